This is an optimization exercise on Yosys and OpenROAD, whose aim is small area, not a production implementation. At most, simulation tests tie the RTL to the original design; equivalence was not proved. The runs stand in the order in which they began. Some may have run side by side, so a run need not build on the results above it, and the first need not be the original design. Some runs may be left out. An edit can pass the tests and still lose a function that they never use. The RTL of runs 1 to 3 was laid out without a check of its function. No activity file was given, so power comes from the tool's default toggle rates. The flow treats the clock pin as an ideal source, which a real chip does not have.

### design/flow/config.mk
export PLATFORM = sky130hd
export DESIGN_NAME = switch_top
export DESIGN_NICKNAME = switch_top
export VERILOG_FILES = /design/flow/design.v
export SDC_FILE = /design/flow/constraint.sdc
export NUM_CORES = 4
export LEC_CHECK = 0
export CAP_MARGIN = 20
export CORE_MARGIN = 2
export CORE_UTILIZATION = 65
export SLEW_MARGIN = 20
### design/flow/constraint.sdc
create_clock -name core_clock -period 7.0 [get_ports {clk}]
set_input_delay 1.4000 -clock core_clock [delete_from_list [all_inputs] [get_ports {clk}]]
set_output_delay 1.4000 -clock core_clock [all_outputs]
set_load 0.01 [all_outputs]
### design/flow/design.v
`default_nettype none
package switch_pkg;
   typedef logic [3:0] nibble_t;
endpackage
`default_nettype wire
`timescale 1ns/1ps
`default_nettype none
module ingress_buffer
#(
   parameter int PORT_ID = 0
)
(
   input  logic       clk,
   input  logic       rst_n_i,
   input  logic       rx_dv_i,
   input  logic [3:0] rx_nibble_i,
   input  logic       gnt_i,       
   output logic       req_o,       
   output logic       own_o,       
   output logic       send_o,      
   output logic [2:0] dst_o,       
   output logic [3:0] nib_o        
);
   localparam int R = 116;
   localparam int K = 5;
   localparam int TAP0 = 10;
   localparam int TAP1 = 33;
   localparam int TAP2 = 56;
   localparam int TAP3 = 80;
   localparam int TAP4 = 103;
   logic [2:0] st_q;
   logic [6:0] c_q;
   logic [6:0] b_q;      
   logic       ok_q;     
   logic [2:0] dst_q;
   logic [2:0] tap_q;
   logic [4*R-1:0] ring_q;
   wire s_idle = st_q == 3'b000;
   wire s_recv = st_q[0] & ~st_q[2];
   wire s_wait = st_q[1];
   wire s_gnt  = st_q[2] & ~st_q[0];
   wire s_send = st_q[2] & st_q[0];
   wire [6:0] c_inc = c_q + 7'd1;
   wire wr = rx_dv_i & ~(s_recv & b_q[6]);
   always_ff @(posedge clk)
      ring_q <= {ring_q[4*R-5:0], wr ? rx_nibble_i : ring_q[4*R-1 -: 4]};
   wire at_tap = (c_q == 7'(TAP0 - 1)) | (c_q == 7'(TAP1 - 1)) | (c_q == 7'(TAP2 - 1)) |
                 (c_q == 7'(TAP3 - 1)) | (c_q == 7'(TAP4 - 1));
   logic [2:0] tap_sel;
   always_comb
   begin
      tap_sel = 3'd0;
      if (c_q == 7'(TAP1 - 1)) tap_sel = 3'd1;
      if (c_q == 7'(TAP2 - 1)) tap_sel = 3'd2;
      if (c_q == 7'(TAP3 - 1)) tap_sel = 3'd3;
      if (c_q == 7'(TAP4 - 1)) tap_sel = 3'd4;
   end
   wire       hdr     = (b_q[6:3] == 4'd0) & ~(b_q[2] & b_q[1]);    
   wire       dst_nib = (b_q[2:0] == 3'd5) & c_q[0];                
   wire       dst_bad = rx_nibble_i[3] | (rx_nibble_i[2:0] == 3'd0) | (rx_nibble_i[2:0] == 3'd7) |
                        (rx_nibble_i[2:0] == 3'(PORT_ID + 1));
   wire       bad     = hdr & (dst_nib ? dst_bad : (rx_nibble_i != 4'd0));
   wire       accept  = ok_q & (b_q[6:3] != 4'd0) & ~(b_q[6] & b_q[0]);
   wire       last    = c_inc == {b_q[5:0], 1'b0};
   always_ff @(posedge clk)
   begin
      if ((s_idle & rx_dv_i) | (s_gnt & at_tap) | (~s_send & (c_q == 7'(R - 1))))
         c_q <= '0;
      else
         c_q <= c_inc;
      if (s_idle)
         b_q <= '0;
      else if (s_recv & rx_dv_i & ~c_q[0] & ~(b_q[6] & b_q[0]))
         b_q <= b_q + 7'd1;
      if (s_idle)
         ok_q <= rx_nibble_i == 4'd2;
      else if (s_recv & rx_dv_i & bad)
         ok_q <= 1'b0;
      if (s_recv & rx_dv_i & hdr & dst_nib)
         dst_q <= rx_nibble_i[2:0];
      if (s_gnt)
         tap_q <= tap_sel;
   end
   always_ff @(posedge clk)
   begin
      if (!rst_n_i)
         st_q <= 3'b000;
      else if (s_idle)
      begin
         if (rx_dv_i)
            st_q <= 3'b001;
      end
      else if (s_recv)
      begin
         if (!rx_dv_i)
            st_q <= accept ? 3'b010 : 3'b000;
      end
      else if (s_wait)
      begin
         if (gnt_i)
            st_q <= 3'b100;
      end
      else if (s_gnt)
      begin
         if (at_tap)
            st_q <= 3'b101;
      end
      else if (last)
         st_q <= 3'b000;
   end
   logic [3:0] tap_nib;
   always_comb
   begin
      case (tap_q)
         3'd1:    tap_nib = ring_q[4*TAP1 +: 4];
         3'd2:    tap_nib = ring_q[4*TAP2 +: 4];
         3'd3:    tap_nib = ring_q[4*TAP3 +: 4];
         3'd4:    tap_nib = ring_q[4*TAP4 +: 4];
         default: tap_nib = ring_q[4*TAP0 +: 4];
      endcase
   end
   logic [3:0] nib;
   always_comb
   begin
      if (c_q[6:4] != 3'd0 || c_q[3:2] == 2'b11)
         nib = tap_nib;                  
      else if (c_q[3:0] == 4'd0)
         nib = 4'h2;
      else if (c_q[3:0] == 4'd10)
         nib = {1'b0, dst_q};
      else
         nib = 4'h0;
   end
   assign req_o  = s_wait;
   assign own_o  = st_q[2];
   assign send_o = s_send;
   assign dst_o  = dst_q;
   assign nib_o  = s_send ? nib : 4'h0;
endmodule
`default_nettype wire
`timescale 1ns/1ps
`default_nettype none
module switch_fabric
(
   input  logic                          clk,
   input  logic                          rst_n_i,
   input  logic [6-1:0]      req_i,
   input  logic [6-1:0]      own_i,
   input  logic [6-1:0]      send_i,
   input  logic [6-1:0][2:0] dst_i,
   input  logic [6-1:0][3:0] nib_i,
   output logic [6-1:0]      gnt_o,
   output logic [6-1:0]      tx_en_o,
   output logic [4*6-1:0]    tx_nibble_o
);
   localparam int N = 6;
   logic [2:0]   ptr_q [N];
   logic [N-1:0] res;
   logic [N-1:0] gnt_mat [N];    
   always_comb
   begin
      for (int o = 0; o < N; o++)
      begin
         res[o]             = 1'b0;
         tx_en_o[o]         = 1'b0;
         tx_nibble_o[4*o +: 4] = 4'h0;
         for (int i = 0; i < N; i++)
            if (i != o)
            begin
               res[o]     = res[o] | (own_i[i] & dst_i[i] == 3'(o + 1));
               tx_en_o[o] = tx_en_o[o] | (send_i[i] & dst_i[i] == 3'(o + 1));
               if (dst_i[i] == 3'(o + 1))
                  tx_nibble_o[4*o +: 4] = tx_nibble_o[4*o +: 4] | nib_i[i];
            end
      end
      for (int i = 0; i < N; i++)
         for (int o = 0; o < N; o++)
            gnt_mat[i][o] = (i != o) && req_i[i] && dst_i[i] == 3'(o + 1) &&
                            ptr_q[o] == 3'(i) && !res[o];
      for (int i = 0; i < N; i++)
         gnt_o[i] = |gnt_mat[i];
   end
   for (genvar o = 0; o < N; o++)
   begin : g_out
      always_ff @(posedge clk)
      begin
         if (!rst_n_i)
            ptr_q[o] <= '0;
         else if (!res[o])
            ptr_q[o] <= (ptr_q[o] == 3'(N - 1)) ? '0 : ptr_q[o] + 3'd1;
      end
   end
endmodule
`default_nettype wire
`timescale 1ns/1ps
`default_nettype none
module switch_top
(
   input  logic                      clk,
   input  logic                      rst_n_i,
   input  logic [6-1:0]  rx_dv_i,
   input  logic [4*6-1:0] rx_nibble_i,
   output logic [6-1:0]  tx_en_o,
   output logic [4*6-1:0] tx_nibble_o
);
   wire [6-1:0]      req;
   wire [6-1:0]      own;
   wire [6-1:0]      send;
   wire [6-1:0]      gnt;
   wire [6-1:0][2:0] dst;
   wire [6-1:0][3:0] nib;
   for (genvar g = 0; g < 6; g++)
   begin : g_port
      ingress_buffer #(.PORT_ID(g)) u_ibuf
      (
         .clk         (clk),
         .rst_n_i     (rst_n_i),
         .rx_dv_i     (rx_dv_i[g]),
         .rx_nibble_i (rx_nibble_i[4*g +: 4]),
         .gnt_i       (gnt[g]),
         .req_o       (req[g]),
         .own_o       (own[g]),
         .send_o      (send[g]),
         .dst_o       (dst[g]),
         .nib_o       (nib[g])
      );
   end
   switch_fabric u_fabric
   (
      .clk         (clk),
      .rst_n_i     (rst_n_i),
      .req_i       (req),
      .own_i       (own),
      .send_i      (send),
      .dst_i       (dst),
      .nib_i       (nib),
      .gnt_o       (gnt),
      .tx_en_o     (tx_en_o),
      .tx_nibble_o (tx_nibble_o)
   );
endmodule
`default_nettype wire
### design/flow/run.sh
#!/bin/bash
# synth_recipe.tcl (not shown) runs the flow's synth.tcl, then flattens the netlist and writes it again
# the make line also repeats each setting of config.mk as NAME=value (left out here)
make -C /OpenROAD-flow-scripts/flow DESIGN_CONFIG=/design/flow/config.mk WORK_HOME=/design/flow/orfs CLKGATE_MAP_FILE= SYNTH_SCRIPT=/design/flow/synth_recipe.tcl finish
==> results of run 1 <==
how the worst max path moves through the flow:
stage | to | slack [ns] | cells after the start
2_1_floorplan | tx_nibble_o[6] | 3.57 | 8
3_3_place_gp | tx_nibble_o[0] | 2.13 | 8
3_5_place_dp | tx_nibble_o[0] | 2.06 | 8
4_1_cts | tx_nibble_o[0] | 1.22 | 8
5_1_grt | tx_nibble_o[21] | 1.17 | 8
6_report | tx_nibble_o[21] | 1.38 | 8
per-layer routing:
metal | share of wire, % | wire (um) | track usage (%)
met1 | 48 | 54800 | 31.4
met2 | 45 | 51300 | 32.9
met3 | 5.7 | 6540 | 5.31
met4 | 2.0 | 2320 | 6.62
met5 | 0.038 | 44 | 0
stage by stage:
step,total power [mW],hold WS [ns],utilization (%)
floorplan,18.0,0.310,-
global placement,18.2,0.310,67.2
detailed placement,18.2,0.312,67.2
CTS,32.1,0.278,75.3
global route,32.9,0.282,75.3
finish,31.8,0.275,75.4
sequential cells by signal (all words and copies together), names as in the netlist:
| register | count |
|---|---|
| g_port.u_ibuf.ok_q | 6 |
| g_port.u_ibuf.c_q | 42 |
| g_port.u_ibuf.dst_q | 18 |
| g_port.u_ibuf.b_q | 42 |
| u_fabric.ptr_q | 18 |
| g_port.u_ibuf.st_q | 18 |
| g_port.u_ibuf.tap_q | 18 |
| g_port.u_ibuf.ring_q | 2784 |
report_power, final:
group | switching, mW | internal [mW] | total (mW)
logic | 0.263 | 0.199 | 0.462
clock network | 5.93 | 8.02 | 13.9
registers | 0.223 | 17.2 | 17.4
cell usage after synthesis (7+ instances only):
cell | n | area share [%]
a211oi_1 | 20 | 0.22
nor4bb_1 | 8 | 0.12
nand3b_1 | 26 | 0.29
nor2_1 | 173 | 0.95
nand2_1 | 132 | 0.72
nand4_1 | 39 | 0.36
mux2i_1 | 31 | 0.45
and3_1 | 32 | 0.29
nor4_1 | 16 | 0.15
a31oi_1 | 26 | 0.24
and2_1 | 21 | 0.19
and3b_1 | 7 | 0.090
o32a_1 | 7 | 0.10
o211ai_1 | 13 | 0.14
nand4b_1 | 7 | 0.090
nor3b_1 | 23 | 0.25
and4b_1 | 7 | 0.10
o22ai_1 | 13 | 0.12
xor2_1 | 48 | 0.61
ha_1 | 41 | 0.75
a32oi_1 | 7 | 0.090
a221o_1 | 9 | 0.13
clkbuf_1 | 60 | 0.33
or3_1 | 8 | 0.073
o221ai_1 | 14 | 0.18
nand2b_1 | 24 | 0.22
inv_1 | 57 | 0.31
nor2b_1 | 31 | 0.28
or4_1 | 8 | 0.088
a21oi_1 | 63 | 0.46
buf_2 | 15 | 0.11
dfxtp_1 | 2904 | 85
edfxtp_1 | 42 | 1.8
nor3_1 | 34 | 0.25
mux4_2 | 9 | 0.30
nand3_1 | 63 | 0.46
o21ai_0 | 60 | 0.44
a211o_1 | 8 | 0.10
a22oi_1 | 8 | 0.088
mux2_2 | 35 | 0.58
xnor2_1 | 50 | 0.64
final cells by class:
cell class	instances	area [sq um]	share of cell area (%)
clock inverter	88	1300	1.65
sequential	2946	59400	75.2
inverter	58	218	0.276
timing repair buffer	74	708	0.897
antenna	5	12.5	0.0158
multi-input combinational	1237	8400	10.6
clock buffer	360	7210	9.13
tap	1391	1740	2.20
cell families (layout without fill, tap and decap cells):
| family | count (synthesis) | after routing | synth area share, % |
|---|---|---|---|
| multiplexers | 75 | 75 | 1.33 |
| other | 0 | 5 | 0 |
| adder cells (fa/ha/maj) | 42 | 42 | 0.764 |
| AND/OR/NAND/NOR | 701 | 701 | 5.55 |
| buffers and inverters | 148 | 580 | 0.992 |
| flip-flops | 2946 | 2946 | 86.8 |
| XOR/XNOR | 99 | 99 | 1.29 |
| AO/OA/AOI/OAI | 320 | 320 | 3.32 |
==> flow_metrics.env, run 1 <==
export IMPL_finish_instance_area_sq_um=79000
export IMPL_async_reset_ff_share_pct=0
export IMPL_wirelength_mm=115
export IMPL_worstPathCellList="nand3b_1 -> a21oi_1 -> a2111oi_0 -> o22ai_1 -> inv_1 -> o22ai_1 -> or3_1 -> clkdlybuf4s50_1"
export IMPL_path_delay_family="compound AO/OA/AOI/OAI gates"
export IMPL_outcome="timing/DRC/antenna clean"
export IMPL_gr_total_overflow=0
export IMPL_worstSetupStartpoint="g_port[1].u_ibuf.tap_q[0]$_SDFFCE_PN0P_"
export IMPL_min_to="g_port[5].u_ibuf.ring_q[11]$_DFF_P_"
export IMPL_cpMostUsedCell="o22ai_1"
export IMPL_routedWlPerCell_um=18.7
export IMPL_path_max_fanout=16
export IMPL_dieArea_sq_um=108000
export IMPL_syn_to_final_growth_pct=15.4
export IMPL_vias_per_cell=4.91
export IMPL_cts_root_buf="clkbuf_16"
export IMPL_drive_above_1_share_pct=10.4
export IMPL_hold_violations=0
export IMPL_slowest_delay_ns=0.73
export IMPL_grt_pass1_vias=31000
export IMPL_cp_arrival_ns=4.22
export IMPL_cp_slowest_cell="a2111oi_0"
export IMPL_layout_min_cycle_time_ns=5.62
export IMPL_fill_cells=5988
export IMPL_synth_cell_type_count=108
export IMPL_rrSetupSlack_ns=4.11
export IMPL_nets=4629
export IMPL_cts_hold_buf=0
export IMPL_gp_congestion=0.890
export IMPL_synth_top_flop_cell="dfxtp_1"
export IMPL_drt_iter0_drc=1930
export IMPL_initial_core_util_pct=65.3
export IMPL_cts_htree_levels=4
export IMPL_pin_count=62
export IMPL_r2r_start="g_port[1].u_ibuf.dst_q[1]$_DFFE_PP_"
export IMPL_tightest_slew_ns=1.14
export IMPL_cts_buffer_depth=3
export IMPL_hold_path_class="reg2reg"
export IMPL_synth_edf_count=42
export IMPL_drc=0
export IMPL_avgSynthCellArea_sq_um=15.8
export IMPL_slew_viol_final=0
export IMPL_crit_type="reg2out"
export IMPL_cts_resized_gates=0
export IMPL_cp_required_ns=5.60
export IMPL_drv_cap=0
export IMPL_peakVddDrop_mv=0.455
export IMPL_io_buffers=61
export IMPL_clk_latency_ns=0.83
export IMPL_synth_seq_area_share_pct=86.8
export IMPL_cp_num_buf_inv=2
export IMPL_ys_seq_elements=2946
export IMPL_netlist_area_sq_um=68500
export IMPL_die_w_um=329
export IMPL_skew_ns=0.0611
export IMPL_grt_antenna_before_repair=14
export IMPL_layout_common_cells="2904 x dfxtp_1, 244 x clkbuf_16, 173 x nor2_1"
export IMPL_dp_cells=5706
export IMPL_worst_r2r_cell_count=7
export IMPL_ys_warn_count=9
export IMPL_hpwl_mm=63.8
export IMPL_clkTransAtPathRegs_ns=0.07
export IMPL_synth_cells=4331
export IMPL_postLayoutSetupSlackWorst_ns=1.38
export IMPL_fmax_ghz=0.178
export IMPL_reg2reg_to="g_port[1].u_ibuf.st_q[1]$_SDFFE_PN0P_"
export IMPL_grt_max_degree=27
export IMPL_drtAntennaViolNets=0
export IMPL_finalSetupTns_ns=0
export IMPL_die_height_um=329
export IMPL_syn_num_nets=4404
export IMPL_relSlewSlack_pct=23.5
export IMPL_design_core_area_sq_um=105000
export IMPL_row_count=119
export IMPL_layout_cells_non_filler=6159
export IMPL_num_vias=30200
export IMPL_power_per_cell_area_nw_per_um2=403
export IMPL_hp_start="g_port[5].u_ibuf.ring_q[7]$_DFF_P_"
export IMPL_fin_crit_sh_pct=80.3
export IMPL_rsz0062_at_grt="false"
export IMPL_grt_pass1_wl_mm=179
export IMPL_cts_tree="done"
export IMPL_grt_usage_pct=21.8
export IMPL_power_leakage_nw=31.7
export IMPL_endpoint_kind="output pin"
export IMPL_holdPathStages=0
export IMPL_first_pass_iters=5
export IMPL_post_cts_buffers=0
export IMPL_setup_viol=0
export IMPL_layout_commonest_cell="dfxtp_1"
export IMPL_critPathLaunchType="register"
export IMPL_cts_buffers=239
export IMPL_pre_cts_ws_ns=2.06
export IMPL_detailed_place_area_sq_um=70400
export IMPL_cts_sinks=2946
==> inputs of run 2 (changes only) <==
--- a/design/flow/design.v
+++ b/design/flow/design.v
@@ -22,12 +22,11 @@
    output logic [3:0] nib_o        
 );
    localparam int R = 116;
-   localparam int K = 5;
-   localparam int TAP0 = 10;
-   localparam int TAP1 = 33;
-   localparam int TAP2 = 56;
-   localparam int TAP3 = 80;
-   localparam int TAP4 = 103;
+   localparam int TAP0 = 1;
+   localparam int TAP1 = 25;
+   localparam int TAP2 = 49;
+   localparam int TAP3 = 73;
+   localparam int TAP4 = 97;
    logic [2:0] st_q;
    logic [6:0] c_q;
    logic [6:0] b_q;      
@@ -44,37 +43,30 @@
    wire wr = rx_dv_i & ~(s_recv & b_q[6]);
    always_ff @(posedge clk)
       ring_q <= {ring_q[4*R-5:0], wr ? rx_nibble_i : ring_q[4*R-1 -: 4]};
-   wire at_tap = (c_q == 7'(TAP0 - 1)) | (c_q == 7'(TAP1 - 1)) | (c_q == 7'(TAP2 - 1)) |
-                 (c_q == 7'(TAP3 - 1)) | (c_q == 7'(TAP4 - 1));
-   logic [2:0] tap_sel;
-   always_comb
-   begin
-      tap_sel = 3'd0;
-      if (c_q == 7'(TAP1 - 1)) tap_sel = 3'd1;
-      if (c_q == 7'(TAP2 - 1)) tap_sel = 3'd2;
-      if (c_q == 7'(TAP3 - 1)) tap_sel = 3'd3;
-      if (c_q == 7'(TAP4 - 1)) tap_sel = 3'd4;
-   end
+   wire [3:0] ch = c_q[6:3];
+   wire at_tap = (c_q[2:0] == 3'd0) &
+                 ((ch == 4'd0) | (ch == 4'd3) | (ch == 4'd6) | (ch == 4'd9) | (ch == 4'd12));
+   wire [2:0] tap_sel = {c_q[6], c_q[5], c_q[3]};
    wire       hdr     = (b_q[6:3] == 4'd0) & ~(b_q[2] & b_q[1]);    
    wire       dst_nib = (b_q[2:0] == 3'd5) & c_q[0];                
    wire       dst_bad = rx_nibble_i[3] | (rx_nibble_i[2:0] == 3'd0) | (rx_nibble_i[2:0] == 3'd7) |
                         (rx_nibble_i[2:0] == 3'(PORT_ID + 1));
    wire       bad     = hdr & (dst_nib ? dst_bad : (rx_nibble_i != 4'd0));
-   wire       accept  = ok_q & (b_q[6:3] != 4'd0) & ~(b_q[6] & b_q[0]);
+   wire       accept  = ok_q & (b_q[6:3] != 4'd0);
    wire       last    = c_inc == {b_q[5:0], 1'b0};
    always_ff @(posedge clk)
    begin
-      if ((s_idle & rx_dv_i) | (s_gnt & at_tap) | (~s_send & (c_q == 7'(R - 1))))
+      if ((s_idle & rx_dv_i) | (s_gnt & at_tap) | (~s_send & (c_q[6:4] == 3'b111) & c_q[1] & c_q[0]))
          c_q <= '0;
       else
          c_q <= c_inc;
       if (s_idle)
          b_q <= '0;
-      else if (s_recv & rx_dv_i & ~c_q[0] & ~(b_q[6] & b_q[0]))
+      else if (s_recv & rx_dv_i & ~c_q[0])
          b_q <= b_q + 7'd1;
       if (s_idle)
          ok_q <= rx_nibble_i == 4'd2;
-      else if (s_recv & rx_dv_i & bad)
+      else if (s_recv & rx_dv_i & (bad | (b_q[6] & ~c_q[0])))    
          ok_q <= 1'b0;
       if (s_recv & rx_dv_i & hdr & dst_nib)
          dst_q <= rx_nibble_i[2:0];
@@ -111,12 +103,11 @@
    logic [3:0] tap_nib;
    always_comb
    begin
-      case (tap_q)
-         3'd1:    tap_nib = ring_q[4*TAP1 +: 4];
-         3'd2:    tap_nib = ring_q[4*TAP2 +: 4];
-         3'd3:    tap_nib = ring_q[4*TAP3 +: 4];
-         3'd4:    tap_nib = ring_q[4*TAP4 +: 4];
-         default: tap_nib = ring_q[4*TAP0 +: 4];
+      case (tap_q[2:1])
+         2'b00:   tap_nib = tap_q[0] ? ring_q[4*TAP1 +: 4] : ring_q[4*TAP0 +: 4];
+         2'b01:   tap_nib = ring_q[4*TAP2 +: 4];
+         2'b10:   tap_nib = ring_q[4*TAP3 +: 4];
+         default: tap_nib = ring_q[4*TAP4 +: 4];
       endcase
    end
    logic [3:0] nib;
@@ -135,7 +126,7 @@
    assign own_o  = st_q[2];
    assign send_o = s_send;
    assign dst_o  = dst_q;
-   assign nib_o  = s_send ? nib : 4'h0;
+   assign nib_o  = nib;    
 endmodule
 `default_nettype wire
 `timescale 1ns/1ps
@@ -155,28 +146,29 @@
 );
    localparam int N = 6;
    logic [2:0]   ptr_q [N];
+   logic [N-1:0] to_out [N];     
    logic [N-1:0] res;
    logic [N-1:0] gnt_mat [N];    
    always_comb
    begin
+      for (int i = 0; i < N; i++)
+         for (int o = 0; o < N; o++)
+            to_out[i][o] = (i != o) && dst_i[i] == 3'(o + 1);
       for (int o = 0; o < N; o++)
       begin
-         res[o]             = 1'b0;
-         tx_en_o[o]         = 1'b0;
+         res[o]                = 1'b0;
+         tx_en_o[o]            = 1'b0;
          tx_nibble_o[4*o +: 4] = 4'h0;
          for (int i = 0; i < N; i++)
-            if (i != o)
-            begin
-               res[o]     = res[o] | (own_i[i] & dst_i[i] == 3'(o + 1));
-               tx_en_o[o] = tx_en_o[o] | (send_i[i] & dst_i[i] == 3'(o + 1));
-               if (dst_i[i] == 3'(o + 1))
-                  tx_nibble_o[4*o +: 4] = tx_nibble_o[4*o +: 4] | nib_i[i];
-            end
+         begin
+            res[o]                = res[o] | (own_i[i] & to_out[i][o]);
+            tx_en_o[o]            = tx_en_o[o] | (send_i[i] & to_out[i][o]);
+            tx_nibble_o[4*o +: 4] = tx_nibble_o[4*o +: 4] | ({4{send_i[i] & to_out[i][o]}} & nib_i[i]);
+         end
       end
       for (int i = 0; i < N; i++)
          for (int o = 0; o < N; o++)
-            gnt_mat[i][o] = (i != o) && req_i[i] && dst_i[i] == 3'(o + 1) &&
-                            ptr_q[o] == 3'(i) && !res[o];
+            gnt_mat[i][o] = req_i[i] && to_out[i][o] && ptr_q[o] == 3'(i) && !res[o];
       for (int i = 0; i < N; i++)
          gnt_o[i] = |gnt_mat[i];
    end
--- a/design/flow/config.mk
+++ b/design/flow/config.mk
@@ -8,4 +8,7 @@
 export CAP_MARGIN = 20
 export CORE_MARGIN = 2
 export CORE_UTILIZATION = 65
+export CTS_BUF_LIST = sky130_fd_sc_hd__clkbuf_16
+export CTS_CLUSTER_DIAMETER = 45
+export CTS_CLUSTER_SIZE = 22
 export SLEW_MARGIN = 20
==> run 2 against run 1 <==
Hold slack better by 0.044 ns. Maximum frequency is 2.1% lower. Critical endpoint is now tx_nibble_o[16]. First-iteration DRC count is 5.8% lower. Global-route usage is 1.8 points lower. Wire length fell by 9.1%. Sequential power barely moved.
==> flow_metrics.env, run 2 <==
export IMPL_outcome="timing/DRC/antenna clean"
export IMPL_crit_type="reg2out"
export IMPL_vias_per_cell=4.83
export IMPL_clkTransAtPathRegs_ns=0.08
export IMPL_io_buffers=61
export IMPL_cts_tree="done"
export IMPL_layout_min_cycle_time_ns=5.75
export IMPL_synth_commonest_cells="2904 x dfxtp_1, 168 x nor2_1, 129 x nand2_1"
export IMPL_drv_cap=0
export IMPL_synth_edf_count=42
export IMPL_skew_ns=0.0229
export IMPL_cts_htree_levels=4
export IMPL_tightest_slew_ns=1.17
export IMPL_hpwl_mm=61.6
export IMPL_top_regs="g_port.u_ibuf.ring_q (2784), g_port.u_ibuf.b_q (42), g_port.u_ibuf.c_q (42)"
export IMPL_syn_to_final_growth_pct=11.7
export IMPL_cts_sinks=2946
export IMPL_power_per_cell_area_nw_per_um2=378
export IMPL_avgSynthCellArea_sq_um=16.2
export IMPL_grt_max_degree=26
export IMPL_final_util_pct=73.0
export IMPL_row_count=118
export IMPL_syn_num_nets=4233
export IMPL_fmax_ghz=0.174
export IMPL_wirelength_mm=105
export IMPL_pin_count=62
export IMPL_synth_top_flop_cell="dfxtp_1"
export IMPL_num_vias=28200
export IMPL_grt_pass1_vias=28200
export IMPL_slew_viol_final=0
export IMPL_dp_cells=5551
export IMPL_cts_resized_gates=0
export IMPL_post_cts_buffers=0
export IMPL_ys_seq_elements=2946
export IMPL_die_w_um=326
export IMPL_cp_arrival_ns=4.35
export IMPL_synth_xor_area_share_pct=1.31
export IMPL_gr_total_overflow=0
export IMPL_synth_cells=4166
export IMPL_synth_comb_area_leader="simple AND/OR/NAND/NOR gates"
export IMPL_peakVddDrop_mv=0.308
export IMPL_worstPathCellList="mux2_2 -> mux4_2 -> o21ai_0 -> o22ai_1 -> a211oi_1 -> nand2_1 -> clkdlybuf4s50_1"
export IMPL_synthMuxAreaShare_pct=1.71
export IMPL_cts_root_buf="clkbuf_16"
export IMPL_rsz0062_at_grt="false"
export IMPL_synth_most_common_cell="dfxtp_1"
export IMPL_top_register="g_port.u_ibuf.ring_q"
export IMPL_layout_common_cells="2904 x dfxtp_1, 183 x clkbuf_16, 168 x nor2_1"
export IMPL_routedWlPerCell_um=17.9
export IMPL_hold_path_class="reg2reg"
export IMPL_drc=0
export IMPL_hold_violations=0
export IMPL_netlist_area_sq_um=67400
export IMPL_cts_hold_buf=0
export IMPL_layout_commonest_cell="dfxtp_1"
export IMPL_async_reset_ff_share_pct=0
export IMPL_cts_buffer_depth=3
export IMPL_gp_congestion=0.921
export IMPL_synth_top_area_share_pct=86.2
export IMPL_cp_required_ns=5.60
export IMPL_finalSetupTns_ns=0
export IMPL_endpoint_kind="output pin"
export IMPL_synth_top_cell_by_area="dfxtp_1"
export IMPL_design_core_area_sq_um=103000
export IMPL_grt_antenna_before_repair=13
export IMPL_largest_register_ffs=2784
export IMPL_clk_latency_ns=0.78
export IMPL_fin_crit_sh_pct=82.1
export IMPL_yosys_area_share_adder_pct=0.679
export IMPL_fill_cells=6168
export IMPL_drtAntennaViolNets=0
export IMPL_grt_usage_pct=20.0
export IMPL_dieArea_sq_um=106000
export IMPL_netlist_top_cells_area="dfxtp_1 86%, edfxtp_1 1.9%, nor2_1 0.94%"
export IMPL_synth_cell_type_count=92
export IMPL_path_max_fanout=5
export IMPL_cts_buffers=178
export IMPL_die_height_um=326
export IMPL_power_leakage_nw=30.0
export IMPL_critPathLaunchType="register"
export IMPL_setup_viol=0
export IMPL_drt_iter0_drc=1819
export IMPL_layout_cells_non_filler=5850
export IMPL_cp_slowest_cell="o21ai_0"
export IMPL_synth_seq_area_share_pct=88.1
export IMPL_synth_compound_area_share_pct=2.61
export IMPL_relSlewSlack_pct=21.5
export IMPL_initial_core_util_pct=65.3
export IMPL_grt_pass1_wl_mm=162
export IMPL_drive_above_1_share_pct=8.13
export IMPL_ys_warn_count=10
export IMPL_slowest_delay_ns=0.85
export IMPL_nets=4418
export IMPL_first_pass_iters=6
export IMPL_synth_simple_area_share_pct=4.92
==> run 2: cell count changes after synthesis, moves of 11 or more <==
cell	delta
nand3_1	-12
nor3b_1	-17
nand3b_1	-17
o211ai_1	-11
o21ai_0	-17
or3_1	+11
and3_1	-23
mux2i_1	-17
a31oi_1	-13
mux4_2	+13
==> run 2: layout make-up <==
| type | instances | area [sq um] | area share (%) |
|---|---|---|---|
| clock buffers | 183 | 4580 | 6.08 |
| multi-input cells | 1103 | 7580 | 10.1 |
| flip-flops and latches | 2946 | 59400 | 78.8 |
| repair buffers | 72 | 693 | 0.920 |
| inverters | 50 | 188 | 0.249 |
| well taps | 1380 | 1730 | 2.29 |
| clock inverters | 110 | 1160 | 1.53 |
| diodes | 6 | 15.0 | 0.0199 |
==> run 2: through the flow <==
step	power, mW	setup WS [ns]	cell area (sq um)	hold WS (ns)
2_1_floorplan	17.9	3.49	67400	0.310
3_3_place_gp	18.1	2.22	69600	0.310
3_5_place_dp	18.1	2.24	69600	0.312
4_1_cts	28.7	1.39	75300	0.313
5_1_grt	29.4	1.24	75300	0.320
6_report	28.4	1.25	75300	0.318
==> run 2: worst max-delay path: cells and delay by family, from the launching register on <==
kind | cells | cell delay (ns)
flip-flops | 1 | 0.46
AO/OA/AOI/OAI | 3 | 1.36
buffers and inverters | 1 | 0.58
AND/OR/NAND/NOR | 1 | 0.33
multiplexers | 2 | 0.82
==> run 2: power breakdown <==
| part | internal [mW] | switching, mW |
|---|---|---|
| clock network | 5.22 | 5.50 |
| registers | 17.2 | 0.184 |
| logic | 0.154 | 0.208 |
| total | 22.6 | 5.89 |
==> run 2: final timing paths <==
check	start	endpoint	slack [ns]	cells past startpoint
setup / recovery	g_port[0].u_ibuf.tap_q[0]$_DFFE_PP_	tx_nibble_o[16]	1.25	7
hold / removal	g_port[4].u_ibuf.ring_q[26]$_DFF_P_	g_port[4].u_ibuf.ring_q[30]$_DFF_P_	0.32	0
setup reg to reg	g_port[4].u_ibuf.dst_q[0]$_DFFE_PP_	g_port[5].u_ibuf.st_q[1]$_SDFFE_PN0P_	4.08	7
hold reg to reg	g_port[4].u_ibuf.ring_q[26]$_DFF_P_	g_port[4].u_ibuf.ring_q[30]$_DFF_P_	0.32	0
==> run 2: cell families after synthesis <==
logic type	after synthesis
AO/OA/AOI/OAI	251
XOR/XNOR	99
adder cells (fa/ha/maj)	37
buffers and inverters	117
flip-flops	2946
multiplexers	82
AND/OR/NAND/NOR	634
==> run 2: routing by layer <==
metal	routed length [um]	GRT usage, %
met1	52000	29.6
met3	5800	4.77
met2	44400	29.3
met4	2350	6.11
met5	23	0
==> inputs of run 3 (changes only) <==
--- a/design/flow/config.mk
+++ b/design/flow/config.mk
@@ -9,6 +9,6 @@
 export CORE_MARGIN = 2
 export CORE_UTILIZATION = 65
 export CTS_BUF_LIST = sky130_fd_sc_hd__clkbuf_16
-export CTS_CLUSTER_DIAMETER = 45
-export CTS_CLUSTER_SIZE = 22
+export CTS_CLUSTER_DIAMETER = 60
+export CTS_CLUSTER_SIZE = 28
 export SLEW_MARGIN = 20
==> run 3 against run 2 <==
Synthesized cell count unchanged. Global-route usage decreased by 1.1 points. Wire length down 5.2%. Non-clock buffer count unchanged. Still clean. First-iteration DRC count rose by 2.6%.
==> flow_metrics.env, run 3 <==
export IMPL_outcome="timing/DRC/antenna clean"
export IMPL_skew_ns=0.0255
export IMPL_ys_seq_elements=2946
export IMPL_nets=4374
export IMPL_wl_met1_mm=51.8
export IMPL_netlist_area_sq_um=67400
export IMPL_drt_iter0_drc=1866
export IMPL_drive_above_1_share_pct=6.24
export IMPL_wl_met2_mm=40.6
export IMPL_dr_wl_met3_mm=4.60
export IMPL_pre_cts_ws_ns=2.24
export IMPL_cts_resized_gates=0
export IMPL_slew_viol_final=0
export IMPL_cts_root_buf="clkbuf_16"
export IMPL_grt_pass1_wl_mm=154
export IMPL_ys_warn_count=10
export IMPL_tightest_slew_ns=1.23
export IMPL_peakVddDrop_mv=0.339
export IMPL_netlist_top_cells_area="dfxtp_1 86%, edfxtp_1 1.9%, nor2_1 0.94%"
export IMPL_synth_seq_area_share_pct=88.1
export IMPL_drc=0
export IMPL_grt_pass1_vias=26900
export IMPL_pin_count=62
export IMPL_synth_cells=4166
export IMPL_fmax_ghz=0.178
export IMPL_crit_type="reg2out"
export IMPL_hpwl_mm=61.6
export IMPL_syn_to_final_growth_pct=9.19
export IMPL_drv_cap=0
export IMPL_synth_top_area_share_pct=86.2
export IMPL_top_register="g_port.u_ibuf.ring_q"
export IMPL_cts_hold_buf=0
export IMPL_grt_max_degree=30
export IMPL_synth_top_cell_by_area="dfxtp_1"
export IMPL_layout_commonest_cell="dfxtp_1"
export IMPL_cts_buffer_depth=3
export IMPL_post_cts_buffers=0
export IMPL_total_power_mw=26.4
export IMPL_cts_htree_levels=4
export IMPL_slowest_delay_ns=0.84
export IMPL_synth_top_flop_cell="dfxtp_1"
export IMPL_cp_required_ns=5.60
export IMPL_routedWlPerCell_um=17.3
export IMPL_vias_per_cell=4.81
export IMPL_hold_path_class="reg2reg"
export IMPL_top_regs="g_port.u_ibuf.ring_q (2784), g_port.u_ibuf.b_q (42), g_port.u_ibuf.c_q (42)"
export IMPL_cts_tree="done"
export IMPL_rsz0062_at_grt="false"
export IMPL_path_delay_family="compound AO/OA/AOI/OAI gates"
export IMPL_synth_commonest_cells="2904 x dfxtp_1, 168 x nor2_1, 129 x nand2_1"
export IMPL_die_w_um=326
export IMPL_cp_slowest_cell="o21ai_0"
export IMPL_async_reset_ff_share_pct=0
export IMPL_critPathLaunchType="register"
export IMPL_initial_core_util_pct=65.3
export IMPL_path_max_fanout=5
export IMPL_cts_buffers=134
export IMPL_power_leakage_nw=29.1
export IMPL_synth_cell_type_count=92
export IMPL_fin_crit_sh_pct=80.2
export IMPL_dieArea_sq_um=106000
export IMPL_syn_num_nets=4233
export IMPL_cp_num_buf_inv=1
export IMPL_setup_viol=0
export IMPL_highest_layer="met5"
export IMPL_clk_latency_ns=0.76
export IMPL_avgSynthCellArea_sq_um=16.2
export IMPL_die_height_um=326
export IMPL_endpoint_kind="output pin"
export IMPL_cts_sinks=2946
export IMPL_postLayoutSetupSlackWorst_ns=1.38
export IMPL_wirelength_mm=99.1
export IMPL_gr_total_overflow=0
export IMPL_first_pass_iters=6
export IMPL_largest_register_ffs=2784
export IMPL_hold_violations=0
export IMPL_layout_common_cells="2904 x dfxtp_1, 168 x nor2_1, 140 x clkbuf_16"
export IMPL_drtAntennaViolNets=0
export IMPL_synth_edf_count=42
export IMPL_io_buffers=61
export IMPL_finalSetupTns_ns=0
export IMPL_grt_usage_pct=18.9
export IMPL_clkTransAtPathRegs_ns=0.09
export IMPL_worstPathCellList="mux2_2 -> mux4_2 -> o21ai_0 -> o22ai_1 -> a211oi_1 -> nand2_1 -> clkdlybuf4s50_1"
export IMPL_gp_congestion=0.921
export IMPL_design_core_area_sq_um=103000
export IMPL_cp_arrival_ns=4.22
export IMPL_row_count=118
export IMPL_power_per_cell_area_nw_per_um2=359
export IMPL_relSlewSlack_pct=17.6
export IMPL_num_vias=27600
export IMPL_grt_antenna_before_repair=11
export IMPL_synth_most_common_cell="dfxtp_1"
export IMPL_layout_min_cycle_time_ns=5.62
run 3: kinds of logic (layout without fill, tap and decap cells):
logic type / after synthesis / after routing / synth area share, %
simple gates: 634 / 634 / 4.92
xor+xnor: 99 / 99 / 1.31
flops: 2946 / 2946 / 88.1
mux: 82 / 82 / 1.71
fa+ha+maj: 37 / 37 / 0.679
compound gates: 251 / 251 / 2.61
buf+inv: 117 / 307 / 0.696
other cells: 0 / 2 / 0
run 3: worst paths after layout:
kind                            slack (ns)  cells past startpoint                               endpoint                            startpoint
worst max register to register        4.10                      7  g_port[5].u_ibuf.st_q[1]$_SDFFE_PN0P_   g_port[4].u_ibuf.dst_q[0]$_DFFE_PP_
worst max-delay path                  1.38                      7                        tx_nibble_o[16]   g_port[0].u_ibuf.tap_q[0]$_DFFE_PP_
worst min-delay path                  0.31                      0   g_port[3].u_ibuf.ring_q[209]$_DFF_P_  g_port[3].u_ibuf.ring_q[205]$_DFF_P_
worst min register to register        0.31                      0   g_port[3].u_ibuf.ring_q[209]$_DFF_P_  g_port[3].u_ibuf.ring_q[205]$_DFF_P_
run 3: area by class of cell:
type | count | area, sq um
inverters | 50 | 188
clock buffers | 140 | 3500
clock inverters | 45 | 543
multi-input cells | 1103 | 7580
repair buffers | 72 | 693
fillers | 6457 | 29600
well taps | 1380 | 1730
flip-flops and latches | 2946 | 59400
diodes | 2 | 5.00
run 3: report_power, final:
| group | switching, mW | internal, mW |
|---|---|---|
| clock network | 4.96 | 3.76 |
| registers | 0.178 | 17.2 |
| logic | 0.206 | 0.154 |
| total | 5.34 | 21.1 |
run 3: through the flow:
stage          std cells  cell area, sq um  utilization [%]  hold WS (ns)
3_5_place_dp        5551             69600             67.4         0.312
2_1_floorplan       4166             67400                -         0.310
4_1_cts             5736             73600             71.3         0.309
5_1_grt             5736             73600             71.3         0.308
3_3_place_gp        5551             69600             67.4         0.310
6_report            5738             73600             71.4         0.307
run 3: metal layers:
metal / vias up / GRT usage [%]
met5: - / 0
met3: 149 / 3.95
met2: 460 / 26.9
met4: 6 / 5.62
met1: 13200 / 29.2
li1: 13800 / -
run 3: worst register-to-register path: cells and delay by family (launching register included):
family | cells | cell delay, ns
AND/OR/NAND/NOR | 6 | 1.96
AO/OA/AOI/OAI | 1 | 0.19
flip-flops | 1 | 0.66
==> inputs of run 4 (changes only) <==
--- a/design/flow/design.v
+++ b/design/flow/design.v
@@ -149,6 +149,17 @@
    logic [N-1:0] to_out [N];     
    logic [N-1:0] res;
    logic [N-1:0] gnt_mat [N];    
+   logic [N-1:0] ptr_at [N];     
+   always_comb
+      for (int o = 0; o < N; o++)
+      begin
+         ptr_at[o][0] = !ptr_q[o][0] & !ptr_q[o][2];
+         ptr_at[o][1] =  ptr_q[o][0] & !ptr_q[o][1];
+         ptr_at[o][2] =  ptr_q[o][1] & !ptr_q[o][2];
+         ptr_at[o][3] =  ptr_q[o][0] &  ptr_q[o][2];
+         ptr_at[o][4] =  ptr_q[o][1] & !ptr_q[o][0];
+         ptr_at[o][5] =  ptr_q[o][2] & !ptr_q[o][1];
+      end
    always_comb
    begin
       for (int i = 0; i < N; i++)
@@ -168,7 +179,7 @@
       end
       for (int i = 0; i < N; i++)
          for (int o = 0; o < N; o++)
-            gnt_mat[i][o] = req_i[i] && to_out[i][o] && ptr_q[o] == 3'(i) && !res[o];
+            gnt_mat[i][o] = req_i[i] && to_out[i][o] && ptr_at[o][i] && !res[o];
       for (int i = 0; i < N; i++)
          gnt_o[i] = |gnt_mat[i];
    end
@@ -179,7 +190,7 @@
          if (!rst_n_i)
             ptr_q[o] <= '0;
          else if (!res[o])
-            ptr_q[o] <= (ptr_q[o] == 3'(N - 1)) ? '0 : ptr_q[o] + 3'd1;
+            ptr_q[o] <= {ptr_q[o][1:0], !ptr_q[o][2]};
       end
    end
 endmodule
--- a/design/flow/config.mk
+++ b/design/flow/config.mk
@@ -9,6 +9,6 @@
 export CORE_MARGIN = 2
 export CORE_UTILIZATION = 65
 export CTS_BUF_LIST = sky130_fd_sc_hd__clkbuf_16
-export CTS_CLUSTER_DIAMETER = 60
-export CTS_CLUSTER_SIZE = 28
+export CTS_CLUSTER_DIAMETER = 100
+export CTS_CLUSTER_SIZE = 26
 export SLEW_MARGIN = 20
==> run 4 against run 3 <==
Clock skew shrank 0.0053 ns. Wire length grew 2.3%. Clock power shrank 6.4%. Via count shrank 0.17%. Utilization down 0.64 points. Non-clock buffer count shrank 5. Sequential power hardly changed. Design area fell by 0.89%. Final cell count shrank 0.52%. Count of clock-buffer cells in the layout fell by 4. Largest power group unchanged. Highest routed layer unchanged.
==> flow_metrics.env, run 4 <==
export IMPL_outcome="timing/DRC/antenna clean"
export IMPL_synth_most_common_cell="dfxtp_1"
export IMPL_syn_num_nets=4230
export IMPL_routedWlPerCell_um=17.8
export IMPL_r2r_start="g_port[0].u_ibuf.dst_q[0]$_DFFE_PP_"
export IMPL_cp_arrival_ns=4.22
export IMPL_drt_iter0_drc=1691
export IMPL_critPathLaunchType="register"
export IMPL_pin_count=62
export IMPL_layout_commonest_cell="dfxtp_1"
export IMPL_cts_resized_gates=0
export IMPL_layout_min_cycle_time_ns=5.62
export IMPL_setup_viol=0
export IMPL_dieArea_sq_um=106000
export IMPL_intPower_mw=21.0
export IMPL_drv_cap=0
export IMPL_grt_max_degree=28
export IMPL_hp_start="g_port[2].u_ibuf.ring_q[280]$_DFF_P_"
export IMPL_synthMuxAreaShare_pct=1.68
export IMPL_tightest_slew_ns=1.07
export IMPL_async_reset_ff_share_pct=0
export IMPL_grt_pass1_wl_mm=154
export IMPL_cts_hold_buf=0
export IMPL_final_util_pct=70.7
export IMPL_clkTransAtPathRegs_ns=0.10
export IMPL_postLayoutSetupSlackWorst_ns=1.38
export IMPL_cts_tree="done"
export IMPL_nets=4364
export IMPL_synth_top_cell_by_area="dfxtp_1"
export IMPL_rsz0062_at_grt="false"
export IMPL_pre_cts_ws_ns=2.29
export IMPL_p_seq_share_pct=66.6
export IMPL_synth_comb_area_leader="simple AND/OR/NAND/NOR gates"
export IMPL_grt_pass1_vias=26900
export IMPL_relSlewSlack_pct=27.8
export IMPL_total_power_mw=26.3
export IMPL_p_switching_mw=5.25
export IMPL_cts_root_buf="clkbuf_16"
export IMPL_syn_to_final_growth_pct=8.37
export IMPL_synth_xor_area_share_pct=1.26
export IMPL_drc=0
export IMPL_synth_edf_count=42
export IMPL_synth_simple_area_share_pct=4.85
export IMPL_gr_total_overflow=0
export IMPL_synth_cells=4168
export IMPL_synth_top_area_share_pct=86.3
export IMPL_pwr_share_comb_pct=2.3
export IMPL_clock_power_share_pct=31.1
export IMPL_die_w_um=326
export IMPL_fill_cells=6542
export IMPL_ys_seq_elements=2946
export IMPL_synth_top_flop_cell="dfxtp_1"
export IMPL_skew_ns=0.0202
export IMPL_top_regs="g_port.u_ibuf.ring_q (2784), g_port.u_ibuf.b_q (42), g_port.u_ibuf.c_q (42)"
export IMPL_layout_common_cells="2904 x dfxtp_1, 177 x nor2_1, 136 x clkbuf_16"
export IMPL_power_per_cell_area_nw_per_um2=360
export IMPL_vias_per_cell=4.83
export IMPL_cts_buffers=131
export IMPL_hold_path_class="reg2reg"
export IMPL_post_cts_buffers=0
export IMPL_fin_crit_sh_pct=80.3
export IMPL_netlist_top_cells_area="dfxtp_1 86%, edfxtp_1 1.9%, nor2_1 0.99%"
export IMPL_top_register="g_port.u_ibuf.ring_q"
export IMPL_crit_type="reg2out"
export IMPL_drive_above_1_share_pct=5.50
export IMPL_design_core_area_sq_um=103000
export IMPL_synth_compound_area_share_pct=2.73
export IMPL_grt_usage_pct=19.2
export IMPL_first_pass_iters=6
export IMPL_cp_required_ns=5.60
export IMPL_power_leakage_nw=28.7
export IMPL_io_buffers=61
export IMPL_yosys_area_share_adder_pct=0.572
export IMPL_largest_register_ffs=2784
export IMPL_synth_seq_area_share_pct=88.2
export IMPL_initial_core_util_pct=65.3
export IMPL_drtAntennaViolNets=0
export IMPL_hold_violations=0
export IMPL_gp_congestion=0.934
export IMPL_ys_warn_count=11
export IMPL_slew_viol_final=0
export IMPL_avgSynthCellArea_sq_um=16.2
export IMPL_synth_cell_type_count=88
export IMPL_endpoint_kind="output pin"
export IMPL_clk_latency_ns=0.76
export IMPL_finish_instance_area_sq_um=73000
export IMPL_row_count=118
export IMPL_num_vias=27600
export IMPL_sw_frac_of_total_pct=20.0
export IMPL_synth_commonest_cells="2904 x dfxtp_1, 177 x nor2_1, 135 x nand2_1"
export IMPL_cts_htree_levels=4
export IMPL_wirelength_mm=101
export IMPL_worstSetupStartpoint="g_port[0].u_ibuf.tap_q[0]$_DFFE_PP_"
export IMPL_cts_buffer_depth=3
export IMPL_hpwl_mm=64.0
export IMPL_finalSetupTns_ns=0
export IMPL_fmax_ghz=0.178
export IMPL_grt_antenna_before_repair=18
export IMPL_peakVddDrop_mv=0.349
export IMPL_netlist_area_sq_um=67300
export IMPL_detailed_place_area_sq_um=69400
export IMPL_die_height_um=326
export IMPL_path_max_fanout=5
export IMPL_cts_sinks=2946
## run 4: cell count changes in the layout (fill, tap and decap cells not counted), moves of 7 or more
cell	previous run	this run
nor2b_1	40	25
nand4_1	46	30
o22ai_1	19	27
nand3_1	51	65
o21ai_0	43	53
inv_1	55	64
o221ai_1	6	15
inv_6	9	2
nor2_1	168	177
## run 4: logic make-up (layout without fill, tap and decap cells)
family | Yosys count | count (layout)
flip-flops | 2946 | 2946
AND/OR/NAND/NOR | 630 | 630
AO/OA/AOI/OAI | 269 | 269
buffers and inverters | 117 | 276
XOR/XNOR | 94 | 94
multiplexers | 81 | 81
adder cells (fa/ha/maj) | 31 | 31
other | 0 | 1
## run 4: final timing paths
| path | end | slack (ns) | cells after the start |
|---|---|---|---|
| max reg2reg | g_port[0].u_ibuf.st_q[2]$_SDFFE_PN0P_ | 3.87 | 7 |
| min | g_port[2].u_ibuf.ring_q[284]$_DFF_P_ | 0.31 | 0 |
| max | tx_nibble_o[16] | 1.38 | 7 |
| min reg2reg | g_port[2].u_ibuf.ring_q[284]$_DFF_P_ | 0.31 | 0 |
## run 4: critical path, cell delays in order (launching register included)
cell	delay, ns
edfxtp_1	0.45
mux2_2	0.35
mux4_2	0.46
o21ai_0	0.83
o22ai_1	0.22
nor2_1	0.15
o21ai_0	0.37
clkdlybuf4s50_1	0.62
## run 4: stage by stage
step                      instances  hold WS (ns)
final                          5708         0.313
after global routing           5707         0.317
after CTS                      5707         0.314
after detailed placement       5549         0.312
after global placement         5549         0.309
after floorplan                4168         0.310
## run 4: cell type report
cell class,count,area (sq um),share of cell area [%]
sequential,2946,59400,81.4
multi-input combinational,1105,7480,10.2
clock buffer,136,3400,4.66
tap,1380,1730,2.37
timing repair buffer,67,656,0.898
inverter,51,191,0.262
clock inverter,22,125,0.171
antenna,1,2.50,0.00343
## run 4: power groups by stage
stage	sequential (mW)	clock, mW	combinational [mW]
3_5_place_dp	17.9	0	0.609
2_1_floorplan	17.7	0	0.499
3_3_place_gp	17.9	0	0.606
4_1_cts	17.5	8.40	0.613
6_report	17.5	8.16	0.611
5_1_grt	17.5	8.96	0.685
## run 4: per-layer routing
metal | up-vias | track usage, % | routed length (um) | part of all wire [%]
met3 | 179 | 3.64 | 4640 | 4.6
li1 | 13800 | - | - | -
met2 | 491 | 27.6 | 42100 | 41
met5 | - | 0 | 8 | 0.0079
met1 | 13100 | 29.3 | 51700 | 51
met4 | 2 | 7.05 | 2990 | 2.9
==> inputs of run 5 (changes only) <==
--- a/design/flow/config.mk
+++ b/design/flow/config.mk
@@ -9,6 +9,6 @@
 export CORE_MARGIN = 2
 export CORE_UTILIZATION = 65
 export CTS_BUF_LIST = sky130_fd_sc_hd__clkbuf_16
-export CTS_CLUSTER_DIAMETER = 100
-export CTS_CLUSTER_SIZE = 26
+export CTS_CLUSTER_DIAMETER = 80
+export CTS_CLUSTER_SIZE = 30
 export SLEW_MARGIN = 20
==> run 5 against run 4 <==
Wire length fell by 0.84%. Still clean. Final cell count fell by 0.37%. Combinational power barely moved. Non-clock buffer count did not move. Via count fell by 0.92%. Clock skew rose by 0.0062 ns. Synthesized cell count did not move. Largest cell class unchanged. Setup slack improved by 0.046 ns. Clock power fell by 6.9%.
==> flow_metrics.env, run 5 <==
export IMPL_grt_pass1_wl_mm=152
export IMPL_layout_common_cells="2904 x dfxtp_1, 177 x nor2_1, 135 x nand2_1"
export IMPL_drc=0
export IMPL_netlist_top_cells_area="dfxtp_1 86%, edfxtp_1 1.9%, nor2_1 0.99%"
export IMPL_setup_viol=0
export IMPL_cp_arrival_ns=4.17
export IMPL_slowest_delay_ns=0.87
export IMPL_synth_most_common_cell="dfxtp_1"
export IMPL_synth_edf_count=42
export IMPL_skew_ns=0.0265
export IMPL_avgSynthCellArea_sq_um=16.2
export IMPL_endpoint_kind="output pin"
export IMPL_power_leakage_nw=28.5
export IMPL_clk_latency_ns=0.75
export IMPL_routedWlPerCell_um=17.7
export IMPL_async_reset_ff_share_pct=0
export IMPL_synth_seq_area_share_pct=88.2
export IMPL_finalSetupTns_ns=0
export IMPL_design_core_area_sq_um=103000
export IMPL_grt_pass1_vias=26500
export IMPL_grt_usage_pct=18.8
export IMPL_die_height_um=326
export IMPL_rsz0062_at_grt="false"
export IMPL_vias_per_cell=4.80
export IMPL_hold_path_class="reg2reg"
export IMPL_drt_iter0_drc=1753
export IMPL_grt_max_degree=32
export IMPL_syn_to_final_growth_pct=7.67
export IMPL_slew_viol_final=0
export IMPL_synth_cell_type_count=88
export IMPL_path_delay_family="compound AO/OA/AOI/OAI gates"
export IMPL_cts_buffer_depth=3
export IMPL_drtAntennaViolNets=0
export IMPL_path_max_fanout=5
export IMPL_tightest_slew_ns=1.08
export IMPL_syn_num_nets=4230
export IMPL_crit_type="reg2out"
export IMPL_synth_top_area_share_pct=86.3
export IMPL_netlist_area_sq_um=67300
export IMPL_cts_buffers=110
export IMPL_outcome="timing/DRC/antenna clean"
export IMPL_postLayoutSetupSlackWorst_ns=1.43
export IMPL_cts_resized_gates=0
export IMPL_synth_top_flop_cell="dfxtp_1"
export IMPL_top_register="g_port.u_ibuf.ring_q"
export IMPL_peakVddDrop_mv=0.311
export IMPL_gp_congestion=0.934
export IMPL_io_buffers=61
export IMPL_hpwl_mm=64.0
export IMPL_holdWs_ns=0.302
export IMPL_die_w_um=326
export IMPL_ys_seq_elements=2946
export IMPL_relSlewSlack_pct=27.1
export IMPL_cts_tree="done"
export IMPL_fmax_ghz=0.179
export IMPL_cp_num_buf_inv=1
export IMPL_hold_violations=0
export IMPL_wirelength_mm=101
export IMPL_initial_core_util_pct=65.3
export IMPL_top_regs="g_port.u_ibuf.ring_q (2784), g_port.u_ibuf.b_q (42), g_port.u_ibuf.c_q (42)"
export IMPL_gr_total_overflow=0
export IMPL_layout_commonest_cell="dfxtp_1"
export IMPL_num_vias=27300
export IMPL_largest_register_ffs=2784
export IMPL_cts_sinks=2946
export IMPL_synth_cells=4168
export IMPL_cpMostUsedCell="o21ai_0"
export IMPL_drv_cap=0
export IMPL_first_pass_iters=6
export IMPL_ys_warn_count=11
export IMPL_grt_antenna_before_repair=22
export IMPL_clkTransAtPathRegs_ns=0.11
export IMPL_pre_cts_ws_ns=2.29
export IMPL_layout_min_cycle_time_ns=5.57
export IMPL_fin_crit_sh_pct=79.6
export IMPL_synth_top_cell_by_area="dfxtp_1"
export IMPL_dieArea_sq_um=106000
export IMPL_nets=4343
export IMPL_cts_root_buf="clkbuf_16"
export IMPL_post_cts_buffers=0
export IMPL_cp_slowest_cell="o21ai_0"
export IMPL_cp_required_ns=5.60
export IMPL_critPathLaunchType="register"
export IMPL_worstPathCellList="mux2_2 -> mux4_2 -> o21ai_0 -> o22ai_1 -> nor2_1 -> o21ai_0 -> clkdlybuf4s50_1"
export IMPL_cts_hold_buf=0
export IMPL_drive_above_1_share_pct=5.04
export IMPL_cts_htree_levels=3
export IMPL_power_per_cell_area_nw_per_um2=354
export IMPL_pin_count=62
export IMPL_row_count=118
export IMPL_synth_commonest_cells="2904 x dfxtp_1, 177 x nor2_1, 135 x nand2_1"
-- run 5: final timing paths --
path / startpoint / endpoint / slack, ns / cells past startpoint
max: g_port[0].u_ibuf.tap_q[0]$_DFFE_PP_ / tx_nibble_o[18] / 1.43 / 7
min: g_port[4].u_ibuf.ring_q[47]$_DFF_P_ / g_port[4].u_ibuf.ring_q[51]$_DFF_P_ / 0.30 / 0
max reg2reg: g_port[0].u_ibuf.dst_q[0]$_DFFE_PP_ / g_port[0].u_ibuf.st_q[2]$_SDFFE_PN0P_ / 3.88 / 7
min reg2reg: g_port[4].u_ibuf.ring_q[47]$_DFF_P_ / g_port[4].u_ibuf.ring_q[51]$_DFF_P_ / 0.30 / 0
-- run 5: metal layers --
| metal | vias up | GRT usage (%) | part of all wire (%) |
|---|---|---|---|
| li1 | 13800 | - | - |
| met1 | 12900 | 29.0 | 51 |
| met2 | 467 | 27.2 | 41 |
| met3 | 173 | 3.27 | 4.4 |
| met4 | 4 | 6.48 | 3.1 |
| met5 | - | 0 | 0.021 |
-- run 5: final cells by class --
class                      count  area, sq um
antenna                        3         7.51
clock buffer                 113         2830
clock inverter                22          225
fill                        6650        30700
inverter                      51          191
multi-input combinational   1105         7470
sequential                  2946        59400
tap                         1380         1730
timing repair buffer          67          656
-- run 5: metrics by stage --
step           power (mW)  utilization [%]  std cells  cell area (sq um)
3_5_place_dp         18.5             67.3       5549              69400
3_3_place_gp         18.5             67.3       5549              69400
2_1_floorplan        18.2                -       4168              67300
5_1_grt              26.6             70.2       5685              72500
6_report             25.7             70.3       5687              72500
4_1_cts              25.9             70.2       5684              72500
-- run 5: logic make-up (layout without fill, tap and decap cells) --
kind of cell	Yosys count	count (layout)	share of synthesized area, %
buf+inv	117	253	0.700
xor+xnor	94	94	1.26
other cells	0	3	0
simple gates	630	630	4.85
flops	2946	2946	88.2
fa+ha+maj	31	31	0.572
mux	81	81	1.68
compound gates	269	269	2.73
-- run 5: report_power, final --
part	internal [mW]	leakage [nW]	switching, mW
sequential	17.2	24.1	0.256
combinational	0.264	2.81	0.348
clock	2.97	1.54	4.63
==> inputs of run 6 (changes only) <==
==> design/flow/flow/run.sh (new file) <==
#!/bin/bash
# Standard layout, with clock tree synthesis told not to add dummy loads.
set -euo pipefail
export CTS_ARGS="-sink_clustering_enable -repair_clock_nets -sink_clustering_size 30 -sink_clustering_max_diameter 80 -buf_list sky130_fd_sc_hd__clkbuf_16 -dont_use_dummy_load"
bash standard.sh > standard.log 2>&1
==> design/flow/standard.sh (new file) <==
#!/bin/bash
# synth_recipe.tcl (not shown) runs the flow's synth.tcl, then flattens the netlist and writes it again
# the make line also repeats each setting of config.mk as NAME=value (left out here)
make -C /OpenROAD-flow-scripts/flow DESIGN_CONFIG=/design/flow/config.mk WORK_HOME=/design/flow/orfs CLKGATE_MAP_FILE= SYNTH_SCRIPT=/design/flow/synth_recipe.tcl "${@:-finish}"
removed: design/flow/run.sh
==> run 6 against run 5 <==
Area after synthesis did not move. Via count is 0.20% lower. Sequential share of layout area grew 0.34 points.
==> flow_metrics.env, run 6 <==
export IMPL_netlist_area_sq_um=67300
export IMPL_holdPathStages=0
export IMPL_finalSetupTns_ns=0
export IMPL_design_core_area_sq_um=103000
export IMPL_hpwl_mm=64.0
export IMPL_outcome="timing/DRC/antenna clean"
export IMPL_skew_ns=0.0518
export IMPL_relSlewSlack_pct=26.4
export IMPL_top_regs="g_port.u_ibuf.ring_q (2784), g_port.u_ibuf.b_q (42), g_port.u_ibuf.c_q (42)"
export IMPL_clock_power_share_pct=28.7
export IMPL_vias_per_cell=4.82
export IMPL_cts_tree="done"
export IMPL_synth_cell_type_count=88
export IMPL_num_vias=27300
export IMPL_rrSetupSlack_ns=3.84
export IMPL_fin_crit_sh_pct=79.4
export IMPL_drt_iter0_drc=1694
export IMPL_cpMostUsedCell="o21ai_0"
export IMPL_cts_buffers=110
export IMPL_synth_top_cell_by_area="dfxtp_1"
export IMPL_cp_slowest_cell="o21ai_0"
export IMPL_wirelength_mm=99.8
export IMPL_gr_total_overflow=0
export IMPL_cts_buffer_depth=3
export IMPL_slowest_delay_ns=0.87
export IMPL_grt_antenna_before_repair=21
export IMPL_layout_min_cycle_time_ns=5.56
export IMPL_sw_frac_of_total_pct=19.9
export IMPL_hold_path_class="reg2reg"
export IMPL_tightest_slew_ns=1.09
export IMPL_cts_htree_levels=3
export IMPL_grt_pass1_wl_mm=151
export IMPL_syn_num_nets=4230
export IMPL_cp_required_ns=5.60
export IMPL_gp_congestion=0.934
export IMPL_pin_count=62
export IMPL_grt_pass1_vias=26400
export IMPL_drv_cap=0
export IMPL_die_w_um=326
export IMPL_layout_cells_non_filler=5663
export IMPL_first_pass_iters=5
export IMPL_layout_common_cells="2904 x dfxtp_1, 177 x nor2_1, 135 x nand2_1"
export IMPL_setup_viol=0
export IMPL_dieArea_sq_um=106000
export IMPL_power_leakage_nw=28.3
export IMPL_netlist_top_cells_area="dfxtp_1 86%, edfxtp_1 1.9%, nor2_1 0.99%"
export IMPL_avgSynthCellArea_sq_um=16.2
export IMPL_synth_seq_area_share_pct=88.2
export IMPL_io_buffers=61
export IMPL_clk_latency_ns=0.73
export IMPL_finish_instance_area_sq_um=72200
export IMPL_worstSetupStartpoint="g_port[0].u_ibuf.tap_q[0]$_DFFE_PP_"
export IMPL_crit_type="reg2out"
export IMPL_final_util_pct=70.0
export IMPL_top_register="g_port.u_ibuf.ring_q"
export IMPL_pwr_share_comb_pct=2.4
export IMPL_cts_root_buf="clkbuf_16"
export IMPL_dp_cells=5549
export IMPL_drtAntennaViolNets=0
export IMPL_critPathLaunchType="register"
export IMPL_synth_commonest_cells="2904 x dfxtp_1, 177 x nor2_1, 135 x nand2_1"
export IMPL_r2r_start="g_port[0].u_ibuf.dst_q[0]$_DFFE_PP_"
export IMPL_synth_cells=4168
export IMPL_async_reset_ff_share_pct=0
export IMPL_synth_most_common_cell="dfxtp_1"
export IMPL_intPower_mw=20.3
export IMPL_nets=4343
export IMPL_ys_warn_count=11
export IMPL_worst_r2r_cell_count=7
export IMPL_fill_cells=6692
export IMPL_endpoint_kind="output pin"
export IMPL_p_seq_share_pct=68.9
export IMPL_rsz0062_at_grt="false"
export IMPL_synth_top_area_share_pct=86.3
export IMPL_cts_resized_gates=0
export IMPL_worstPathCellList="mux2_2 -> mux4_2 -> o21ai_0 -> o22ai_1 -> nor2_1 -> o21ai_0 -> clkdlybuf4s50_1"
export IMPL_cts_hold_buf=0
export IMPL_layout_commonest_cell="dfxtp_1"
export IMPL_path_max_fanout=5
export IMPL_min_to="g_port[5].u_ibuf.ring_q[232]$_DFF_P_"
export IMPL_power_per_cell_area_nw_per_um2=351
export IMPL_synth_edf_count=42
export IMPL_p_switching_mw=5.05
export IMPL_synth_top_flop_cell="dfxtp_1"
export IMPL_detailed_place_area_sq_um=69400
export IMPL_peakVddDrop_mv=0.308
export IMPL_die_height_um=326
export IMPL_hp_start="g_port[5].u_ibuf.ring_q[228]$_DFF_P_"
export IMPL_largest_register_ffs=2784
export IMPL_row_count=118
export IMPL_cp_arrival_ns=4.16
export IMPL_grt_max_degree=31
export IMPL_initial_core_util_pct=65.3
export IMPL_grt_usage_pct=18.7
export IMPL_cts_sinks=2946
export IMPL_drc=0
export IMPL_ys_seq_elements=2946
export IMPL_post_cts_buffers=0
export IMPL_clkTransAtPathRegs_ns=0.10
export IMPL_total_power_mw=25.4
export IMPL_drive_above_1_share_pct=4.77
export IMPL_syn_to_final_growth_pct=7.22
export IMPL_slew_viol_final=0
export IMPL_routedWlPerCell_um=17.6
export IMPL_hold_violations=0
export IMPL_reg2reg_to="g_port[0].u_ibuf.st_q[2]$_SDFFE_PN0P_"
export IMPL_fmax_ghz=0.180
[run 6: cell counts after synthesis]
No cell type changed its count.
[run 6: stage by stage]
stage               hold slack, ns  setup WS, ns
finish                       0.267          1.44
global route                 0.261          1.27
CTS                          0.265          1.48
detailed placement           0.312          2.29
global placement             0.309          2.25
floorplan                    0.310          3.61
[run 6: cell type report]
type	count	area, sq um	area share [%]
Tap cell	1380	1730	2.39
Antenna cell	4	10.0	0.0139
Inverter	51	191	0.265
Clock buffer	110	2750	3.81
Multi-Input combinational cell	1105	7470	10.3
Timing Repair Buffer	67	656	0.908
Sequential cell	2946	59400	82.3
[run 6: logic make-up (layout without fill, tap and decap cells)]
family | after synthesis | in the layout | synth area share [%]
compound gates | 269 | 269 | 2.73
xor+xnor | 94 | 94 | 1.26
simple gates | 630 | 630 | 4.85
flops | 2946 | 2946 | 88.2
buf+inv | 117 | 228 | 0.700
fa+ha+maj | 31 | 31 | 0.572
other cells | 0 | 4 | 0
mux | 81 | 81 | 1.68
[run 6: how the worst max path moves through the flow]
stage / to / slack (ns) / cells after the start
floorplan: tx_nibble_o[5] / 3.61 / 6
global placement: tx_nibble_o[18] / 2.25 / 7
detailed placement: tx_nibble_o[16] / 2.29 / 7
CTS: tx_nibble_o[6] / 1.48 / 7
global route: tx_nibble_o[21] / 1.27 / 7
finish: tx_nibble_o[18] / 1.44 / 7
[run 6: worst max-delay path: cells and delay by family, from the launching register on]
family	cells	cell delay [ns]
AO/OA/AOI/OAI	3	1.45
buffers and inverters	1	0.62
flip-flops	1	0.45
multiplexers	2	0.80
AND/OR/NAND/NOR	1	0.14
[run 6: power by group through the flow]
| stage | Clock, mW | Sequential, mW | Combinational [mW] |
|---|---|---|---|
| finish | 7.27 | 17.5 | 0.611 |
| global route | 8.01 | 17.5 | 0.685 |
| CTS | 7.49 | 17.5 | 0.613 |
| detailed placement | 0 | 17.9 | 0.609 |
| global placement | 0 | 17.9 | 0.606 |
| floorplan | 0 | 17.7 | 0.499 |
[run 6: routing by layer]
layer | vias to the layer above | GRT usage, % | wire (um)
met5 | - | 0 | 26
met4 | 4 | 6.41 | 2970
met3 | 153 | 3.32 | 4330
met2 | 447 | 27.0 | 40900
met1 | 12900 | 28.7 | 51500
li1 | 13700 | - | -
==> inputs of run 7 (changes only) <==
--- a/design/flow/config.mk
+++ b/design/flow/config.mk
@@ -7,8 +7,9 @@
 export LEC_CHECK = 0
 export CAP_MARGIN = 20
 export CORE_MARGIN = 2
-export CORE_UTILIZATION = 65
+export CORE_UTILIZATION = 75
 export CTS_BUF_LIST = sky130_fd_sc_hd__clkbuf_16
 export CTS_CLUSTER_DIAMETER = 80
 export CTS_CLUSTER_SIZE = 30
+export PLACE_DENSITY = 0.8
 export SLEW_MARGIN = 20
==> run 7 against run 6 <==
Highest routed layer unchanged. Global-route usage is 10 points higher. Area after synthesis stayed put. Via count is 9.5% higher. Largest cell class unchanged. Clock skew is 0.0083 ns lower. Register-to-register slack better by 0.02 ns. Design area is 0.44% lower. Sequential share of layout area is 0.36 points higher. Combinational power is 13% higher. Still clean. First-iteration DRC count is 94% higher. Wire length is 34% higher. Non-clock buffer count is 1 lower.
==> flow_metrics.env, run 7 <==
export IMPL_largest_register_ffs=2784
export IMPL_yosys_area_share_adder_pct=0.572
export IMPL_power_leakage_nw=28.3
export IMPL_p_seq_share_pct=68.2
export IMPL_ys_seq_elements=2946
export IMPL_pre_cts_ws_ns=2.12
export IMPL_cp_arrival_ns=4.70
export IMPL_cts_root_buf="clkbuf_16"
export IMPL_cp_slowest_cell="o21ai_0"
export IMPL_layout_common_cells="2904 x dfxtp_1, 177 x nor2_1, 135 x nand2_1"
export IMPL_peakVddDrop_mv=0.318
export IMPL_synth_top_cell_by_area="dfxtp_1"
export IMPL_cts_sinks=2946
export IMPL_layout_commonest_cell="dfxtp_1"
export IMPL_final_util_pct=81.1
export IMPL_async_reset_ff_share_pct=0
export IMPL_multi_input_area_sq_um=7480
export IMPL_cts_htree_levels=3
export IMPL_reg2reg_to="g_port[2].u_ibuf.st_q[2]$_SDFFE_PN0P_"
export IMPL_worst_r2r_cell_count=7
export IMPL_clkTransAtPathRegs_ns=0.10
export IMPL_cpMostUsedCell="o21ai_0"
export IMPL_cp_num_buf_inv=2
export IMPL_grt_usage_pct=29.2
export IMPL_vias_per_cell=5.48
export IMPL_grtUsageMet2_pct=48.8
export IMPL_slew_viol_final=0
export IMPL_row_count=109
export IMPL_worstSetupStartpoint="g_port[1].u_ibuf.c_q[4]$_SDFF_PP0_"
export IMPL_initial_core_util_pct=76.0
export IMPL_synth_simple_area_share_pct=4.85
export IMPL_nets=4340
export IMPL_gp_congestion=0.907
export IMPL_netlist_top_cells_area="dfxtp_1 86%, edfxtp_1 1.9%, nor2_1 0.99%"
export IMPL_grt_pass1_vias=31200
export IMPL_io_buffers=61
export IMPL_met3_usage_pct=5.50
export IMPL_synth_edf_count=42
export IMPL_p_switching_mw=5.43
export IMPL_clk_latency_ns=0.74
export IMPL_cts_tree="done"
export IMPL_ys_warn_count=11
export IMPL_synthMuxAreaShare_pct=1.68
export IMPL_synth_cells=4168
export IMPL_hpwl_mm=75.6
export IMPL_fin_crit_sh_pct=87.2
export IMPL_drive_above_1_share_pct=4.72
export IMPL_grt_antenna_before_repair=21
export IMPL_synth_comb_area_leader="simple AND/OR/NAND/NOR gates"
export IMPL_finalSetupTns_ns=0
export IMPL_pwr_share_comb_pct=2.7
export IMPL_gr_total_overflow=0
export IMPL_power_per_cell_area_nw_per_um2=358
export IMPL_fmax_ghz=0.164
export IMPL_synth_top_area_share_pct=86.3
export IMPL_num_vias=29900
export IMPL_syn_to_final_growth_pct=6.75
export IMPL_drt_iter0_drc=3284
export IMPL_outcome="timing/DRC/antenna clean"
export IMPL_path_max_fanout=8
export IMPL_synth_top_flop_cell="dfxtp_1"
export IMPL_synth_most_common_cell="dfxtp_1"
export IMPL_drtAntennaViolNets=0
export IMPL_synth_compound_area_share_pct=2.73
export IMPL_synth_xor_area_share_pct=1.26
export IMPL_pin_count=62
export IMPL_top_regs="g_port.u_ibuf.ring_q (2784), g_port.u_ibuf.b_q (42), g_port.u_ibuf.c_q (42)"
export IMPL_synth_commonest_cells="2904 x dfxtp_1, 177 x nor2_1, 135 x nand2_1"
export IMPL_first_pass_iters=8
export IMPL_sw_frac_of_total_pct=21.1
export IMPL_syn_num_nets=4230
export IMPL_rrSetupSlack_ns=3.86
export IMPL_design_core_area_sq_um=88600
export IMPL_cts_buffer_depth=3
export IMPL_top_register="g_port.u_ibuf.ring_q"
export IMPL_fill_cells=3975
export IMPL_avgSynthCellArea_sq_um=16.2
export IMPL_hold_violations=0
export IMPL_wirelength_mm=134
export IMPL_skew_ns=0.0435
export IMPL_drc=0
export IMPL_rsz0062_at_grt="false"
export IMPL_cts_resized_gates=0
export IMPL_grt_max_degree=31
export IMPL_worstPathCellList="or3_1 -> nor2_1 -> a32oi_1 -> o21ai_0 -> inv_1 -> o21ai_0 -> clkdlybuf4s50_1"
export IMPL_setup_viol=0
export IMPL_slowest_delay_ns=0.96
export IMPL_use_met1_pct=38.5
export IMPL_critPathCapture="tx_nibble_o[17]"
export IMPL_grt_most_used_layer="met2"
export IMPL_crit_type="reg2out"
export IMPL_cp_depth=7
export IMPL_dieArea_sq_um=92200
export IMPL_netlist_area_sq_um=67300
export IMPL_synth_seq_area_share_pct=88.2
export IMPL_die_w_um=304
export IMPL_critPathLaunchType="register"
export IMPL_drv_cap=0
export IMPL_post_cts_buffers=0
export IMPL_seq_area_sq_um=59400
export IMPL_tightest_slew_ns=1.26
export IMPL_intPower_mw=20.3
export IMPL_die_height_um=304
export IMPL_layout_min_cycle_time_ns=6.10
export IMPL_grt_pass1_wl_mm=200
export IMPL_r2r_start="g_port[2].u_ibuf.dst_q[0]$_DFFE_PP_"
export IMPL_postLayoutSetupSlackWorst_ns=0.899
export IMPL_hold_path_class="reg2reg"
export IMPL_endpoint_kind="output pin"
export IMPL_synth_cell_type_count=88
export IMPL_routedWlPerCell_um=24.5
export IMPL_clock_power_share_pct=29.1
export IMPL_path_delay_family="compound AO/OA/AOI/OAI gates"
export IMPL_cts_buffers=108
export IMPL_cp_required_ns=5.60
export IMPL_cts_hold_buf=0
export IMPL_relSlewSlack_pct=15.0
run 7: metal layers:
metal | part of all wire, % | wire, um | vias up
li1 | - | - | 13700
met1 | 41 | 55000 | 14400
met2 | 48 | 64500 | 1282
met3 | 6.5 | 8720 | 424
met4 | 4.0 | 5340 | 18
met5 | 0.074 | 99 | -
run 7: per-stage QoR:
stage          hold slack, ns  area [sq um]  instances  power, mW
2_1_floorplan           0.310         67300       4168       18.2
3_3_place_gp            0.310         69200       5332       18.5
3_5_place_dp            0.312         69200       5332       18.5
4_1_cts                 0.317         71900       5440       25.7
5_1_grt                 0.314         71900       5442       26.3
6_report                0.309         71900       5447       25.7
run 7: worst min-delay path by stage:
| stage | start | cells past startpoint | slack [ns] | to |
|---|---|---|---|---|
| floorplan | g_port[0].u_ibuf.ring_q[96]$_DFF_P_ | 0 | 0.31 | g_port[0].u_ibuf.ring_q[100]$_DFF_P_ |
| global placement | g_port[5].u_ibuf.ring_q[443]$_DFF_P_ | 0 | 0.31 | g_port[5].u_ibuf.ring_q[447]$_DFF_P_ |
| detailed placement | g_port[0].u_ibuf.ring_q[261]$_DFF_P_ | 0 | 0.31 | g_port[0].u_ibuf.ring_q[265]$_DFF_P_ |
| CTS | g_port[0].u_ibuf.ring_q[63]$_DFF_P_ | 0 | 0.32 | g_port[0].u_ibuf.ring_q[67]$_DFF_P_ |
| global route | g_port[1].u_ibuf.ring_q[256]$_DFF_P_ | 0 | 0.31 | g_port[1].u_ibuf.ring_q[260]$_DFF_P_ |
| finish | g_port[1].u_ibuf.ring_q[305]$_DFF_P_ | 0 | 0.31 | g_port[1].u_ibuf.ring_q[309]$_DFF_P_ |
run 7: area by class of cell:
| type | instances | share of cell area, % |
|---|---|---|
| Antenna cell | 6 | 0.0209 |
| Clock buffer | 108 | 3.76 |
| Inverter | 51 | 0.266 |
| Multi-Input combinational cell | 1105 | 10.4 |
| Sequential cell | 2946 | 82.6 |
| Tap cell | 1165 | 2.03 |
| Timing Repair Buffer | 66 | 0.898 |
run 7: cell families (layout without fill, tap and decap cells):
| kind of cell | Yosys count | after routing |
|---|---|---|
| DFF | 2946 | 2946 |
| and+or+nand+nor | 630 | 630 |
| AOI/OAI and AO/OA | 269 | 269 |
| buffers and inverters | 117 | 225 |
| xor gates and xnor gates | 94 | 94 |
| muxes | 81 | 81 |
| adders and majority gates | 31 | 31 |
| other | 0 | 6 |
run 7: power by group through the flow:
stage / logic, mW / clock network (mW) / registers, mW
floorplan: 0.499 / 0 / 17.7
finish: 0.688 / 7.49 / 17.5
detailed placement: 0.625 / 0 / 17.9
global route: 0.733 / 8.02 / 17.6
CTS: 0.663 / 7.53 / 17.5
global placement: 0.606 / 0 / 17.8
==> inputs of run 8 (changes only) <==
==> design/flow/flow/run.sh (replaced) <==
#!/bin/bash
# Standard layout, with clock tree synthesis told not to add dummy loads.
set -euo pipefail
export CTS_ARGS="-sink_clustering_enable -repair_clock_nets -sink_clustering_size 32 -sink_clustering_max_diameter 80 -buf_list sky130_fd_sc_hd__clkbuf_16 -dont_use_dummy_load"
bash standard.sh > standard.log 2>&1
--- a/design/flow/config.mk
+++ b/design/flow/config.mk
@@ -7,9 +7,8 @@
 export LEC_CHECK = 0
 export CAP_MARGIN = 20
 export CORE_MARGIN = 2
-export CORE_UTILIZATION = 75
+export CORE_UTILIZATION = 65
 export CTS_BUF_LIST = sky130_fd_sc_hd__clkbuf_16
 export CTS_CLUSTER_DIAMETER = 80
-export CTS_CLUSTER_SIZE = 30
-export PLACE_DENSITY = 0.8
+export CTS_CLUSTER_SIZE = 32
 export SLEW_MARGIN = 20
==> run 8 against run 7 <==
Still clean. Non-clock buffer count rose by 2. Maximum frequency rose by 10%. Synthesized cell count did not move. Sequential power barely moved. Count of clock-buffer cells in the layout fell by 5. Clock power fell by 5.6%. Largest cell class unchanged. Largest power group unchanged. Highest routed layer unchanged.
==> flow_metrics.env, run 8 <==
export IMPL_fmax_ghz=0.181
export IMPL_layout_min_cycle_time_ns=5.53
export IMPL_die_w_um=326
export IMPL_grt_max_degree=33
export IMPL_postLayoutSetupSlackWorst_ns=1.47
export IMPL_pin_count=62
export IMPL_vias_per_cell=4.80
export IMPL_min_to="g_port[1].u_ibuf.ring_q[225]$_DFF_P_"
export IMPL_endpoint_kind="output pin"
export IMPL_top_regs="g_port.u_ibuf.ring_q (2784), g_port.u_ibuf.b_q (42), g_port.u_ibuf.c_q (42)"
export IMPL_avgSynthCellArea_sq_um=16.2
export IMPL_fin_crit_sh_pct=79.0
export IMPL_nets=4337
export IMPL_netlist_area_sq_um=67300
export IMPL_synth_cell_type_count=88
export IMPL_first_pass_iters=6
export IMPL_synth_commonest_cells="2904 x dfxtp_1, 177 x nor2_1, 135 x nand2_1"
export IMPL_pre_cts_ws_ns=2.29
export IMPL_syn_to_final_growth_pct=6.98
export IMPL_setup_viol=0
export IMPL_skew_ns=0.0543
export IMPL_crit_type="reg2out"
export IMPL_synth_most_common_cell="dfxtp_1"
export IMPL_row_count=118
export IMPL_hp_start="g_port[1].u_ibuf.ring_q[221]$_DFF_P_"
export IMPL_holdPathStages=0
export IMPL_cp_arrival_ns=4.13
export IMPL_initial_core_util_pct=65.3
export IMPL_grt_pass1_vias=26300
export IMPL_drv_cap=0
export IMPL_synth_cells=4168
export IMPL_drt_iter0_drc=1783
export IMPL_layout_commonest_cell="dfxtp_1"
export IMPL_cts_buffer_depth=3
export IMPL_post_cts_buffers=0
export IMPL_power_per_cell_area_nw_per_um2=349
export IMPL_reg2reg_to="g_port[0].u_ibuf.st_q[2]$_SDFFE_PN0P_"
export IMPL_hold_path_class="reg2reg"
export IMPL_synth_top_flop_cell="dfxtp_1"
export IMPL_rrSetupSlack_ns=3.81
export IMPL_worst_r2r_cell_count=7
export IMPL_path_max_fanout=8
export IMPL_clk_latency_ns=0.72
export IMPL_cts_hold_buf=0
export IMPL_synth_seq_area_share_pct=88.2
export IMPL_drive_above_1_share_pct=4.63
export IMPL_relSlewSlack_pct=27.7
export IMPL_rsz0062_at_grt="false"
export IMPL_ys_warn_count=11
export IMPL_critPathLaunchType="register"
export IMPL_gp_congestion=0.934
export IMPL_top_register="g_port.u_ibuf.ring_q"
export IMPL_num_vias=27200
export IMPL_outcome="timing/DRC/antenna clean"
export IMPL_hpwl_mm=64.0
export IMPL_dieArea_sq_um=106000
export IMPL_drtAntennaViolNets=0
export IMPL_cts_sinks=2946
export IMPL_layout_common_cells="2904 x dfxtp_1, 177 x nor2_1, 135 x nand2_1"
export IMPL_cts_resized_gates=0
export IMPL_power_leakage_nw=28.2
export IMPL_finalSetupTns_ns=0
export IMPL_holdWs_ns=0.305
export IMPL_routedWlPerCell_um=17.6
export IMPL_syn_num_nets=4230
export IMPL_slew_viol_final=0
export IMPL_synth_top_cell_by_area="dfxtp_1"
export IMPL_cp_required_ns=5.60
export IMPL_async_reset_ff_share_pct=0
export IMPL_gr_total_overflow=0
export IMPL_synth_edf_count=42
export IMPL_grt_usage_pct=18.7
export IMPL_drc=0
export IMPL_tightest_slew_ns=1.07
export IMPL_ys_seq_elements=2946
export IMPL_wirelength_mm=99.5
export IMPL_hold_violations=0
export IMPL_cts_root_buf="clkbuf_16"
export IMPL_synth_top_area_share_pct=86.3
export IMPL_io_buffers=61
export IMPL_peakVddDrop_mv=0.315
export IMPL_design_core_area_sq_um=103000
export IMPL_grt_pass1_wl_mm=151
export IMPL_detailed_place_area_sq_um=69400
export IMPL_r2r_start="g_port[0].u_ibuf.dst_q[0]$_DFFE_PP_"
export IMPL_cts_tree="done"
export IMPL_finish_instance_area_sq_um=72000
export IMPL_clkTransAtPathRegs_ns=0.11
export IMPL_cts_htree_levels=3
export IMPL_largest_register_ffs=2784
export IMPL_netlist_top_cells_area="dfxtp_1 86%, edfxtp_1 1.9%, nor2_1 0.99%"
export IMPL_grt_antenna_before_repair=14
export IMPL_cts_buffers=103
export IMPL_die_height_um=326
==> run 8: cell counts after synthesis <==
Identical to the previous run, type by type.
==> run 8: critical path, cell delays in order, from the launching register on <==
cell,delay [ns]
dfxtp_1,0.41
or3_1,0.45
nor2_1,0.16
a32oi_1,0.11
o21ai_0,0.78
inv_1,0.13
o21ai_0,0.68
clkdlybuf4s50_1,0.69
==> run 8: final cells by class <==
cell class | instances | area [sq um]
antenna | 7 | 17.5
multi-input combinational | 1105 | 7470
inverter | 51 | 191
timing repair buffer | 68 | 661
clock buffer | 103 | 2580
sequential | 2946 | 59400
fill | 6739 | 31200
tap | 1380 | 1730
==> run 8: kinds of logic after synthesis <==
kind of cell | synth area share, %
flip-flops | 88.2
AND/OR/NAND/NOR | 4.85
AO/OA/AOI/OAI | 2.73
buffers and inverters | 0.700
XOR/XNOR | 1.26
multiplexers | 1.68
adder cells (fa/ha/maj) | 0.572
==> run 8: where the power goes <==
part           switching (mW)  total (mW)  internal, mW  leakage [nW]
Combinational           0.347       0.611         0.264          2.81
Clock                    4.41        7.07          2.66          1.27
Sequential              0.254        17.5          17.2          24.1
==> run 8: per-layer routing <==
metal,part of all wire (%),track usage [%],vias up,wire [um]
li1,-,-,13700,-
met4,3.0,6.11,4,2960
met2,41,26.9,450,40900
met5,0.015,0,-,15
met3,5.0,3.40,160,4950
met1,51,28.7,12800,50700
==> run 8: per-stage QoR <==
step	utilization, %	power [mW]	cells
2_1_floorplan	-	18.2	4168
3_3_place_gp	67.3	18.5	5549
3_5_place_dp	67.3	18.5	5549
4_1_cts	69.8	25.4	5652
5_1_grt	69.8	26.0	5653
6_report	69.8	25.2	5660
==> run 8: worst max path at each step <==
stage,to,start,slack (ns)
after floorplan,tx_nibble_o[5],g_port[3].u_ibuf.tap_q[0]$_DFFE_PP_,3.61
after global placement,tx_nibble_o[18],g_port[0].u_ibuf.tap_q[0]$_DFFE_PP_,2.25
after detailed placement,tx_nibble_o[16],g_port[0].u_ibuf.tap_q[0]$_DFFE_PP_,2.29
after CTS,tx_nibble_o[6],g_port[0].u_ibuf.tap_q[0]$_DFFE_PP_,1.47
after global routing,tx_nibble_o[21],g_port[1].u_ibuf.c_q[4]$_SDFF_PP0_,1.26
final,tx_nibble_o[21],g_port[1].u_ibuf.c_q[4]$_SDFF_PP0_,1.47
==> inputs of run 9 (changes only) <==
==> design/flow/flow/run.sh (replaced) <==
#!/bin/bash
# Standard layout with two changes: clock tree synthesis adds no dummy loads,
# and the port buffers are the smallest buffer cell.
set -euo pipefail
export CTS_ARGS="-sink_clustering_enable -repair_clock_nets -sink_clustering_size 32 -sink_clustering_max_diameter 80 -buf_list sky130_fd_sc_hd__clkbuf_16 -dont_use_dummy_load"
export BUFFER_PORTS_ARGS="-buffer_cell sky130_fd_sc_hd__buf_1"
bash standard.sh > standard.log 2>&1
==> run 9 against run 8 <==
Still clean. Sequential cell count did not move. Global-route usage rose by 1.0 points. Design area shrank 0.52%.
==> flow_metrics.env, run 9 <==
export IMPL_synth_simple_area_share_pct=4.85
export IMPL_syn_num_nets=4230
export IMPL_fmax_ghz=0.187
export IMPL_layout_min_cycle_time_ns=5.33
export IMPL_num_vias=27400
export IMPL_synth_compound_area_share_pct=2.73
export IMPL_synth_top_area_share_pct=86.3
export IMPL_pin_count=62
export IMPL_nets=4338
export IMPL_row_count=118
export IMPL_die_height_um=326
export IMPL_tightest_slew_ns=1.21
export IMPL_fill_cells=6547
export IMPL_critPathLaunchType="register"
export IMPL_netlist_top_cells_area="dfxtp_1 86%, edfxtp_1 1.9%, nor2_1 0.99%"
export IMPL_synth_cells=4168
export IMPL_synth_xor_area_share_pct=1.26
export IMPL_synth_top_cell_by_area="dfxtp_1"
export IMPL_grt_pass1_vias=27000
export IMPL_vias_per_cell=4.84
export IMPL_synth_cell_type_count=88
export IMPL_synth_comb_area_leader="simple AND/OR/NAND/NOR gates"
export IMPL_cp_arrival_ns=3.93
export IMPL_grt_max_degree=33
export IMPL_clk_latency_ns=0.71
export IMPL_cts_root_buf="clkbuf_16"
export IMPL_io_buffers=61
export IMPL_drv_cap=0
export IMPL_synth_top_flop_cell="dfxtp_1"
export IMPL_cts_buffers=103
export IMPL_die_w_um=326
export IMPL_avgSynthCellArea_sq_um=16.2
export IMPL_yosys_area_share_adder_pct=0.572
export IMPL_cts_sinks=2946
export IMPL_layout_common_cells="2904 x dfxtp_1, 177 x nor2_1, 135 x nand2_1"
export IMPL_wirelength_mm=104
export IMPL_synth_most_common_cell="dfxtp_1"
export IMPL_hold_violations=0
export IMPL_cts_tree="done"
export IMPL_cts_resized_gates=0
export IMPL_synth_commonest_cells="2904 x dfxtp_1, 177 x nor2_1, 135 x nand2_1"
export IMPL_routedWlPerCell_um=18.4
export IMPL_drc=0
export IMPL_grt_usage_pct=19.7
export IMPL_gp_congestion=0.930
export IMPL_initial_core_util_pct=65.3
export IMPL_relSlewSlack_pct=18.5
export IMPL_top_regs="g_port.u_ibuf.ring_q (2784), g_port.u_ibuf.b_q (42), g_port.u_ibuf.c_q (42)"
export IMPL_endpoint_kind="output pin"
export IMPL_cp_required_ns=5.60
export IMPL_syn_to_final_growth_pct=6.42
export IMPL_path_max_fanout=5
export IMPL_drt_iter0_drc=1699
export IMPL_gr_total_overflow=0
export IMPL_ys_warn_count=11
export IMPL_power_leakage_nw=28.1
export IMPL_holdWs_ns=0.290
export IMPL_total_power_mw=25.2
export IMPL_slew_viol_final=0
export IMPL_grt_pass1_wl_mm=159
export IMPL_largest_register_ffs=2784
export IMPL_rsz0062_at_grt="false"
export IMPL_peakVddDrop_mv=0.338
export IMPL_clkTransAtPathRegs_ns=0.11
export IMPL_dieArea_sq_um=106000
export IMPL_drtAntennaViolNets=0
export IMPL_cts_htree_levels=3
export IMPL_drive_above_1_share_pct=4.66
export IMPL_synth_edf_count=42
export IMPL_cts_buffer_depth=3
export IMPL_power_per_cell_area_nw_per_um2=352
export IMPL_outcome="timing/DRC/antenna clean"
export IMPL_crit_type="reg2out"
export IMPL_synthMuxAreaShare_pct=1.68
export IMPL_setup_viol=0
export IMPL_finalSetupTns_ns=0
export IMPL_netlist_area_sq_um=67300
export IMPL_skew_ns=0.0471
export IMPL_layout_commonest_cell="dfxtp_1"
export IMPL_ys_seq_elements=2946
export IMPL_hpwl_mm=65.0
export IMPL_hold_path_class="reg2reg"
export IMPL_first_pass_iters=5
export IMPL_grt_antenna_before_repair=11
export IMPL_top_register="g_port.u_ibuf.ring_q"
export IMPL_synth_seq_area_share_pct=88.2
export IMPL_design_core_area_sq_um=103000
export IMPL_post_cts_buffers=0
export IMPL_async_reset_ff_share_pct=0
export IMPL_cts_hold_buf=0
export IMPL_fin_crit_sh_pct=76.2
## run 9: cell counts after synthesis
No cell type changed its count.
## run 9: metal layers
layer	GRT usage, %	up-vias	wire length (um)
met5	0	-	33
met4	5.77	6	2820
met3	3.10	172	3540
met2	29.5	365	44300
met1	29.8	13100	53500
li1	-	13700	-
## run 9: worst paths after layout
kind                                        startpoint                                     to  slack (ns)  cells past startpoint
hold / removal    g_port[3].u_ibuf.ring_q[349]$_DFF_P_   g_port[3].u_ibuf.ring_q[353]$_DFF_P_        0.29                      0
setup / recovery   g_port[0].u_ibuf.tap_q[0]$_DFFE_PP_                        tx_nibble_o[12]        1.67                      7
hold reg to reg   g_port[3].u_ibuf.ring_q[349]$_DFF_P_   g_port[3].u_ibuf.ring_q[353]$_DFF_P_        0.29                      0
setup reg to reg   g_port[0].u_ibuf.dst_q[0]$_DFFE_PP_  g_port[0].u_ibuf.st_q[2]$_SDFFE_PN0P_        3.76                      7
## run 9: logic make-up after synthesis
logic type	Yosys count
adders and majority gates	31
buffers and inverters	117
and+or+nand+nor	630
xor gates and xnor gates	94
muxes	81
AOI/OAI and AO/OA	269
DFF	2946
## run 9: where the power goes
| part | internal, mW | switching (mW) |
|---|---|---|
| Sequential | 17.2 | 0.264 |
| Combinational | 0.256 | 0.357 |
| Clock | 2.66 | 4.47 |
## run 9: stage by stage
step,cells,area (sq um),setup slack [ns],util (%)
6_report,5659,71700,1.67,69.4
5_1_grt,5654,71700,1.62,69.4
4_1_cts,5654,71700,1.68,69.4
3_5_place_dp,5551,69100,2.50,66.9
3_3_place_gp,5551,69100,2.47,66.9
2_1_floorplan,4168,67300,3.61,-
## run 9: area by class of cell
| class | instances | area (sq um) | area share (%) |
|---|---|---|---|
| antenna | 5 | 12.5 | 0.0175 |
| sequential | 2946 | 59400 | 82.9 |
| inverter | 51 | 191 | 0.267 |
| tap | 1380 | 1730 | 2.41 |
| clock buffer | 103 | 2580 | 3.60 |
| timing repair buffer | 69 | 289 | 0.403 |
| multi-input combinational | 1105 | 7470 | 10.4 |
## run 9: critical path: stages, from the launching register on
cell	delay, ns
edfxtp_1	0.44
mux2_2	0.35
mux4_2	0.46
o21ai_0	0.91
o22ai_1	0.20
nor2_1	0.26
o21ai_0	0.36
buf_1	0.24
==> inputs of run 10 (changes only) <==
--- a/design/flow/design.v
+++ b/design/flow/design.v
@@ -29,7 +29,7 @@
    localparam int TAP4 = 97;
    logic [2:0] st_q;
    logic [6:0] c_q;
-   logic [6:0] b_q;      
+   logic [5:0] b_q;      
    logic       ok_q;     
    logic [2:0] dst_q;
    logic [2:0] tap_q;
@@ -40,20 +40,22 @@
    wire s_gnt  = st_q[2] & ~st_q[0];
    wire s_send = st_q[2] & st_q[0];
    wire [6:0] c_inc = c_q + 7'd1;
-   wire wr = rx_dv_i & ~(s_recv & b_q[6]);
+   wire b_top = b_q == 6'd63;
+   wire wr = rx_dv_i & ~(s_recv & b_top & c_q[3]);
    always_ff @(posedge clk)
       ring_q <= {ring_q[4*R-5:0], wr ? rx_nibble_i : ring_q[4*R-1 -: 4]};
    wire [3:0] ch = c_q[6:3];
    wire at_tap = (c_q[2:0] == 3'd0) &
                  ((ch == 4'd0) | (ch == 4'd3) | (ch == 4'd6) | (ch == 4'd9) | (ch == 4'd12));
    wire [2:0] tap_sel = {c_q[6], c_q[5], c_q[3]};
-   wire       hdr     = (b_q[6:3] == 4'd0) & ~(b_q[2] & b_q[1]);    
-   wire       dst_nib = (b_q[2:0] == 3'd5) & c_q[0];                
+   wire       hdr     = ((b_q[5:3] == 3'd0) & ~(b_q[2] & (b_q[1] | b_q[0]))) |
+                        (b_top & ~c_q[3]);                          
+   wire       dst_nib = (b_q[2:0] == 3'd4) & c_q[0];                
    wire       dst_bad = rx_nibble_i[3] | (rx_nibble_i[2:0] == 3'd0) | (rx_nibble_i[2:0] == 3'd7) |
                         (rx_nibble_i[2:0] == 3'(PORT_ID + 1));
    wire       bad     = hdr & (dst_nib ? dst_bad : (rx_nibble_i != 4'd0));
-   wire       accept  = ok_q & (b_q[6:3] != 4'd0);
-   wire       last    = c_inc == {b_q[5:0], 1'b0};
+   wire       accept  = ok_q & ((b_q[5:3] != 3'd0) | (b_q[2:0] == 3'd7)) & ~(b_top & ~c_q[3]);
+   wire       last    = c_q[0] & (c_q[6:1] == b_q);                  
    always_ff @(posedge clk)
    begin
       if ((s_idle & rx_dv_i) | (s_gnt & at_tap) | (~s_send & (c_q[6:4] == 3'b111) & c_q[1] & c_q[0]))
@@ -61,12 +63,12 @@
       else
          c_q <= c_inc;
       if (s_idle)
-         b_q <= '0;
+         b_q <= 6'd63;
       else if (s_recv & rx_dv_i & ~c_q[0])
-         b_q <= b_q + 7'd1;
+         b_q <= b_q + 6'd1;
       if (s_idle)
          ok_q <= rx_nibble_i == 4'd2;
-      else if (s_recv & rx_dv_i & (bad | (b_q[6] & ~c_q[0])))    
+      else if (s_recv & rx_dv_i & (bad | (b_top & c_q[2] & ~c_q[0])))    
          ok_q <= 1'b0;
       if (s_recv & rx_dv_i & hdr & dst_nib)
          dst_q <= rx_nibble_i[2:0];
==> run 10 against run 9 <==
Largest cell class unchanged. Final cell count decreased by 1.0%. Sequential share of layout area increased by 0.14 points. Utilization increased by 0.53 points. Wire length decreased by 6.0%. Combinational power decreased by 47%. Global-route usage decreased by 1.1 points. Critical path depth unchanged. Power decreased by 1.7%. Highest routed layer unchanged. Via count decreased by 1.4%. Clock skew increased by 0.044 ns. First-iteration DRC count increased by 9.7%. Design area decreased by 0.37%. Still clean.
==> flow_metrics.env, run 10 <==
export IMPL_path_delay_family="compound AO/OA/AOI/OAI gates"
export IMPL_cp_required_ns=5.60
export IMPL_power_leakage_nw=28.2
export IMPL_cts_htree_levels=3
export IMPL_relSlewSlack_pct=29.9
export IMPL_num_vias=27000
export IMPL_fill_cells=6602
export IMPL_pin_count=62
export IMPL_initial_core_util_pct=65.8
export IMPL_netlist_area_sq_um=67100
export IMPL_critPathLaunchType="register"
export IMPL_grt_antenna_before_repair=19
export IMPL_synth_cells=4135
export IMPL_synth_top_cell_by_area="dfxtp_1"
export IMPL_cp_arrival_ns=3.68
export IMPL_synth_cell_type_count=84
export IMPL_sw_frac_of_total_pct=19.4
export IMPL_die_height_um=325
export IMPL_syn_to_final_growth_pct=6.38
export IMPL_cp_slowest_cell="a21oi_1"
export IMPL_rrSetupSlack_ns=4.22
export IMPL_cts_buffers=104
export IMPL_cts_buffer_depth=3
export IMPL_design_core_area_sq_um=102000
export IMPL_fmax_ghz=0.197
export IMPL_drv_cap=0
export IMPL_io_buffers=61
export IMPL_synth_commonest_cells="2898 x dfxtp_1, 129 x nand2_1, 120 x nor2_1"
export IMPL_clkTransAtPathRegs_ns=0.11
export IMPL_cts_hold_buf=0
export IMPL_multi_input_area_sq_um=7310
export IMPL_skew_ns=0.0915
export IMPL_netlist_top_cells_area="dfxtp_1 86%, edfxtp_1 1.9%, mux4_2 0.81%"
export IMPL_rsz0062_at_grt="false"
export IMPL_p_seq_share_pct=70.1
export IMPL_grt_usage_pct=18.6
export IMPL_first_pass_iters=7
export IMPL_grt_pass1_vias=26200
export IMPL_slew_viol_final=0
export IMPL_grt_pass1_wl_mm=151
export IMPL_layout_common_cells="2898 x dfxtp_1, 129 x nand2_1, 120 x nor2_1"
export IMPL_ys_warn_count=11
export IMPL_slowest_delay_ns=0.72
export IMPL_synth_seq_area_share_pct=88.3
export IMPL_hpwl_mm=62.4
export IMPL_synth_edf_count=42
export IMPL_grt_max_degree=33
export IMPL_largest_register_ffs=2784
export IMPL_finalSetupTns_ns=0
export IMPL_drive_above_1_share_pct=4.26
export IMPL_intPower_mw=20.0
export IMPL_syn_num_nets=4203
export IMPL_hold_path_class="reg2reg"
export IMPL_cts_root_buf="clkbuf_16"
export IMPL_power_per_cell_area_nw_per_um2=348
export IMPL_vias_per_cell=4.82
export IMPL_post_cts_buffers=0
export IMPL_crit_type="reg2out"
export IMPL_gr_total_overflow=0
export IMPL_pwr_share_comb_pct=1.3
export IMPL_routedWlPerCell_um=17.5
export IMPL_gp_congestion=0.913
export IMPL_endpoint_kind="output pin"
export IMPL_layout_commonest_cell="dfxtp_1"
export IMPL_drc=0
export IMPL_layout_min_cycle_time_ns=5.08
export IMPL_pre_cts_ws_ns=2.78
export IMPL_tightest_slew_ns=1.05
export IMPL_clk_latency_ns=0.70
export IMPL_async_reset_ff_share_pct=0
export IMPL_top_register="g_port.u_ibuf.ring_q"
export IMPL_row_count=117
export IMPL_outcome="timing/DRC/antenna clean"
export IMPL_worstPathCellList="mux2_1 -> mux4_2 -> a21oi_1 -> nor2_1 -> a2111oi_0 -> o21ai_1 -> buf_1"
export IMPL_cts_sinks=2940
export IMPL_wirelength_mm=98.0
export IMPL_synth_top_area_share_pct=86.4
export IMPL_top_regs="g_port.u_ibuf.ring_q (2784), g_port.u_ibuf.c_q (42), g_port.u_ibuf.b_q (36)"
export IMPL_cp_num_buf_inv=1
export IMPL_cts_resized_gates=0
export IMPL_die_w_um=325
export IMPL_drtAntennaViolNets=0
export IMPL_cts_tree="done"
export IMPL_dieArea_sq_um=106000
export IMPL_setup_viol=0
export IMPL_synth_top_flop_cell="dfxtp_1"
export IMPL_hold_violations=0
export IMPL_clock_power_share_pct=28.6
export IMPL_synth_most_common_cell="dfxtp_1"
export IMPL_p_switching_mw=4.81
export IMPL_drt_iter0_drc=1864
export IMPL_avgSynthCellArea_sq_um=16.2
export IMPL_peakVddDrop_mv=0.289
export IMPL_path_max_fanout=5
export IMPL_nets=4299
export IMPL_seq_area_sq_um=59300
export IMPL_postLayoutSetupSlackWorst_ns=1.92
export IMPL_fin_crit_sh_pct=72.6
export IMPL_ys_seq_elements=2940
run 10: cell count changes in the layout (fill, tap and decap cells not counted), moves of 10 or more:
cell      delta
a22oi_1     -10
inv_1       +18
o21ai_0     -14
nor2_1      -57
o211ai_1    +23
xor2_1      +11
mux2_1      +10
nand3_1     +11
a21oi_1     -14
run 10: kinds of logic after synthesis:
kind of cell	after synthesis	share of synthesized area (%)
buffers and inverters	140	0.796
DFF	2940	88.3
and+or+nand+nor	587	4.53
adders and majority gates	36	0.671
xor gates and xnor gates	100	1.30
AOI/OAI and AO/OA	241	2.49
muxes	91	1.89
run 10: through the flow:
step	power [mW]	hold WS (ns)	util [%]	instances	instance area [sq um]
6_report	24.8	0.299	70.0	5601	71400
2_1_floorplan	17.9	0.310	-	4135	67100
3_3_place_gp	18.1	0.310	67.4	5493	68800
3_5_place_dp	18.1	0.312	67.4	5493	68800
4_1_cts	25.0	0.304	70.0	5597	71400
5_1_grt	25.6	0.295	70.0	5597	71400
run 10: metal layers:
metal | wire, um | track usage (%) | part of all wire (%) | vias to the layer above
li1 | - | - | - | 13600
met5 | 17 | 0 | 0.017 | -
met3 | 4220 | 3.37 | 4.3 | 148
met2 | 39700 | 26.4 | 41 | 442
met4 | 1950 | 4.14 | 2.0 | 4
met1 | 52100 | 29.7 | 53 | 12800
run 10: power groups by stage:
stage / Clock (mW) / Sequential, mW / Combinational [mW]
finish: 7.09 / 17.4 / 0.324
global route: 7.83 / 17.5 / 0.364
CTS: 7.29 / 17.4 / 0.325
detailed placement: 0 / 17.8 / 0.323
global placement: 0 / 17.8 / 0.318
floorplan: 0 / 17.7 / 0.278
run 10: cell type report:
type / count / share of cell area [%]
Inverter: 68 / 0.357
Multi-Input combinational cell: 1055 / 10.2
Timing Repair Buffer: 62 / 0.331
Antenna cell: 4 / 0.0140
Clock buffer: 104 / 3.65
Tap cell: 1368 / 2.40
Sequential cell: 2940 / 83.0
run 10: final timing paths:
| check | cells past startpoint | to | from |
|---|---|---|---|
| worst max-delay path | 7 | tx_nibble_o[21] | g_port[0].u_ibuf.tap_q[0]$_DFFE_PP_ |
| worst min-delay path | 0 | g_port[0].u_ibuf.ring_q[347]$_DFF_P_ | g_port[0].u_ibuf.ring_q[343]$_DFF_P_ |
| worst max register to register | 6 | g_port[3].u_ibuf.st_q[2]$_SDFFE_PN0P_ | g_port[3].u_ibuf.dst_q[2]$_DFFE_PP_ |
| worst min register to register | 0 | g_port[0].u_ibuf.ring_q[347]$_DFF_P_ | g_port[0].u_ibuf.ring_q[343]$_DFF_P_ |
==> inputs of run 11 (changes only) <==
==> design/flow/flow/run.sh (replaced) <==
#!/bin/bash
# Standard layout with two changes: clock tree synthesis adds no dummy loads,
# and the port buffers are the smallest buffer cell.
set -euo pipefail
export CTS_ARGS="-sink_clustering_enable -repair_clock_nets -sink_clustering_size 32 -sink_clustering_max_diameter 120 -buf_list sky130_fd_sc_hd__clkbuf_16 -dont_use_dummy_load"
export BUFFER_PORTS_ARGS="-buffer_cell sky130_fd_sc_hd__buf_1"
bash standard.sh > standard.log 2>&1
==> run 11 against run 10 <==
Still clean on timing, DRC and antenna. Wire length fell by 0.62%. Synthesized cell count is the same. Design area hardly changed. Critical endpoint unchanged. Largest power group unchanged. Highest routed layer unchanged.
==> flow_metrics.env, run 11 <==
export IMPL_multi_input_area_sq_um=7310
export IMPL_cts_htree_levels=3
export IMPL_grt_pass1_vias=26000
export IMPL_io_buffers=61
export IMPL_dieArea_sq_um=106000
export IMPL_rrSetupSlack_ns=4.18
export IMPL_setup_viol=0
export IMPL_cts_resized_gates=0
export IMPL_layout_min_cycle_time_ns=5.02
export IMPL_gr_total_overflow=0
export IMPL_row_count=117
export IMPL_total_power_mw=24.7
export IMPL_largest_register_ffs=2784
export IMPL_syn_num_nets=4203
export IMPL_grt_usage_pct=18.4
export IMPL_gp_congestion=0.913
export IMPL_fill_cells=6620
export IMPL_grt_antenna_before_repair=18
export IMPL_netlist_top_cells_area="dfxtp_1 86%, edfxtp_1 1.9%, mux4_2 0.81%"
export IMPL_routedWlPerCell_um=17.4
export IMPL_cts_hold_buf=0
export IMPL_fin_crit_sh_pct=71.7
export IMPL_ys_warn_count=11
export IMPL_min_to="g_port[3].u_ibuf.ring_q[198]$_DFF_P_"
export IMPL_detailed_place_area_sq_um=68800
export IMPL_clock_power_share_pct=28.4
export IMPL_top_regs="g_port.u_ibuf.ring_q (2784), g_port.u_ibuf.c_q (42), g_port.u_ibuf.b_q (36)"
export IMPL_first_pass_iters=6
export IMPL_post_cts_buffers=0
export IMPL_cts_buffer_depth=3
export IMPL_async_reset_ff_share_pct=0
export IMPL_syn_to_final_growth_pct=6.31
export IMPL_relSlewSlack_pct=28.4
export IMPL_sw_frac_of_total_pct=19.3
export IMPL_nets=4297
export IMPL_grt_pass1_wl_mm=150
export IMPL_drc=0
export IMPL_num_vias=26900
export IMPL_slowest_delay_ns=0.70
export IMPL_p_seq_share_pct=70.3
export IMPL_ys_seq_elements=2940
export IMPL_finish_instance_area_sq_um=71400
export IMPL_netlist_area_sq_um=67100
export IMPL_critPathLaunchType="register"
export IMPL_die_w_um=325
export IMPL_synth_seq_area_share_pct=88.3
export IMPL_worst_r2r_cell_count=6
export IMPL_peakVddDrop_mv=0.313
export IMPL_holdPathStages=0
export IMPL_initial_core_util_pct=65.8
export IMPL_r2r_start="g_port[3].u_ibuf.dst_q[2]$_DFFE_PP_"
export IMPL_grt_max_degree=33
export IMPL_synth_edf_count=42
export IMPL_synth_top_area_share_pct=86.4
export IMPL_tightest_slew_ns=1.07
export IMPL_reg2reg_to="g_port[3].u_ibuf.st_q[2]$_SDFFE_PN0P_"
export IMPL_p_switching_mw=4.79
export IMPL_drt_iter0_drc=1827
export IMPL_drtAntennaViolNets=0
export IMPL_cts_tree="done"
export IMPL_design_core_area_sq_um=102000
export IMPL_cp_slowest_cell="a21oi_1"
export IMPL_pin_count=62
export IMPL_skew_ns=0.0558
export IMPL_avgSynthCellArea_sq_um=16.2
export IMPL_hpwl_mm=62.4
export IMPL_synth_commonest_cells="2898 x dfxtp_1, 129 x nand2_1, 120 x nor2_1"
export IMPL_cts_buffers=102
export IMPL_synth_top_flop_cell="dfxtp_1"
export IMPL_layout_commonest_cell="dfxtp_1"
export IMPL_power_leakage_nw=28.2
export IMPL_drive_above_1_share_pct=4.21
export IMPL_intPower_mw=20.0
export IMPL_path_max_fanout=5
export IMPL_hold_path_class="reg2reg"
export IMPL_finalSetupTns_ns=0
export IMPL_seq_area_sq_um=59300
export IMPL_drv_cap=0
export IMPL_top_register="g_port.u_ibuf.ring_q"
export IMPL_synth_top_cell_by_area="dfxtp_1"
export IMPL_clk_latency_ns=0.70
export IMPL_power_per_cell_area_nw_per_um2=347
export IMPL_vias_per_cell=4.81
export IMPL_cp_arrival_ns=3.62
export IMPL_clkTransAtPathRegs_ns=0.11
export IMPL_hp_start="g_port[3].u_ibuf.ring_q[194]$_DFF_P_"
export IMPL_cts_sinks=2940
export IMPL_synth_cells=4135
export IMPL_layout_common_cells="2898 x dfxtp_1, 129 x nand2_1, 120 x nor2_1"
export IMPL_cts_root_buf="clkbuf_16"
export IMPL_fmax_ghz=0.199
export IMPL_crit_type="reg2out"
export IMPL_synth_most_common_cell="dfxtp_1"
export IMPL_cp_required_ns=5.60
export IMPL_synth_cell_type_count=84
export IMPL_endpoint_kind="output pin"
export IMPL_die_height_um=325
export IMPL_outcome="timing/DRC/antenna clean"
export IMPL_slew_viol_final=0
export IMPL_pwr_share_comb_pct=1.3
export IMPL_hold_violations=0
export IMPL_worstPathCellList="mux2_1 -> mux4_2 -> a21oi_1 -> nor2_1 -> a2111oi_0 -> o21ai_1 -> buf_1"
export IMPL_wirelength_mm=97.4
export IMPL_rsz0062_at_grt="false"
run 11: cell types whose count changed in the layout (fill, tap and decap cells not counted):
cell	change
diode_2	+1
clkbuf_16	-2
run 11: through the flow:
stage / worst slack (ns) / util (%) / cells / hold WS [ns]
global route: 1.83 / 69.9 / 5595 / 0.291
floorplan: 3.61 / - / 4135 / 0.310
global placement: 2.80 / 67.4 / 5493 / 0.310
finish: 1.98 / 69.9 / 5600 / 0.291
detailed placement: 2.78 / 67.4 / 5493 / 0.312
CTS: 1.95 / 69.9 / 5595 / 0.283
run 11: cell type report:
type                       instances  share of cell area, %
timing repair buffer              62                  0.331
antenna                            5                 0.0175
sequential                      2940                   83.1
multi-input combinational       1055                   10.2
tap                             1368                   2.40
clock buffer                     102                   3.58
inverter                          68                  0.358
run 11: cells by family (layout without fill, tap and decap cells):
family,after synthesis,count (layout),share of synthesized area (%)
xor gates and xnor gates,100,100,1.30
other,0,5,0
buffers and inverters,140,232,0.796
muxes,91,91,1.89
and+or+nand+nor,587,587,4.53
AOI/OAI and AO/OA,241,241,2.49
adders and majority gates,36,36,0.671
DFF,2940,2940,88.3
run 11: worst max-delay path by stage:
| stage | start | to | slack, ns | depth (start not counted) |
|---|---|---|---|---|
| 3_5_place_dp | g_port[0].u_ibuf.tap_q[0]$_DFFE_PP_ | tx_nibble_o[21] | 2.78 | 7 |
| 3_3_place_gp | g_port[0].u_ibuf.tap_q[0]$_DFFE_PP_ | tx_nibble_o[4] | 2.80 | 6 |
| 6_report | g_port[0].u_ibuf.tap_q[0]$_DFFE_PP_ | tx_nibble_o[21] | 1.98 | 7 |
| 4_1_cts | g_port[0].u_ibuf.tap_q[0]$_DFFE_PP_ | tx_nibble_o[21] | 1.95 | 7 |
| 2_1_floorplan | g_port[0].u_ibuf.tap_q[0]$_DFFE_PP_ | tx_nibble_o[4] | 3.61 | 5 |
| 5_1_grt | g_port[0].u_ibuf.tap_q[0]$_DFFE_PP_ | tx_nibble_o[21] | 1.83 | 7 |
run 11: power groups by stage:
stage	Combinational (mW)	Clock, mW	Sequential [mW]
floorplan	0.278	0	17.7
global placement	0.318	0	17.8
detailed placement	0.323	0	17.8
CTS	0.325	7.22	17.4
global route	0.363	7.76	17.5
finish	0.324	7.02	17.4
run 11: worst max-delay path, delay by kind of cell (launching register included):
kind,cells,cell delay [ns]
buffers and inverters,1,0.19
AND/OR/NAND/NOR,1,0.10
AO/OA/AOI/OAI,3,1.31
flip-flops,1,0.49
multiplexers,2,0.83
run 11: metal layers:
layer | up-vias | global-route usage, % | wire length (um) | share of wire (%)
met2 | 428 | 26.1 | 39100 | 40
met5 | - | 0 | 21 | 0.022
met3 | 136 | 2.99 | 4240 | 4.4
met1 | 12800 | 29.6 | 52200 | 54
li1 | 13600 | - | - | -
met4 | 4 | 4.52 | 1790 | 1.8
==> inputs of run 12 (changes only) <==
==> design/flow/flow/run.sh (replaced) <==
#!/bin/bash
# Standard layout with two changes: clock tree synthesis adds no dummy loads,
# and the port buffers are the smallest buffer cell.
set -euo pipefail
export CTS_ARGS="-sink_clustering_enable -repair_clock_nets -sink_clustering_size 33 -sink_clustering_max_diameter 80 -buf_list sky130_fd_sc_hd__clkbuf_16 -dont_use_dummy_load"
export BUFFER_PORTS_ARGS="-buffer_cell sky130_fd_sc_hd__buf_1"
bash standard.sh > standard.log 2>&1
==> run 12 against run 11 <==
Still clean. Power about the same. Maximum frequency up 0.15%. Combinational power about the same. First-iteration DRC count down 1.5%.
==> flow_metrics.env, run 12 <==
export IMPL_outcome="timing/DRC/antenna clean"
export IMPL_peakVddDrop_mv=0.302
export IMPL_ys_warn_count=11
export IMPL_synth_compound_area_share_pct=2.49
export IMPL_cp_arrival_ns=3.61
export IMPL_synth_xor_area_share_pct=1.30
export IMPL_rsz0062_at_grt="false"
export IMPL_synth_top_flop_cell="dfxtp_1"
export IMPL_wl_met2_mm=40.1
export IMPL_highest_layer="met5"
export IMPL_crit_type="reg2out"
export IMPL_pin_count=62
export IMPL_routedWlPerCell_um=17.6
export IMPL_cts_sinks=2940
export IMPL_drc=0
export IMPL_wirelength_mm=98.5
export IMPL_setup_viol=0
export IMPL_worstPathCellList="mux2_1 -> mux4_2 -> a21oi_1 -> nor2_1 -> a2111oi_0 -> o21ai_1 -> buf_1"
export IMPL_clk_latency_ns=0.71
export IMPL_synth_top_area_share_pct=86.4
export IMPL_drt_iter0_drc=1800
export IMPL_netlist_top_cells_area="dfxtp_1 86%, edfxtp_1 1.9%, mux4_2 0.81%"
export IMPL_finalSetupTns_ns=0
export IMPL_cts_tree="done"
export IMPL_cts_buffer_depth=3
export IMPL_ys_seq_elements=2940
export IMPL_grt_usage_pct=18.7
export IMPL_grt_antenna_before_repair=11
export IMPL_largest_register_ffs=2784
export IMPL_grt_pass1_vias=26100
export IMPL_synth_simple_area_share_pct=4.53
export IMPL_avgSynthCellArea_sq_um=16.2
export IMPL_relSlewSlack_pct=25.4
export IMPL_top_regs="g_port.u_ibuf.ring_q (2784), g_port.u_ibuf.c_q (42), g_port.u_ibuf.b_q (36)"
export IMPL_layout_commonest_cell="dfxtp_1"
export IMPL_clkTransAtPathRegs_ns=0.11
export IMPL_synth_cell_type_count=84
export IMPL_fmax_ghz=0.199
export IMPL_first_pass_iters=6
export IMPL_synth_cells=4135
export IMPL_grt_pass1_wl_mm=152
export IMPL_async_reset_ff_share_pct=0
export IMPL_nets=4297
export IMPL_row_count=117
export IMPL_slew_viol_final=0
export IMPL_initial_core_util_pct=65.8
export IMPL_cts_htree_levels=3
export IMPL_path_max_fanout=5
export IMPL_synth_edf_count=42
export IMPL_hpwl_mm=62.4
export IMPL_grt_max_degree=34
export IMPL_cts_hold_buf=0
export IMPL_drtAntennaViolNets=0
export IMPL_hold_path_class="reg2reg"
export IMPL_dr_wl_met3_mm=4.05
export IMPL_die_w_um=325
export IMPL_gr_total_overflow=0
export IMPL_critPathLaunchType="register"
export IMPL_die_height_um=325
export IMPL_cts_root_buf="clkbuf_16"
export IMPL_cp_slowest_cell="a21oi_1"
export IMPL_post_cts_buffers=0
export IMPL_synth_top_cell_by_area="dfxtp_1"
export IMPL_netlist_area_sq_um=67100
export IMPL_io_buffers=61
export IMPL_synth_seq_area_share_pct=88.3
export IMPL_cts_buffers=102
export IMPL_syn_to_final_growth_pct=6.31
export IMPL_gp_congestion=0.913
export IMPL_dieArea_sq_um=106000
export IMPL_cts_resized_gates=0
export IMPL_synthMuxAreaShare_pct=1.89
export IMPL_power_leakage_nw=28.2
export IMPL_layout_min_cycle_time_ns=5.01
export IMPL_top_register="g_port.u_ibuf.ring_q"
export IMPL_tightest_slew_ns=1.12
export IMPL_num_vias=26900
export IMPL_layout_common_cells="2898 x dfxtp_1, 129 x nand2_1, 120 x nor2_1"
export IMPL_hold_violations=0
export IMPL_vias_per_cell=4.81
export IMPL_synth_comb_area_leader="simple AND/OR/NAND/NOR gates"
export IMPL_fin_crit_sh_pct=71.6
export IMPL_slowest_delay_ns=0.70
export IMPL_skew_ns=0.0656
export IMPL_drive_above_1_share_pct=4.21
export IMPL_final_util_pct=69.9
export IMPL_syn_num_nets=4203
export IMPL_path_delay_family="compound AO/OA/AOI/OAI gates"
export IMPL_endpoint_kind="output pin"
export IMPL_synth_most_common_cell="dfxtp_1"
export IMPL_drv_cap=0
export IMPL_yosys_area_share_adder_pct=0.671
export IMPL_power_per_cell_area_nw_per_um2=347
export IMPL_cp_num_buf_inv=1
export IMPL_wl_met1_mm=52.5
export IMPL_synth_commonest_cells="2898 x dfxtp_1, 129 x nand2_1, 120 x nor2_1"
export IMPL_design_core_area_sq_um=102000
export IMPL_cp_required_ns=5.60
[run 12: cell types whose count changed in the layout (fill, tap and decap cells not counted)]
cell | before | now
diode_2 | 5 | 6
[run 12: layer usage]
| layer | track usage (%) | vias to the layer above |
|---|---|---|
| met2 | 26.5 | 421 |
| met5 | 0 | - |
| met4 | 4.02 | 4 |
| met1 | 30.0 | 12800 |
| met3 | 3.19 | 122 |
| li1 | - | 13600 |
[run 12: cell type report]
cell class / instances / area [sq um]
Antenna cell: 6 / 15.0
Tap cell: 1368 / 1710
Timing Repair Buffer: 62 / 236
Clock buffer: 102 / 2550
Sequential cell: 2940 / 59300
Inverter: 68 / 255
Multi-Input combinational cell: 1055 / 7310
Fill cell: 6582 / 30700
[run 12: cells by family (layout without fill, tap and decap cells)]
logic type,Yosys count,in the layout
flops,2940,2940
fa+ha+maj,36,36
buf+inv,140,232
xor+xnor,100,100
simple gates,587,587
other cells,0,6
mux,91,91
compound gates,241,241
[run 12: power breakdown]
part / switching [mW] / internal, mW / total, mW
sequential: 0.215 / 17.2 / 17.4
combinational: 0.186 / 0.138 / 0.324
clock: 4.40 / 2.64 / 7.04
[run 12: worst paths after layout]
| check | slack, ns | start | end | cells past startpoint |
|---|---|---|---|---|
| worst min register to register | 0.26 | g_port[0].u_ibuf.ring_q[327]$_DFF_P_ | g_port[0].u_ibuf.ring_q[331]$_DFF_P_ | 0 |
| worst max-delay path | 1.99 | g_port[0].u_ibuf.tap_q[0]$_DFFE_PP_ | tx_nibble_o[21] | 7 |
| worst max register to register | 4.20 | g_port[3].u_ibuf.dst_q[2]$_DFFE_PP_ | g_port[3].u_ibuf.st_q[2]$_SDFFE_PN0P_ | 6 |
| worst min-delay path | 0.26 | g_port[0].u_ibuf.ring_q[327]$_DFF_P_ | g_port[0].u_ibuf.ring_q[331]$_DFF_P_ | 0 |
[run 12: metrics by stage]
step | cell area (sq um) | instances | setup WS, ns | hold WS [ns] | total power [mW]
floorplan | 67100 | 4135 | 3.61 | 0.310 | 17.9
global route | 71300 | 5595 | 1.85 | 0.263 | 25.6
detailed placement | 68800 | 5493 | 2.78 | 0.312 | 18.1
global placement | 68800 | 5493 | 2.80 | 0.310 | 18.1
CTS | 71300 | 5595 | 1.99 | 0.264 | 25.0
finish | 71400 | 5601 | 1.99 | 0.264 | 24.8
[run 12: worst reg2reg max path, delay by kind of cell, from the launching register on]
family	cells	cell delay, ns
compound gates	3	0.96
simple gates	3	1.05
flops	1	0.67

[port drivers added, routing unchanged]
How much do the figures lean on ideal ports? The routed layouts below were timed once more, with nothing changed but the port constraints. Step 1 sets driving cells, clkbuf_16 on the clock port and buf_2 on the other inputs (assumed; they add their load-dependent delay and slew). Step 2 adds t to the input delays and takes it off the output delays; t is the mean of the earliest and latest rising clock arrival at the registers after step 1. Input paths then give back, and output paths get back, about the clock's delay inside the block. Slacks: ideal ports / drivers / drivers and shift; pairs: ideal ports / drivers.
run | t, ns | setup slack, ns | clock arrival spread, ns
run 1 | 0.875 | 1.377 / 1.301 / 2.176 | 0.072 / 0.072
run 2 | 0.842 | 1.253 / 1.184 / 2.026 | 0.038 / 0.038
run 3 | 0.821 | 1.383 / 1.311 / 2.132 | 0.034 / 0.034
run 4 | 0.827 | 1.380 / 1.305 / 2.132 | 0.021 / 0.021
run 5 | 0.806 | 1.427 / 1.354 / 2.160 | 0.030 / 0.030
run 6 | 0.774 | 1.440 / 1.367 / 2.141 | 0.068 / 0.069
run 7 | 0.789 | 0.899 / 0.826 / 1.616 | 0.050 / 0.051
run 8 | 0.766 | 1.467 / 1.396 / 2.161 | 0.059 / 0.059
run 9 | 0.767 | 1.665 / 1.589 / 2.356 | 0.066 / 0.066
run 10 | 0.734 | 1.921 / 1.857 / 2.591 | 0.116 / 0.116
run 11 | 0.740 | 1.978 / 1.915 / 2.655 | 0.074 / 0.074
run 12 | 0.761 | 1.985 / 1.915 / 2.677 | 0.107 / 0.107
After both steps every run listed still meets setup and hold.
